Context: an optimization exercise on an open-source flow, tuned for a short achievable clock period and few clock cycles per item. The choices shown serve that exercise and are no tape-out recipe. Only simulation tests tie the RTL to the original design; equivalence was not proved. The runs stand in the order in which they began. Some may have run side by side, so a run need not build on the results above it, and the first need not be the original design. Some runs may be left out. An edit can pass the tests and still lose a function that they never use. Power and IR drop assume default switching activity.

### flow/design.v
`default_nettype none
package rcn_pkg;
    localparam int MAX_DIM     = 4096;
    localparam int CHANNELS    = 3;
    localparam int CH_W        = 2;
    localparam int DIM_W       = 13;
    localparam int PIX_W       = 16;
    localparam int CNT_W       = 24;
    localparam int N_W         = 25;
    localparam int SUM_W       = 40;
    localparam int SQ_W        = 56;
    localparam int MEAN_W      = SUM_W + 1;
    localparam int INV_W       = 32;
    localparam int PROD_W      = PIX_W + INV_W;
    localparam int OUT_W       = 16;
    localparam int ACC_W       = 82;
    localparam int N2_W        = 49;
    localparam int N2_SHIFT    = 54;
    localparam int DVD_W       = N2_W + N2_SHIFT;
    localparam int ROOT_W      = 64;
    localparam int STEP_W      = 7;
    localparam int MUL_STEPS   = SUM_W;
    localparam int ROOT_STEPS  = ROOT_W / 2;
    localparam int ROUND_SHIFT = 17;
    localparam int FIFO_DEPTH  = 4;
    localparam int FIFO_AW     = 2;
    localparam int CFG_IDX_W   = 2;
    localparam logic [CFG_IDX_W-1:0] REG_WIDTH  = 2'd0;
    localparam logic [CFG_IDX_W-1:0] REG_HEIGHT = 2'd1;
    localparam logic MODE_STATS = 1'b0;
    localparam logic MODE_NORM  = 1'b1;
    typedef struct packed {
        logic             mode;
        logic [PIX_W-1:0] red_in;
        logic [PIX_W-1:0] green_in;
        logic [PIX_W-1:0] blue_in;
    } pixel_in_t;
    typedef struct packed {
        logic signed [OUT_W-1:0] red_out;
        logic signed [OUT_W-1:0] green_out;
        logic signed [OUT_W-1:0] blue_out;
        logic [CHANNELS-1:0]     flat_mask;
        logic                    clipped;
        logic                    not_ready;
    } pixel_out_t;
    typedef struct packed {
        logic             start;
        logic [N_W-1:0]   count;
        logic [SUM_W-1:0] sum;
        logic [SQ_W-1:0]  square_sum;
    } solve_req_t;
    typedef struct packed {
        logic             done;
        logic [PIX_W-1:0] mean;
        logic [INV_W-1:0] inv_sigma;
        logic             zero;
    } solve_rsp_t;
    typedef enum logic [2:0] {
        SV_IDLE, SV_MEAN, SV_MUL, SV_CHECK, SV_DIV, SV_ROOT, SV_DONE
    } solve_state_t;
    typedef enum logic [2:0] {
        EN_IDLE, EN_MUL, EN_FIN, EN_START, EN_WAIT
    } engine_state_t;
    function automatic logic [DIM_W-1:0] clamp_dim(input logic [DIM_W-1:0] v);
        logic [DIM_W-1:0] r;
        if (v == '0) begin
            r = DIM_W'(1);
        end else if (v > DIM_W'(MAX_DIM)) begin
            r = DIM_W'(MAX_DIM);
        end else begin
            r = v;
        end
        clamp_dim = r;
    endfunction
endpackage
`default_nettype wire
`default_nettype none
module rcn_front (
    input  wire logic              aclk,
    input  wire logic              aresetn,
    input  wire logic              in_valid,
    output logic                   in_ready,
    input  wire rcn_pkg::pixel_in_t in_data,
    output logic                   out_valid,
    input  wire logic              out_pop,
    output rcn_pkg::pixel_in_t     out_data
);
    logic [rcn_pkg::PIX_W*3:0]          entry_reg [rcn_pkg::FIFO_DEPTH];
    logic [rcn_pkg::FIFO_AW-1:0]      wr_ptr_reg;
    logic [rcn_pkg::FIFO_AW-1:0]      rd_ptr_reg;
    logic [rcn_pkg::FIFO_AW:0]        count_reg;
    logic [rcn_pkg::FIFO_AW:0]        count_next;
    logic                             push;
    logic                             pop;
    assign in_ready  = (count_reg != (rcn_pkg::FIFO_AW+1)'(rcn_pkg::FIFO_DEPTH));
    assign out_valid = (count_reg != '0);
    assign out_data  = entry_reg[rd_ptr_reg];
    assign push      = in_valid && in_ready;
    assign pop       = out_pop && out_valid;
    always_comb begin
        count_next = count_reg;
        if (push && !pop) begin
            count_next = count_reg + 1'b1;
        end else if (pop && !push) begin
            count_next = count_reg - 1'b1;
        end
    end
    always_ff @(posedge aclk) begin
        if (!aresetn) begin
            wr_ptr_reg <= '0;
            rd_ptr_reg <= '0;
            count_reg  <= '0;
        end else begin
            count_reg <= count_next;
            if (push) begin
                wr_ptr_reg <= wr_ptr_reg + 1'b1;
            end
            if (pop) begin
                rd_ptr_reg <= rd_ptr_reg + 1'b1;
            end
        end
    end
    always_ff @(posedge aclk) begin
        if (push) begin
            entry_reg[wr_ptr_reg] <= in_data;
        end
    end
endmodule
`default_nettype wire
`default_nettype none
module rcn_solver (
    input  wire logic               aclk,
    input  wire logic               aresetn,
    input  wire rcn_pkg::solve_req_t req,
    output rcn_pkg::solve_rsp_t      rsp
);
    rcn_pkg::solve_state_t             state_reg;
    rcn_pkg::solve_state_t             state_next;
    logic [rcn_pkg::STEP_W-1:0]        step_reg;
    logic [rcn_pkg::N_W-1:0]           n_reg;
    logic [rcn_pkg::SUM_W-1:0]         s1_reg;
    logic [rcn_pkg::SQ_W-1:0]          s2_reg;
    logic [rcn_pkg::DVD_W-1:0]         dvd_reg;
    logic [rcn_pkg::ACC_W-1:0]         dvs_reg;
    logic [rcn_pkg::ACC_W-1:0]         rem_reg;
    logic [rcn_pkg::DVD_W-1:0]         quo_reg;
    logic [rcn_pkg::ACC_W-1:0]         a_reg;
    logic [rcn_pkg::ACC_W-1:0]         b_reg;
    logic [rcn_pkg::SUM_W-1:0]         mpn_reg;
    logic [rcn_pkg::SUM_W-1:0]         mps_reg;
    logic [rcn_pkg::N2_W-1:0]          n2_reg;
    logic [rcn_pkg::PIX_W-1:0]         mean_reg;
    logic [rcn_pkg::INV_W-1:0]         inv_reg;
    logic                              zero_reg;
    logic                              sat_reg;
    logic [rcn_pkg::ROOT_W-1:0]        rv_reg;
    logic [rcn_pkg::ROOT_W-1:0]        rres_reg;
    logic [rcn_pkg::ROOT_W-1:0]        rbit_reg;
    logic [rcn_pkg::ACC_W:0]           rem_sh;
    logic                              div_ge;
    logic [rcn_pkg::ACC_W-1:0]         rem_next;
    logic [rcn_pkg::DVD_W-1:0]         quo_next;
    logic [rcn_pkg::ACC_W-1:0]         a_next;
    logic [rcn_pkg::ACC_W-1:0]         b_next;
    logic [rcn_pkg::ROOT_W-1:0]        root_t;
    logic                              root_ge;
    logic [rcn_pkg::ROOT_W-1:0]        rv_next;
    logic [rcn_pkg::ROOT_W-1:0]        rres_next;
    logic [rcn_pkg::MEAN_W-1:0]        sum_half;
    logic                              last_step;
    assign last_step = (step_reg == '0);
    assign sum_half  = rcn_pkg::MEAN_W'(req.sum) + rcn_pkg::MEAN_W'(req.count >> 1);
    always_comb begin
        rem_sh   = {rem_reg, dvd_reg[rcn_pkg::DVD_W-1]};
        div_ge   = (rem_sh >= {1'b0, dvs_reg});
        rem_next = div_ge ? rcn_pkg::ACC_W'(rem_sh - {1'b0, dvs_reg})
                          : rem_sh[rcn_pkg::ACC_W-1:0];
        quo_next = {quo_reg[rcn_pkg::DVD_W-2:0], div_ge};
        a_next = {a_reg[rcn_pkg::ACC_W-2:0], 1'b0}
               + (mpn_reg[rcn_pkg::SUM_W-1] ? rcn_pkg::ACC_W'(s2_reg) : '0);
        b_next = {b_reg[rcn_pkg::ACC_W-2:0], 1'b0}
               + (mps_reg[rcn_pkg::SUM_W-1] ? rcn_pkg::ACC_W'(s1_reg) : '0);
        root_t    = rres_reg + rbit_reg;
        root_ge   = (rv_reg >= root_t);
        rv_next   = root_ge ? rv_reg - root_t : rv_reg;
        rres_next = root_ge ? (rres_reg >> 1) + rbit_reg : rres_reg >> 1;
    end
    always_comb begin
        state_next = state_reg;
        case (state_reg)
            rcn_pkg::SV_IDLE: begin
                if (req.start) begin
                    state_next = rcn_pkg::SV_MEAN;
                end
            end
            rcn_pkg::SV_MEAN: begin
                if (last_step) begin
                    state_next = rcn_pkg::SV_MUL;
                end
            end
            rcn_pkg::SV_MUL: begin
                if (last_step) begin
                    state_next = rcn_pkg::SV_CHECK;
                end
            end
            rcn_pkg::SV_CHECK: begin
                state_next = (a_reg <= b_reg) ? rcn_pkg::SV_DONE : rcn_pkg::SV_DIV;
            end
            rcn_pkg::SV_DIV: begin
                if (last_step) begin
                    state_next = rcn_pkg::SV_ROOT;
                end
            end
            rcn_pkg::SV_ROOT: begin
                if (last_step) begin
                    state_next = rcn_pkg::SV_DONE;
                end
            end
            rcn_pkg::SV_DONE: begin
                state_next = rcn_pkg::SV_IDLE;
            end
            default: begin
                state_next = rcn_pkg::SV_IDLE;
            end
        endcase
    end
    always_ff @(posedge aclk) begin
        if (!aresetn) begin
            state_reg <= rcn_pkg::SV_IDLE;
        end else begin
            state_reg <= state_next;
        end
    end
    always_ff @(posedge aclk) begin
        case (state_reg)
            rcn_pkg::SV_IDLE: begin
                n_reg    <= req.count;
                s1_reg   <= req.sum;
                s2_reg   <= req.square_sum;
                dvd_reg  <= {sum_half, {(rcn_pkg::DVD_W-rcn_pkg::MEAN_W){1'b0}}};
                dvs_reg  <= rcn_pkg::ACC_W'(req.count);
                rem_reg  <= '0;
                quo_reg  <= '0;
                step_reg <= rcn_pkg::STEP_W'(rcn_pkg::MEAN_W - 1);
            end
            rcn_pkg::SV_MEAN: begin
                rem_reg  <= rem_next;
                quo_reg  <= quo_next;
                dvd_reg  <= dvd_reg << 1;
                step_reg <= step_reg - 1'b1;
                if (last_step) begin
                    mean_reg <= (|quo_next[rcn_pkg::MEAN_W-1:rcn_pkg::PIX_W])
                              ? '1 : quo_next[rcn_pkg::PIX_W-1:0];
                    a_reg    <= '0;
                    b_reg    <= '0;
                    mpn_reg  <= rcn_pkg::SUM_W'(n_reg);
                    mps_reg  <= s1_reg;
                    n2_reg   <= rcn_pkg::N2_W'(n_reg) * rcn_pkg::N2_W'(n_reg);
                    step_reg <= rcn_pkg::STEP_W'(rcn_pkg::MUL_STEPS - 1);
                end
            end
            rcn_pkg::SV_MUL: begin
                a_reg    <= a_next;
                b_reg    <= b_next;
                mpn_reg  <= mpn_reg << 1;
                mps_reg  <= mps_reg << 1;
                step_reg <= step_reg - 1'b1;
            end
            rcn_pkg::SV_CHECK: begin
                zero_reg <= (a_reg <= b_reg);
                inv_reg  <= '0;
                dvs_reg  <= a_reg - b_reg;
                dvd_reg  <= {n2_reg, {rcn_pkg::N2_SHIFT{1'b0}}};
                rem_reg  <= '0;
                quo_reg  <= '0;
                step_reg <= rcn_pkg::STEP_W'(rcn_pkg::DVD_W - 1);
            end
            rcn_pkg::SV_DIV: begin
                rem_reg  <= rem_next;
                quo_reg  <= quo_next;
                dvd_reg  <= dvd_reg << 1;
                step_reg <= step_reg - 1'b1;
                if (last_step) begin
                    sat_reg  <= |quo_next[rcn_pkg::DVD_W-1:rcn_pkg::ROOT_W];
                    rv_reg   <= quo_next[rcn_pkg::ROOT_W-1:0];
                    rres_reg <= '0;
                    rbit_reg <= rcn_pkg::ROOT_W'(1) << (rcn_pkg::ROOT_W - 2);
                    step_reg <= rcn_pkg::STEP_W'(rcn_pkg::ROOT_STEPS - 1);
                end
            end
            rcn_pkg::SV_ROOT: begin
                rv_reg   <= rv_next;
                rres_reg <= rres_next;
                rbit_reg <= rbit_reg >> 2;
                step_reg <= step_reg - 1'b1;
                if (last_step) begin
                    inv_reg <= sat_reg ? '1 : rres_next[rcn_pkg::INV_W-1:0];
                end
            end
            default: begin
                step_reg <= step_reg;
            end
        endcase
    end
    assign rsp.done      = (state_reg == rcn_pkg::SV_DONE);
    assign rsp.mean      = mean_reg;
    assign rsp.inv_sigma = inv_reg;
    assign rsp.zero      = zero_reg;
endmodule
`default_nettype wire
`default_nettype none
module rcn_engine (
    input  wire logic                          aclk,
    input  wire logic                          aresetn,
    input  wire logic                          cfg_we,
    input  wire logic [rcn_pkg::CFG_IDX_W-1:0] cfg_index,
    input  wire logic [rcn_pkg::DIM_W-1:0]     cfg_data,
    input  wire logic                          q_valid,
    input  wire rcn_pkg::pixel_in_t            q_data,
    output logic                               q_pop,
    output logic                               m_valid,
    input  wire logic                          m_ready,
    output rcn_pkg::pixel_out_t                m_data,
    output rcn_pkg::solve_req_t                solve_req,
    input  wire rcn_pkg::solve_rsp_t           solve_rsp
);
    rcn_pkg::engine_state_t             state_reg;
    rcn_pkg::engine_state_t             state_next;
    logic [rcn_pkg::DIM_W-1:0]          width_reg;
    logic [rcn_pkg::DIM_W-1:0]          height_reg;
    logic [rcn_pkg::SUM_W-1:0]          sum_reg   [rcn_pkg::CHANNELS];
    logic [rcn_pkg::SQ_W-1:0]           sq_reg    [rcn_pkg::CHANNELS];
    logic [rcn_pkg::CNT_W-1:0]          cnt_reg;
    logic [rcn_pkg::N_W-1:0]            count_reg;
    logic [rcn_pkg::PIX_W-1:0]          mean_reg  [rcn_pkg::CHANNELS];
    logic [rcn_pkg::INV_W-1:0]          inv_reg   [rcn_pkg::CHANNELS];
    logic [rcn_pkg::CHANNELS-1:0]       zero_reg;
    logic                               stats_reg;
    logic [rcn_pkg::CH_W-1:0]           ch_reg;
    logic [rcn_pkg::PIX_W-1:0]          diff_reg  [rcn_pkg::CHANNELS];
    logic [rcn_pkg::CHANNELS-1:0]       neg_reg;
    logic [rcn_pkg::PROD_W-1:0]         prod_reg  [rcn_pkg::CHANNELS];
    logic                               nr_reg;
    logic                               out_valid_reg;
    rcn_pkg::pixel_out_t                out_reg;
    logic [rcn_pkg::PIX_W-1:0]          x [rcn_pkg::CHANNELS];
    logic [rcn_pkg::N_W-1:0]            total;
    logic [rcn_pkg::N_W-1:0]            count_next;
    logic                               frame_end;
    logic                               out_load;
    logic                               cfg_hit;
    logic signed [rcn_pkg::OUT_W-1:0]   res [rcn_pkg::CHANNELS];
    logic [rcn_pkg::CHANNELS-1:0]       clip_bits;
    logic [rcn_pkg::PROD_W:0]           rnd [rcn_pkg::CHANNELS];
    logic [rcn_pkg::INV_W-1:0]          mag [rcn_pkg::CHANNELS];
    rcn_pkg::pixel_out_t                out_next;
    assign x[0] = q_data.red_in;
    assign x[1] = q_data.green_in;
    assign x[2] = q_data.blue_in;
    assign total      = rcn_pkg::N_W'(width_reg) * rcn_pkg::N_W'(height_reg);
    assign count_next = rcn_pkg::N_W'(cnt_reg) + 1'b1;
    assign frame_end  = (count_next >= total);
    assign cfg_hit    = cfg_we && (cfg_index == rcn_pkg::REG_WIDTH
                                   || cfg_index == rcn_pkg::REG_HEIGHT);
    always_comb begin
        state_next = state_reg;
        q_pop      = 1'b0;
        out_load   = 1'b0;
        case (state_reg)
            rcn_pkg::EN_IDLE: begin
                if (q_valid) begin
                    q_pop = 1'b1;
                    if (q_data.mode == rcn_pkg::MODE_NORM) begin
                        state_next = rcn_pkg::EN_MUL;
                    end else if (frame_end) begin
                        state_next = rcn_pkg::EN_START;
                    end
                end
            end
            rcn_pkg::EN_MUL: begin
                state_next = rcn_pkg::EN_FIN;
            end
            rcn_pkg::EN_FIN: begin
                if (!out_valid_reg || m_ready) begin
                    out_load   = 1'b1;
                    state_next = rcn_pkg::EN_IDLE;
                end
            end
            rcn_pkg::EN_START: begin
                state_next = rcn_pkg::EN_WAIT;
            end
            rcn_pkg::EN_WAIT: begin
                if (solve_rsp.done) begin
                    state_next = (ch_reg == rcn_pkg::CH_W'(rcn_pkg::CHANNELS - 1))
                               ? rcn_pkg::EN_IDLE : rcn_pkg::EN_START;
                end
            end
            default: begin
                state_next = rcn_pkg::EN_IDLE;
            end
        endcase
    end
    always_comb begin
        for (int c = 0; c < rcn_pkg::CHANNELS; c++) begin
            rnd[c] = {1'b0, prod_reg[c]} + ((rcn_pkg::PROD_W+1)'(1) << (rcn_pkg::ROUND_SHIFT-1));
            mag[c] = rnd[c][rcn_pkg::PROD_W:rcn_pkg::ROUND_SHIFT];
            clip_bits[c] = 1'b0;
            if (zero_reg[c] || nr_reg) begin
                res[c] = '0;
            end else if (!neg_reg[c]) begin
                if (mag[c] > rcn_pkg::INV_W'(32767)) begin
                    res[c]       = 16'sh7FFF;
                    clip_bits[c] = 1'b1;
                end else begin
                    res[c] = mag[c][rcn_pkg::OUT_W-1:0];
                end
            end else begin
                if (mag[c] > rcn_pkg::INV_W'(32768)) begin
                    res[c]       = 16'sh8000;
                    clip_bits[c] = 1'b1;
                end else begin
                    res[c] = rcn_pkg::OUT_W'(0 - mag[c][rcn_pkg::OUT_W:0]);
                end
            end
        end
        out_next.red_out   = res[0];
        out_next.green_out = res[1];
        out_next.blue_out  = res[2];
        out_next.flat_mask = nr_reg ? '0 : zero_reg;
        out_next.clipped   = |clip_bits;
        out_next.not_ready = nr_reg;
    end
    always_ff @(posedge aclk) begin
        if (!aresetn) begin
            state_reg <= rcn_pkg::EN_IDLE;
        end else begin
            state_reg <= state_next;
        end
    end
    always_ff @(posedge aclk) begin
        if (!aresetn) begin
            width_reg     <= rcn_pkg::DIM_W'(1);
            height_reg    <= rcn_pkg::DIM_W'(1);
            cnt_reg       <= '0;
            zero_reg      <= '0;
            stats_reg     <= 1'b0;
            ch_reg        <= '0;
            out_valid_reg <= 1'b0;
            for (int c = 0; c < rcn_pkg::CHANNELS; c++) begin
                sum_reg[c]  <= '0;
                sq_reg[c]   <= '0;
                mean_reg[c] <= '0;
                inv_reg[c]  <= '0;
            end
        end else begin
            if (out_load) begin
                out_valid_reg <= 1'b1;
            end else if (m_ready) begin
                out_valid_reg <= 1'b0;
            end
            if (cfg_hit) begin
                if (cfg_index == rcn_pkg::REG_WIDTH) begin
                    width_reg <= rcn_pkg::clamp_dim(cfg_data);
                end else begin
                    height_reg <= rcn_pkg::clamp_dim(cfg_data);
                end
                cnt_reg <= '0;
                for (int c = 0; c < rcn_pkg::CHANNELS; c++) begin
                    sum_reg[c] <= '0;
                    sq_reg[c]  <= '0;
                end
            end else if (state_reg == rcn_pkg::EN_IDLE && q_valid
                         && q_data.mode == rcn_pkg::MODE_STATS) begin
                for (int c = 0; c < rcn_pkg::CHANNELS; c++) begin
                    sum_reg[c] <= sum_reg[c] + rcn_pkg::SUM_W'(x[c]);
                    sq_reg[c]  <= sq_reg[c] + rcn_pkg::SQ_W'(x[c]) * rcn_pkg::SQ_W'(x[c]);
                end
                if (frame_end) begin
                    ch_reg <= '0;
                end else begin
                    cnt_reg <= cnt_reg + 1'b1;
                end
            end else if (state_reg == rcn_pkg::EN_WAIT && solve_rsp.done) begin
                mean_reg[ch_reg] <= solve_rsp.mean;
                inv_reg[ch_reg]  <= solve_rsp.inv_sigma;
                zero_reg[ch_reg] <= solve_rsp.zero;
                if (ch_reg == rcn_pkg::CH_W'(rcn_pkg::CHANNELS - 1)) begin
                    stats_reg <= 1'b1;
                    cnt_reg   <= '0;
                    for (int c = 0; c < rcn_pkg::CHANNELS; c++) begin
                        sum_reg[c] <= '0;
                        sq_reg[c]  <= '0;
                    end
                end else begin
                    ch_reg <= ch_reg + 1'b1;
                end
            end
        end
    end
    always_ff @(posedge aclk) begin
        if (state_reg == rcn_pkg::EN_IDLE && q_valid) begin
            count_reg <= count_next;
            nr_reg    <= !stats_reg;
            for (int c = 0; c < rcn_pkg::CHANNELS; c++) begin
                neg_reg[c]  <= (x[c] < mean_reg[c]);
                diff_reg[c] <= (x[c] < mean_reg[c]) ? mean_reg[c] - x[c]
                                                    : x[c] - mean_reg[c];
            end
        end
        if (state_reg == rcn_pkg::EN_MUL) begin
            for (int c = 0; c < rcn_pkg::CHANNELS; c++) begin
                prod_reg[c] <= rcn_pkg::PROD_W'(diff_reg[c]) * rcn_pkg::PROD_W'(inv_reg[c]);
            end
        end
        if (out_load) begin
            out_reg <= out_next;
        end
    end
    assign solve_req.start      = (state_reg == rcn_pkg::EN_START);
    assign solve_req.count      = count_reg;
    assign solve_req.sum        = sum_reg[ch_reg];
    assign solve_req.square_sum = sq_reg[ch_reg];
    assign m_valid = out_valid_reg;
    assign m_data  = out_reg;
endmodule
`default_nettype wire
`default_nettype none
module rms_contrast_normalize (
    input  wire logic                          aclk,
    input  wire logic                          aresetn,
    input  wire logic                          s_valid,
    output logic                               s_ready,
    input  wire logic                          s_mode,
    input  wire logic [15:0]                   s_red,
    input  wire logic [15:0]                   s_green,
    input  wire logic [15:0]                   s_blue,
    output logic                               m_valid,
    input  wire logic                          m_ready,
    output logic [15:0]                        m_red,
    output logic [15:0]                        m_green,
    output logic [15:0]                        m_blue,
    output logic [2:0]                         m_flat,
    output logic                               m_clipped,
    output logic                               m_not_ready,
    input  wire logic                          cfg_we,
    input  wire logic [1:0]                    cfg_index,
    input  wire logic [12:0]                   cfg_data
);
    logic                q_valid;
    logic                q_pop;
    rcn_pkg::pixel_in_t  q_data;
    rcn_pkg::pixel_in_t  s_data;
    rcn_pkg::pixel_out_t m_data;
    rcn_pkg::solve_req_t solve_req;
    rcn_pkg::solve_rsp_t solve_rsp;
    assign s_data.mode     = s_mode;
    assign s_data.red_in   = s_red;
    assign s_data.green_in = s_green;
    assign s_data.blue_in  = s_blue;
    assign m_red       = m_data.red_out;
    assign m_green     = m_data.green_out;
    assign m_blue      = m_data.blue_out;
    assign m_flat      = m_data.flat_mask;
    assign m_clipped   = m_data.clipped;
    assign m_not_ready = m_data.not_ready;
    rcn_front u_front (
        .aclk      (aclk),
        .aresetn   (aresetn),
        .in_valid  (s_valid),
        .in_ready  (s_ready),
        .in_data   (s_data),
        .out_valid (q_valid),
        .out_pop   (q_pop),
        .out_data  (q_data)
    );
    rcn_solver u_solver (
        .aclk    (aclk),
        .aresetn (aresetn),
        .req     (solve_req),
        .rsp     (solve_rsp)
    );
    rcn_engine u_engine (
        .aclk      (aclk),
        .aresetn   (aresetn),
        .cfg_we    (cfg_we),
        .cfg_index (cfg_index),
        .cfg_data  (cfg_data),
        .q_valid   (q_valid),
        .q_data    (q_data),
        .q_pop     (q_pop),
        .m_valid   (m_valid),
        .m_ready   (m_ready),
        .m_data    (m_data),
        .solve_req (solve_req),
        .solve_rsp (solve_rsp)
    );
endmodule
`default_nettype wire
### flow/run.sh
#!/bin/bash
# synth_recipe.tcl (not shown) runs the flow's synth.tcl, then flattens the netlist and writes it again
# the make line also repeats each setting of config.mk as NAME=value (left out here)
make -C /OpenROAD-flow-scripts/flow DESIGN_CONFIG=/design/flow/config.mk WORK_HOME=/design/flow/orfs CLKGATE_MAP_FILE= SYNTH_SCRIPT=/design/flow/synth_recipe.tcl finish
### flow/config.mk
export PLATFORM = sky130hd
export DESIGN_NAME = rms_contrast_normalize
export DESIGN_NICKNAME = rms_contrast_normalize
export VERILOG_FILES = /design/flow/design.v
export SDC_FILE = /design/flow/constraint.sdc
export NUM_CORES = 4
export LEC_CHECK = 0
export CAP_MARGIN = 20
export CORE_MARGIN = 2
export CORE_UTILIZATION = 40
export SLEW_MARGIN = 20
### flow/constraint.sdc
create_clock -name core_clock -period 12.0 [get_ports {aclk}]
set_input_delay 2.4000 -clock core_clock [delete_from_list [all_inputs] [get_ports {aclk}]]
set_output_delay 2.4000 -clock core_clock [all_outputs]
set_load 0.01 [all_outputs]
==> impl_metrics.json, run 1 <==
{
  "hold_viol": 0,
  "slowest_stage": "a21oi_1",
  "port_buffers": 123,
  "cts_max_path_buffers": 4,
  "synth-edff-count": 1511,
  "postCtsSetupRepairBufs": 0,
  "syn_area_per_cell_um2": 9.38,
  "postRouteAntennaNets": 0,
  "holdPathStages": 1,
  "setup_viol": 0,
  "syn_nets": 25200,
  "clk_pin_slew_ns": 0.06,
  "rr_endpoint": "u_engine.sq_reg[1][42]",
  "rows": 258,
  "path_class": "flip-flop to flip-flop",
  "end_kind": "flip-flop",
  "finalNetCount": 25000,
  "crit_top_cell": "fa_1",
  "period_needed_ns": 11.30,
  "hold_class": "flip-flop to flip-flop",
  "finalMaxSlewViolations": 0,
  "max_cap_violations": 0,
  "start_util_pct": 40.2,
  "dieArea_um2": 502000,
  "path_max_fanout": 38,
  "cp.required_ns": 12.82,
  "drive_above_1_share_pct": 4.05,
  "drc_errors": 0,
  "nFillCells": 47700,
  "synth_cells": 21200,
  "grt_start_max_net_pins": 140,
  "relSlewSlack_pct": 19.1,
  "ys_ff_latch": 1871,
  "start_kind": "flip-flop",
  "drt_first_iter_violations": 10500,
  "htreeDepth": 4,
  "hold_end": "u_engine.stats_reg",
  "core-area_um2": 494000,
  "final.setup.tns_ns": 0,
  "ys.flop_type": "edfxtp_1",
  "clkLatencyLatePin_ns": 0.99,
  "cts_root_buf": "clkbuf_16",
  "min_period_over_period_pct": 94.2,
  "ios": 124,
  "skew_ns": 0.140,
  "gp_congestion": 0.925,
  "multi_input_area_um2": 132000,
  "cts_buffers": 229,
  "grt-ovfl-total": 0,
  "async_reset_ff_share_pct": 0,
  "grtUsageTotal_pct": 22.4,
  "largest_register_ff_count": 196,
  "chipHeight_um": 709,
  "drt_pass1_iterations": 6,
  "cts_num_sinks": 1871,
  "drt_wl_total_um": 565000,
  "worst_slew_pin_slew_ns": 1.21,
  "synth-seq-area-share_pct": 26.5,
  "ys_types": 90,
  "vias": 147000,
  "wl_per_cell_um": 20.3,
  "register_area_um2": 52600,
  "antenna_found_initial": 21,
  "area_growth_pct": 8.47,
  "cp.arrival_ns": 12.12,
  "ctsHoldBuffers": 0,
  "viasPerCell": 5.31,
  "critPathMaxStageDelay_ns": 0.86,
  "fmax_mhz": 88.5,
  "yosys_warnings": 11,
  "reg2reg_depth": 40,
  "status": "complete, no violations",
  "cts_tree": "done",
  "dp_hpwl_um": 432000,
  "post_cts_resized": 0,
  "syn_area_um2": 199000,
  "grt_pass1_vias": 150000,
  "grt_pass1_wl_um": 883000,
  "r2r_setup_slack_ns": 0.70,
  "min-delay-start": "u_engine.stats_reg",
  "die_w_um": 709,
  "rsz0062_at_grt": "no"
}
[cell type report]
type,count,area share [%]
multi-input cells,15400,61.1
clock inverters,154,0.911
diodes,20,0.0232
flip-flops and latches,1871,24.4
well taps,6630,3.85
inverters,3054,5.33
repair buffers,386,1.53
clock buffers,274,2.85
[metrics by stage]
step                      area (um^2)  setup WS (ns)  cells  utilization, %  hold WS [ns]
after floorplan                199000          0.800  21200               -         0.426
after global placement         207000          0.648  27300            41.9         0.434
after detailed placement       207000          0.600  27300            41.9         0.441
after CTS                      215000          0.622  27800            43.6         0.456
after global routing           215000         0.0390  27800            43.6         0.486
final                          215000          0.701  27800            43.6         0.451
[cell usage in the layout, fill, tap and decap left out, types with 480 or more instances in the layout]
cell type  Yosys  routed
inv_1       3024    3022
nand2_1     2808    2802
fa_1        2336    2336
ha_1        1616    1613
edfxtp_1    1511    1511
nor2_1      1276    1272
a21oi_1     1182    1176
and2_1      1042    1042
o21ai_0      700     686
xnor2_1      639     639
xor2_1       484     484
a21o_1       481     480
[layer usage]
metal	track usage [%]	vias to the layer above	routed length, um
met2	36.8	4056	263000
met4	6.90	0	19300
met5	0	-	0
li1	-	69100	-
met1	30.8	73400	249000
met3	2.84	782	33000
[cell usage after synthesis, types with 37 or more instances]
master    instances  area, um^2
clkbuf_1        822        3090
xor2_1          484        4240
and3_1          187        1170
nor2_1         1276        4790
nand2b_1        112         701
a22oi_1         147        1100
ha_1           1616       20200
nand4_1         185        1160
fa_1           2336       46800
a31oi_1         130         813
edfxtp_1       1511       45400
xnor2_1         639        5600
inv_1          3024       11400
or2_2            42         263
nor2b_1         166        1040
a21boi_0         57         428
a211oi_1         83         623
nor3_1          180         901
and2_1         1042        6520
mux2i_1         107        1070
or3_1           115         719
o21a_1          107         803
o21bai_1        162        1220
nor4_1           63         394
o31ai_1          43         323
mux2_2           49         552
a21oi_1        1182        5920
a21o_1          481        3610
nand3_1         388        1940
dfxtp_1         360        7210
o21ai_1          37         185
o21ai_0         700        3500
nand2_1        2808       10500
[cell families (layout without fill, tap and decap cells)]
family / Yosys count / after routing / share of synthesized area, %
and+or+nand+nor: 6675 / 6675 / 15.6
adders and majority gates: 3952 / 3952 / 33.7
buffers and inverters: 3911 / 3868 / 7.40
AOI/OAI and AO/OA: 3481 / 3481 / 10.9
DFF: 1871 / 1871 / 26.5
xor gates and xnor gates: 1123 / 1123 / 4.95
muxes: 163 / 163 / 0.897
other: 0 / 20 / 0
[worst max-delay path, delay by kind of cell (launching register included)]
| kind | cells | cell delay (ns) |
|---|---|---|
| AOI/OAI and AO/OA | 14 | 3.66 |
| xor gates and xnor gates | 2 | 0.29 |
| adders and majority gates | 8 | 3.74 |
| buffers and inverters | 9 | 1.77 |
| DFF | 1 | 0.65 |
| and+or+nand+nor | 7 | 1.04 |
[how the worst max path moves through the flow]
stage | slack (ns) | depth (start not counted) | endpoint
2_1_floorplan | 0.80 | 4 | u_solver.dvs_reg[0]
3_3_place_gp | 0.65 | 38 | u_engine.sq_reg[2][53]
3_5_place_dp | 0.60 | 38 | u_engine.sq_reg[2][53]
4_1_cts | 0.62 | 38 | u_engine.sq_reg[2][53]
5_1_grt | 0.04 | 38 | u_engine.sq_reg[2][53]
6_report | 0.70 | 40 | u_engine.sq_reg[1][42]
Testbench counts, summed over its fixed seeds: cycles 116,888, items 53,176.
Power of run 1 is left out: the tool's default activity adds up to more than one toggle a clock period on the data nets, which glitch-free logic cannot reach.
==> run 2, diff against run 1 <==
==> flow/design.v (replaced) <==
`default_nettype none
package rcn_pkg;
    localparam int DIM_W      = 13;
    localparam int MAX_DIM    = 4096;
    localparam int PIX_W      = 16;
    localparam int N_W        = 25;
    localparam int N2_W       = 48;
    localparam int SUM_W      = 40;
    localparam int SQ_W       = 56;
    localparam int INV_W      = 32;
    localparam int OUT_W      = 16;
    localparam int WORD_W     = 1 + 3 * PIX_W;
    localparam int RES_W      = 3 * OUT_W + 5;
    localparam int IN_DEPTH   = 8;
    localparam int IN_AW      = 3;
    localparam int OUT_DEPTH  = 16;
    localparam int OUT_AW     = 4;
    function automatic logic [DIM_W-1:0] clamp_dim(input logic [DIM_W-1:0] v);
        logic [DIM_W-1:0] r;
        if (v == '0) begin
            r = DIM_W'(1);
        end else if (v > DIM_W'(MAX_DIM)) begin
            r = DIM_W'(MAX_DIM);
        end else begin
            r = v;
        end
        clamp_dim = r;
    endfunction
endpackage
`default_nettype wire
`default_nettype none
module rcn_fifo #(
    parameter int W  = 8,
    parameter int D  = 8,
    parameter int AW = 3
) (
    input  wire logic         aclk,
    input  wire logic         rst,
    input  wire logic         push,
    input  wire logic [W-1:0] wdata,
    input  wire logic         pop,
    output logic [W-1:0]      rdata,
    output logic [AW:0]       count
);
    logic [W-1:0]  mem [D];
    logic [AW-1:0] wr_ptr;
    logic [AW-1:0] rd_ptr;
    assign rdata = mem[rd_ptr];
    always_ff @(posedge aclk) begin
        if (rst) begin
            wr_ptr <= '0;
            rd_ptr <= '0;
            count  <= '0;
        end else begin
            if (push) begin
                wr_ptr <= wr_ptr + 1'b1;
            end
            if (pop) begin
                rd_ptr <= rd_ptr + 1'b1;
            end
            if (push && !pop) begin
                count <= count + 1'b1;
            end else if (pop && !push) begin
                count <= count - 1'b1;
            end
        end
    end
    always_ff @(posedge aclk) begin
        if (push) begin
            mem[wr_ptr] <= wdata;
        end
    end
endmodule
`default_nettype wire
`default_nettype none
module rcn_solver (
    input  wire logic                      aclk,
    input  wire logic                      rst,
    input  wire logic                      go,
    input  wire logic [rcn_pkg::SUM_W-1:0] s1_in,
    input  wire logic [rcn_pkg::SQ_W-1:0]  s2_in,
    input  wire logic [rcn_pkg::N_W-1:0]   n_in,
    input  wire logic [rcn_pkg::N2_W-1:0]  n2_in,
    output logic                           done,
    output logic [rcn_pkg::PIX_W-1:0]      mean,
    output logic [rcn_pkg::INV_W-1:0]      inv,
    output logic [rcn_pkg::INV_W+1:0]      inv3,
    output logic                           flat
);
    localparam int AW = 86;    
    localparam int BW = 86;    
    localparam int DW = 84;    
    localparam int RW = 103;   
    localparam int SW = 144;   
    typedef enum logic [2:0] {
        S_IDLE, S_MUL, S_FIN, S_INIT, S_ROOT, S_RES, S_DONE
    } state_t;
    state_t                    state;
    logic [5:0]                step;
    logic [rcn_pkg::SUM_W-1:0] s1_q;
    logic [rcn_pkg::SQ_W-1:0]  s2_q;
    logic [rcn_pkg::N_W-1:0]   n_q;
    logic [rcn_pkg::N2_W-1:0]  n2_q;
    logic [24:0]               ndig_q;    
    logic [39:0]               sdig_q;    
    logic [AW-1:0]             as_q, ac_q;
    logic [BW-1:0]             bs_q, bc_q;
    logic [DW-1:0]             d_q;
    logic [RW-1:0]             r_q;
    logic [RW-1:0]             qs_q;
    logic [SW-1:0]             ds_q;
    logic [rcn_pkg::INV_W-1:0] root_q;
    logic                      flat_q;
    logic [rcn_pkg::SUM_W:0]   num_q;
    logic [rcn_pkg::N_W-1:0]   rem_q;
    logic [15:0]               nb_q;
    logic [15:0]               quo_q;
    logic [3:0]                dstep;
    logic                      dnum;
    logic                      dini;
    logic                      drun;
    logic [AW-1:0] a_rows [7];
    logic [BW-1:0] b_rows [10];
    logic [AW-1:0] a_s, a_c;
    logic [BW-1:0] b_s, b_c;
    function automatic logic [AW-1:0] maj(input logic [AW-1:0] x, input logic [AW-1:0] y,
                                          input logic [AW-1:0] z);
        maj = ((x & y) | (x & z) | (y & z)) << 1;
    endfunction
    always_comb begin
        a_rows[0] = as_q << 5;
        a_rows[1] = ac_q << 5;
        for (int b = 0; b < 5; b++) begin
            a_rows[2 + b] = ndig_q[20 + b] ? (AW'(s2_q) << b) : '0;
        end
        b_rows[0] = bs_q << 8;
        b_rows[1] = bc_q << 8;
        for (int b = 0; b < 8; b++) begin
            b_rows[2 + b] = sdig_q[32 + b] ? (BW'(s1_q) << b) : '0;
        end
    end
    always_comb begin
        logic [AW-1:0] s1, c1, s2, c2, s3, c3, s4, c4;
        s1 = a_rows[0] ^ a_rows[1] ^ a_rows[2];
        c1 = maj(a_rows[0], a_rows[1], a_rows[2]);
        s2 = a_rows[3] ^ a_rows[4] ^ a_rows[5];
        c2 = maj(a_rows[3], a_rows[4], a_rows[5]);
        s3 = s1 ^ c1 ^ s2;
        c3 = maj(s1, c1, s2);
        s4 = s3 ^ c3 ^ c2;
        c4 = maj(s3, c3, c2);
        a_s = s4 ^ c4 ^ a_rows[6];
        a_c = maj(s4, c4, a_rows[6]);
    end
    always_comb begin
        logic [BW-1:0] s1, c1, s2, c2, s3, c3, s4, c4, s5, c5, s6, c6, s7, c7;
        s1 = b_rows[0] ^ b_rows[1] ^ b_rows[2];
        c1 = maj(b_rows[0], b_rows[1], b_rows[2]);
        s2 = b_rows[3] ^ b_rows[4] ^ b_rows[5];
        c2 = maj(b_rows[3], b_rows[4], b_rows[5]);
        s3 = b_rows[6] ^ b_rows[7] ^ b_rows[8];
        c3 = maj(b_rows[6], b_rows[7], b_rows[8]);
        s4 = s1 ^ c1 ^ s2;
        c4 = maj(s1, c1, s2);
        s5 = c2 ^ s3 ^ c3;
        c5 = maj(c2, s3, c3);
        s6 = s4 ^ c4 ^ s5;
        c6 = maj(s4, c4, s5);
        s7 = s6 ^ c6 ^ c5;
        c7 = maj(s6, c6, c5);
        b_s = s7 ^ c7 ^ b_rows[9];
        b_c = maj(s7, c7, b_rows[9]);
    end
    logic [RW:0]   diff;
    logic          accept;
    logic [RW-1:0] qs_half;
    assign diff    = {1'b0, r_q} - {1'b0, qs_q} - {1'b0, ds_q[RW-1:0]};
    assign accept  = !diff[RW] && !(|ds_q[SW-1:RW]);
    assign qs_half = qs_q >> 1;
    logic [rcn_pkg::N_W:0] rem_sh;
    logic [rcn_pkg::N_W:0] rem_sub;
    assign rem_sh  = {rem_q, nb_q[15]};
    assign rem_sub = rem_sh - {1'b0, n_q};
    always_ff @(posedge aclk) begin
        if (rst) begin
            state <= S_IDLE;
            done  <= 1'b0;
            drun  <= 1'b0;
            dnum  <= 1'b0;
            dini  <= 1'b0;
        end else begin
            done <= 1'b0;
            case (state)
                S_IDLE: begin
                    if (go) begin
                        state <= S_MUL;
                        dnum  <= 1'b1;
                    end
                end
                S_MUL: begin
                    if (step == 6'd4) begin
                        state <= S_FIN;
                    end
                end
                S_FIN: begin
                    state <= S_INIT;
                end
                S_INIT: begin
                    state <= S_ROOT;
                end
                S_ROOT: begin
                    if (step == 6'd31) begin
                        state <= S_RES;
                    end
                end
                S_RES: begin
                    state <= S_DONE;
                end
                S_DONE: begin
                    done  <= 1'b1;
                    state <= S_IDLE;
                end
                default: begin
                    state <= S_IDLE;
                end
            endcase
            dini <= dnum;
            if (dnum) begin
                dnum <= 1'b0;
            end
            if (dini) begin
                drun <= 1'b1;
            end else if (drun && dstep == 4'd15) begin
                drun <= 1'b0;
            end
        end
    end
    always_ff @(posedge aclk) begin
        case (state)
            S_IDLE: begin
                s1_q   <= s1_in;
                s2_q   <= s2_in;
                n_q    <= n_in;
                n2_q   <= n2_in;
                ndig_q <= n_in;
                sdig_q <= s1_in;
                as_q   <= '0;
                ac_q   <= '0;
                bs_q   <= '0;
                bc_q   <= '0;
                step   <= '0;
            end
            S_MUL: begin
                as_q   <= a_s;
                ac_q   <= a_c;
                bs_q   <= b_s;
                bc_q   <= b_c;
                ndig_q <= ndig_q << 5;
                sdig_q <= sdig_q << 8;
                step   <= step + 1'b1;
            end
            S_FIN: begin
                d_q <= DW'(as_q) + DW'(ac_q) - DW'(bs_q) - DW'(bc_q);
            end
            S_INIT: begin
                flat_q <= d_q[DW-1] || (d_q == '0);
                r_q    <= {n2_q, 54'd0};
                qs_q   <= '0;
                ds_q   <= {d_q[DW-3:0], 62'd0};
                root_q <= '0;
                step   <= '0;
            end
            S_ROOT: begin
                step   <= step + 1'b1;
                root_q <= {root_q[rcn_pkg::INV_W-2:0], accept};
                ds_q   <= ds_q >> 2;
                if (accept) begin
                    r_q  <= diff[RW-1:0];
                    qs_q <= qs_half + ds_q[RW-1:0];
                end else begin
                    qs_q <= qs_half;
                end
            end
            S_RES: begin
                inv  <= flat_q ? '0 : root_q;
                flat <= flat_q;
            end
            S_DONE: begin
                inv3 <= {2'b00, inv} + {1'b0, inv, 1'b0};
            end
            default: begin
                step <= step;
            end
        endcase
    end
    always_ff @(posedge aclk) begin
        if (dnum) begin
            num_q <= {1'b0, s1_q} + (rcn_pkg::SUM_W+1)'(n_q >> 1);
        end
        if (dini) begin
            rem_q <= num_q[rcn_pkg::SUM_W-1:16];
            nb_q  <= num_q[15:0];
            dstep <= '0;
        end else if (drun) begin
            rem_q <= rem_sub[rcn_pkg::N_W] ? rem_sh[rcn_pkg::N_W-1:0]
                                            : rem_sub[rcn_pkg::N_W-1:0];
            quo_q <= {quo_q[14:0], !rem_sub[rcn_pkg::N_W]};
            nb_q  <= nb_q << 1;
            dstep <= dstep + 1'b1;
        end
    end
    assign mean = quo_q;
endmodule
`default_nettype wire
`default_nettype none
module rcn_norm (
    input  wire logic                      aclk,
    input  wire logic                      in_load,
    input  wire logic [rcn_pkg::PIX_W-1:0] x,
    input  wire logic [rcn_pkg::PIX_W-1:0] mean,
    input  wire logic [rcn_pkg::INV_W-1:0] inv,
    input  wire logic [rcn_pkg::INV_W+1:0] inv3,
    output logic [rcn_pkg::OUT_W-1:0]      res,
    output logic                           clip
);
    localparam int PW = rcn_pkg::INV_W + 2;    
    logic [rcn_pkg::PIX_W-1:0] d1;
    logic                      neg1, neg2, neg3, neg4;
    logic [PW+1:0]             s2 [4];
    logic [PW+5:0]             t3 [2];
    logic [49:0]               p4;
    always_ff @(posedge aclk) begin
        if (in_load) begin
            neg1 <= (x < mean);
            d1   <= (x < mean) ? mean - x : x - mean;
        end
    end
    logic [PW-1:0] pp [8];
    always_comb begin
        for (int k = 0; k < 8; k++) begin
            case (d1[2*k +: 2])
                2'd0: pp[k] = '0;
                2'd1: pp[k] = PW'(inv);
                2'd2: pp[k] = PW'({inv, 1'b0});
                default: pp[k] = inv3;
            endcase
        end
    end
    always_ff @(posedge aclk) begin
        neg2 <= neg1;
        for (int j = 0; j < 4; j++) begin
            s2[j] <= (PW+2)'(pp[2*j]) + ((PW+2)'(pp[2*j+1]) << 2);
        end
    end
    always_ff @(posedge aclk) begin
        neg3  <= neg2;
        t3[0] <= (PW+6)'(s2[0]) + ((PW+6)'(s2[1]) << 4);
        t3[1] <= (PW+6)'(s2[2]) + ((PW+6)'(s2[3]) << 4);
    end
    always_ff @(posedge aclk) begin
        neg4 <= neg3;
        p4   <= 50'(t3[0]) + (50'(t3[1]) << 8)
              + (neg3 ? {{34{1'b1}}, 16'h0000} : 50'h10000);
    end
    logic [32:0] q;
    logic        big;
    logic [15:0] mag;
    assign q    = p4[49:17];
    assign big  = !q[32] && (|q[31:15]);
    assign mag  = big ? 16'h7FFF : q[15:0];
    assign res  = neg4 ? ~mag : mag;
    assign clip = big;
endmodule
`default_nettype wire
`default_nettype none
module rms_contrast_normalize (
    input  wire logic                          aclk,
    input  wire logic                          aresetn,
    input  wire logic                          s_valid,
    output logic                               s_ready,
    input  wire logic                          s_mode,
    input  wire logic [15:0]                   s_red,
    input  wire logic [15:0]                   s_green,
    input  wire logic [15:0]                   s_blue,
    output logic                               m_valid,
    input  wire logic                          m_ready,
    output logic [15:0]                        m_red,
    output logic [15:0]                        m_green,
    output logic [15:0]                        m_blue,
    output logic [2:0]                         m_flat,
    output logic                               m_clipped,
    output logic                               m_not_ready,
    input  wire logic                          cfg_we,
    input  wire logic [1:0]                    cfg_index,
    input  wire logic [12:0]                   cfg_data
);
    localparam int DIM_W     = rcn_pkg::DIM_W;
    localparam int PIX_W     = rcn_pkg::PIX_W;
    localparam int N_W       = rcn_pkg::N_W;
    localparam int N2_W      = rcn_pkg::N2_W;
    localparam int SUM_W     = rcn_pkg::SUM_W;
    localparam int SQ_W      = rcn_pkg::SQ_W;
    localparam int INV_W     = rcn_pkg::INV_W;
    localparam int OUT_W     = rcn_pkg::OUT_W;
    localparam int WORD_W    = rcn_pkg::WORD_W;
    localparam int RES_W     = rcn_pkg::RES_W;
    localparam int IN_DEPTH  = rcn_pkg::IN_DEPTH;
    localparam int IN_AW     = rcn_pkg::IN_AW;
    localparam int OUT_DEPTH = rcn_pkg::OUT_DEPTH;
    localparam int OUT_AW    = rcn_pkg::OUT_AW;
    logic rstn_q;
    logic rst;
    always_ff @(posedge aclk) begin
        rstn_q <= aresetn;
    end
    assign rst = !rstn_q;
    logic               rdy_q;
    logic               iv_q;
    logic [WORD_W-1:0]  iw_q;
    logic [IN_AW:0]     icnt;
    logic [WORD_W-1:0]  head;
    logic               head_v;
    logic               pop;
    always_ff @(posedge aclk) begin
        iw_q <= {s_mode, s_red, s_green, s_blue};
        if (!aresetn || rst) begin
            rdy_q <= 1'b0;
            iv_q  <= 1'b0;
        end else begin
            iv_q  <= s_valid && rdy_q;
            rdy_q <= ((IN_AW+2)'(icnt) + (IN_AW+2)'(iv_q) + (IN_AW+2)'(rdy_q) + 1'b1)
                     <= (IN_AW+2)'(IN_DEPTH);
        end
    end
    assign s_ready = rdy_q;
    rcn_fifo #(.W(WORD_W), .D(IN_DEPTH), .AW(IN_AW)) u_in (
        .aclk  (aclk),
        .rst   (rst),
        .push  (iv_q),
        .wdata (iw_q),
        .pop   (pop),
        .rdata (head),
        .count (icnt)
    );
    assign head_v = (icnt != '0);
    logic             cwe_q;
    logic [1:0]       cidx_q;
    logic [DIM_W-1:0] cdat_q;
    logic             cfg_hit;
    logic [DIM_W-1:0] w_q, h_q, wm1_q, hm1_q;
    logic [DIM_W-1:0] cx_q, cy_q;
    always_ff @(posedge aclk) begin
        cwe_q  <= cfg_we;
        cidx_q <= cfg_index;
        cdat_q <= cfg_data;
    end
    assign cfg_hit = cwe_q && !cidx_q[1];
    logic             dims_rdy;
    logic [2:0]       dph;
    logic [4:0]       dcnt;
    logic [N_W-1:0]   n_q;
    logic [N2_W-1:0]  n2_q;
    logic [N_W-1:0]   macc;
    logic [N2_W-1:0]  macc2;
    logic [DIM_W-1:0] hb_q;
    logic [N_W-1:0]   nb_q;
    always_ff @(posedge aclk) begin
        if (rst) begin
            w_q      <= DIM_W'(1);
            h_q      <= DIM_W'(1);
            wm1_q    <= '0;
            hm1_q    <= '0;
            n_q      <= N_W'(1);
            n2_q     <= N2_W'(1);
            dims_rdy <= 1'b1;
            dph      <= 3'd0;
        end else if (cfg_hit) begin
            if (cidx_q[0] == 1'b0) begin
                w_q   <= rcn_pkg::clamp_dim(cdat_q);
                wm1_q <= rcn_pkg::clamp_dim(cdat_q) - 1'b1;
            end else begin
                h_q   <= rcn_pkg::clamp_dim(cdat_q);
                hm1_q <= rcn_pkg::clamp_dim(cdat_q) - 1'b1;
            end
            dims_rdy <= 1'b0;
            dph      <= 3'd1;
        end else begin
            case (dph)
                3'd1: begin
                    macc <= '0;
                    hb_q <= h_q;
                    dcnt <= '0;
                    dph  <= 3'd2;
                end
                3'd2: begin
                    macc <= (macc << 1) + (hb_q[DIM_W-1] ? N_W'(w_q) : '0);
                    hb_q <= hb_q << 1;
                    dcnt <= dcnt + 1'b1;
                    if (dcnt == 5'(DIM_W - 1)) begin
                        dph <= 3'd3;
                    end
                end
                3'd3: begin
                    n_q   <= macc;
                    nb_q  <= macc;
                    macc2 <= '0;
                    dcnt  <= '0;
                    dph   <= 3'd4;
                end
                3'd4: begin
                    macc2 <= (macc2 << 1) + (nb_q[N_W-1] ? N2_W'(n_q) : '0);
                    nb_q  <= nb_q << 1;
                    dcnt  <= dcnt + 1'b1;
                    if (dcnt == 5'(N_W - 1)) begin
                        dph <= 3'd0;
                    end
                end
                default: begin
                    if (!dims_rdy) begin
                        n2_q     <= macc2;
                        dims_rdy <= 1'b1;
                    end
                end
            endcase
        end
    end
    logic           busy_q;
    logic           pend_q;
    logic           stats_q;
    logic           at_last;
    logic           st_pop;
    logic           nm_pop;
    logic [4:0]     outst_q;
    logic           take_q;
    logic           a1_v, a2_v, a3_v;
    logic           a1_fe, a2_fe, a3_fe, a4_fe;
    logic [15:0]    a1_x [3];
    logic [15:0]    a2_x [3];
    logic [15:0]    a2_ll [3], a2_lh [3], a2_hh [3];
    logic [31:0]    a3_sq [3];
    logic [15:0]    a3_x [3];
    logic [SUM_W-1:0] s1_q [3];
    logic [SQ_W-1:0]  s2_q [3];
    logic           go;
    logic [2:0]     sv_done;
    logic [PIX_W-1:0] sv_mean [3];
    logic [INV_W-1:0] sv_inv [3];
    logic [INV_W+1:0] sv_inv3 [3];
    logic [2:0]       sv_flat;
    logic [PIX_W-1:0] mean_q [3];
    logic [INV_W-1:0] inv_q [3];
    logic [INV_W+1:0] inv3_q [3];
    logic [2:0]       flat_q;
    assign at_last = (cx_q == wm1_q) && (cy_q == hm1_q);
    assign st_pop  = head_v && !busy_q && !head[WORD_W-1];
    assign nm_pop  = head_v && !busy_q && head[WORD_W-1] && !outst_q[4];
    assign pop     = st_pop || nm_pop;
    assign go      = pend_q && dims_rdy;
    always_ff @(posedge aclk) begin
        if (rst) begin
            busy_q  <= 1'b0;
            pend_q  <= 1'b0;
            stats_q <= 1'b0;
            cx_q    <= '0;
            cy_q    <= '0;
            a1_v    <= 1'b0;
            a2_v    <= 1'b0;
            a3_v    <= 1'b0;
            a1_fe   <= 1'b0;
            a2_fe   <= 1'b0;
            a3_fe   <= 1'b0;
            a4_fe   <= 1'b0;
            outst_q <= '0;
            take_q  <= 1'b0;
            flat_q  <= '0;
            for (int c = 0; c < 3; c++) begin
                s1_q[c]   <= '0;
                s2_q[c]   <= '0;
                mean_q[c] <= '0;
                inv_q[c]  <= '0;
                inv3_q[c] <= '0;
            end
        end else begin
            take_q  <= m_valid && m_ready;
            outst_q <= outst_q + 5'(nm_pop) - 5'(take_q);
            a1_v  <= st_pop;
            a1_fe <= st_pop && at_last;
            a2_v  <= a1_v;
            a2_fe <= a1_fe;
            a3_v  <= a2_v;
            a3_fe <= a2_fe;
            a4_fe <= a3_fe;
            if (cfg_hit) begin
                cx_q <= '0;
                cy_q <= '0;
            end else if (st_pop) begin
                if (at_last) begin
                    cx_q   <= '0;
                    cy_q   <= '0;
                    busy_q <= 1'b1;
                end else if (cx_q == wm1_q) begin
                    cx_q <= '0;
                    cy_q <= cy_q + 1'b1;
                end else begin
                    cx_q <= cx_q + 1'b1;
                end
            end
            if (a4_fe) begin
                pend_q <= 1'b1;
            end else if (go) begin
                pend_q <= 1'b0;
            end
            if (cfg_hit || go) begin
                for (int c = 0; c < 3; c++) begin
                    s1_q[c] <= '0;
                    s2_q[c] <= '0;
                end
            end else if (a3_v) begin
                for (int c = 0; c < 3; c++) begin
                    s1_q[c] <= s1_q[c] + SUM_W'(a3_x[c]);
                    s2_q[c] <= s2_q[c] + SQ_W'(a3_sq[c]);
                end
            end
            if (sv_done[0]) begin
                busy_q  <= 1'b0;
                stats_q <= 1'b1;
                flat_q  <= sv_flat;
                for (int c = 0; c < 3; c++) begin
                    mean_q[c] <= sv_mean[c];
                    inv_q[c]  <= sv_inv[c];
                    inv3_q[c] <= sv_inv3[c];
                end
            end
        end
    end
    always_ff @(posedge aclk) begin
        for (int c = 0; c < 3; c++) begin
            a1_x[c]  <= head[16*(2-c) +: 16];
            a2_x[c]  <= a1_x[c];
            a2_ll[c] <= a1_x[c][7:0] * a1_x[c][7:0];
            a2_lh[c] <= a1_x[c][7:0] * a1_x[c][15:8];
            a2_hh[c] <= a1_x[c][15:8] * a1_x[c][15:8];
            a3_x[c]  <= a2_x[c];
            a3_sq[c] <= {a2_hh[c], 16'h0000} + {7'd0, a2_lh[c], 9'd0} + {16'h0000, a2_ll[c]};
        end
    end
    genvar gc;
    generate
        for (gc = 0; gc < 3; gc++) begin : g_ch
            rcn_solver u_solver (
                .aclk  (aclk),
                .rst   (rst),
                .go    (go),
                .s1_in (s1_q[gc]),
                .s2_in (s2_q[gc]),
                .n_in  (n_q),
                .n2_in (n2_q),
                .done  (sv_done[gc]),
                .mean  (sv_mean[gc]),
                .inv   (sv_inv[gc]),
                .inv3  (sv_inv3[gc]),
                .flat  (sv_flat[gc])
            );
        end
    endgenerate
    logic       p1_v, p2_v, p3_v, p4_v;
    logic       p1_nr, p2_nr, p3_nr, p4_nr;
    logic [2:0] p1_fl, p2_fl, p3_fl, p4_fl;
    logic [OUT_W-1:0] nres [3];
    logic [2:0]       nclip;
    always_ff @(posedge aclk) begin
        if (rst) begin
            p1_v <= 1'b0;
            p2_v <= 1'b0;
            p3_v <= 1'b0;
            p4_v <= 1'b0;
        end else begin
            p1_v <= nm_pop;
            p2_v <= p1_v;
            p3_v <= p2_v;
            p4_v <= p3_v;
        end
    end
    always_ff @(posedge aclk) begin
        p1_nr <= !stats_q;
        p1_fl <= flat_q;
        p2_nr <= p1_nr;
        p2_fl <= p1_fl;
        p3_nr <= p2_nr;
        p3_fl <= p2_fl;
        p4_nr <= p3_nr;
        p4_fl <= p3_fl;
    end
    generate
        for (gc = 0; gc < 3; gc++) begin : g_norm
            rcn_norm u_norm (
                .aclk    (aclk),
                .in_load (nm_pop),
                .x       (head[16*(2-gc) +: 16]),
                .mean    (mean_q[gc]),
                .inv     (inv_q[gc]),
                .inv3    (inv3_q[gc]),
                .res     (nres[gc]),
                .clip    (nclip[gc])
            );
        end
    endgenerate
    logic [RES_W-1:0] rword;
    logic [OUT_W-1:0] ro [3];
    logic             rclip;
    always_comb begin
        rclip = 1'b0;
        for (int c = 0; c < 3; c++) begin
            if (p4_nr || p4_fl[c]) begin
                ro[c] = '0;
            end else begin
                ro[c] = nres[c];
                rclip = rclip | nclip[c];
            end
        end
        rword = {ro[0], ro[1], ro[2], p4_nr ? 3'b000 : p4_fl, rclip, p4_nr};
    end
    logic [OUT_AW:0]   ocnt;
    logic [RES_W-1:0]  ohead;
    logic              opop;
    logic              mv_q;
    logic [RES_W-1:0]  md_q;
    assign opop = (ocnt != '0) && (!mv_q || m_ready);
    rcn_fifo #(.W(RES_W), .D(OUT_DEPTH), .AW(OUT_AW)) u_out (
        .aclk  (aclk),
        .rst   (rst),
        .push  (p4_v),
        .wdata (rword),
        .pop   (opop),
        .rdata (ohead),
        .count (ocnt)
    );
    always_ff @(posedge aclk) begin
        if (!aresetn || rst) begin
            mv_q <= 1'b0;
        end else if (!mv_q || m_ready) begin
            mv_q <= (ocnt != '0);
        end
    end
    always_ff @(posedge aclk) begin
        if (!mv_q || m_ready) begin
            md_q <= ohead;
        end
    end
    assign m_valid     = mv_q;
    assign m_red       = md_q[52:37];
    assign m_green     = md_q[36:21];
    assign m_blue      = md_q[20:5];
    assign m_flat      = md_q[4:2];
    assign m_clipped   = md_q[1];
    assign m_not_ready = md_q[0];
endmodule
`default_nettype wire
--- a/flow/config.mk
+++ b/flow/config.mk
@@ -6,6 +6,8 @@
 export NUM_CORES = 4
 export LEC_CHECK = 0
+export ABC_CLOCK_PERIOD_IN_PS = 3000
 export CAP_MARGIN = 20
 export CORE_MARGIN = 2
 export CORE_UTILIZATION = 40
+export SETUP_SLACK_MARGIN = 5
 export SLEW_MARGIN = 20
==> run 2 against run 1 <==
- still clean on timing, DRC and antenna
- maximum frequency increased by 69%
- first-iteration DRC count grew 130%
- clock skew increased by 0.012 ns
- flip-flop and latch count is 5147 higher
- via count rose by 110%
- core utilization grew 0.52 points
- synthesized cell count up 100%
- worst setup slack better by 4.6 ns
- sequential share of layout area increased by 13 points
==> impl_metrics.json, run 2 <==
{
  "worst_hold_slack_ns": 0.290,
  "fin_util_pct": 44.1,
  "die_w_um": 1080,
  "area_growth_pct": 9.89,
  "ios": 124,
  "clk_pin_slew_ns": 0.06,
  "register_area_um2": 191000,
  "grt-ovfl-total": 0,
  "async_reset_ff_share_pct": 0,
  "vias": 313000,
  "cp.required_ns": 12.92,
  "path_max_fanout": 5,
  "path_class": "flip-flop to flip-flop",
  "viasPerCell": 5.35,
  "grtUsageTotal_pct": 21.0,
  "rr_endpoint": "g_ch[2].u_solver.d_q[76]",
  "skew_ns": 0.152,
  "multi_input_area_um2": 252000,
  "p_seq_share_pct": 33.7,
  "grt_pass1_vias": 322000,
  "finalMaxSlewViolations": 0,
  "yosys_warnings": 40,
  "hold_viol": 0,
  "relSlewSlack_pct": 16.3,
  "r2r_setup_slack_ns": 5.31,
  "drt_pass1_iterations": 6,
  "synth_most_common_cell": "edfxtp_1",
  "combPwrFrac_pct": 38.2,
  "min_period_over_period_pct": 55.8,
  "powerDensity_nw_per_um2": 178,
  "synth.top_cell.area_share_pct": 32.7,
  "power.internal_w": 0.0582,
  "wl_per_cell_um": 21.4,
  "period_needed_ns": 6.69,
  "clkLatencyLatePin_ns": 1.24,
  "path_delay_family": "compound AO/OA/AOI/OAI gates",
  "port_buffers": 123,
  "ys_ff_latch": 7018,
  "largest_register_ff_count": 848,
  "chipHeight_um": 1080,
  "cts_tree": "done",
  "peakVddDrop_mv": 0.382,
  "ys.flop_type": "edfxtp_1",
  "synth_cells": 42600,
  "start_util_pct": 40.1,
  "drt_wl_total_um": 1250000,
  "syn_area_um2": 464000,
  "postRouteAntennaNets": 0,
  "finalNetCount": 48700,
  "gp_congestion": 0.919,
  "sw_frac_of_total_pct": 36.0,
  "max_cap_violations": 0,
  "placed_cells": 56800,
  "power_leakage_nw": 220,
  "pwr-share-clk_pct": 28.2,
  "core-area_um2": 1160000,
  "rsz0062_at_grt": "no",
  "cts_buffers": 796,
  "end_kind": "flip-flop",
  "cp_num_buf_inv": 3,
  "grt_pass1_wl_um": 1920000,
  "hold_class": "flip-flop to flip-flop",
  "netSwitchingPower_w": 0.0328,
  "dieArea_um2": 1170000,
  "mostFrequentLayoutCell": "edfxtp_1",
  "r2r-start": "g_ch[2].u_solver.ac_q[9]",
  "final_cell_mix": "5051 x edfxtp_1, 4029 x inv_1, 3652 x ha_1, 3261 x nand2_1, 2818 x and2_1",
  "fmax_mhz": 149,
  "drc_errors": 0,
  "dp_hpwl_um": 940000,
  "synth-seq-area-share_pct": 41.1,
  "slowest_stage": "a31oi_1",
  "grt_start_max_net_pins": 200,
  "worst_slew_pin_slew_ns": 1.24,
  "synth-edff-count": 5051,
  "syn_area_per_cell_um2": 10.9,
  "synth_top_area_cell": "edfxtp_1",
  "critPathMaxStageDelay_ns": 0.70,
  "min-delay-start": "a2_ll[0][6]",
  "cts_num_sinks": 7018,
  "synth_top_cells_by_area": "edfxtp_1 33%, fa_1 12%, ha_1 9.8%",
  "start_kind": "flip-flop",
  "p_total_w": 0.0910,
  "holdPathStages": 0,
  "cts_root_buf": "clkbuf_16",
  "ctsHoldBuffers": 0,
  "rows": 395,
  "nFillCells": 107000,
  "path_cells": "inv_1, fa_1, fa_1, inv_1, ha_1, a21oi_1, o21ai_0, a31oi_1, a2111oi_0, buf_4, o21ai_0, a21oi_1, o21ai_0, o22ai_1, a31oi_1, nor3_1, o211a_1, or2_2, a21oi_1, o21bai_1, xor2_1",
  "drt_first_iter_violations": 24300,
  "setup_viol": 0,
  "final_cells": 58400,
  "syn_nets": 49100,
  "synth_common_cells": "5051 x edfxtp_1, 4030 x inv_1, 3652 x ha_1",
  "reg2reg_depth": 21,
  "antenna_found_initial": 86,
  "drive_above_1_share_pct": 7.37,
  "status": "complete, no violations",
  "htreeDepth": 6,
  "cts_max_path_buffers": 5,
  "ys_types": 105,
  "hold_end": "a3_sq[0][6]",
  "cp.arrival_ns": 7.61,
  "final.setup.tns_ns": 0
}
run 2: worst register-to-register path: cells and delay by family (launching register included):
family | cells | cell delay (ns)
adder cells (fa/ha/maj) | 3 | 1.26
buffers and inverters | 3 | 0.40
AND/OR/NAND/NOR | 2 | 0.45
AO/OA/AOI/OAI | 12 | 3.73
XOR/XNOR | 1 | 0.17
flip-flops | 1 | 0.42
run 2: repair_timing:
action                     in CTS  in global routing
setup buffers                   0                  6
setup endpoints to repair     243                295
pin swaps                       1                  2
gates resized for setup        10                 15
gates cloned                    3                  1
run 2: cell type report:
| class | count | area share (%) |
|---|---|---|
| Antenna cell | 59 | 0.0289 |
| Clock buffer | 1022 | 4.27 |
| Clock inverter | 457 | 1.13 |
| Inverter | 4032 | 2.97 |
| Multi-Input combinational cell | 29800 | 49.4 |
| Sequential cell | 7018 | 37.5 |
| Tap cell | 15500 | 3.80 |
| Timing Repair Buffer | 552 | 0.933 |
run 2: metal layers:
layer	up-vias	wire length (um)	track usage (%)
met5	-	105	0
met1	156000	546000	28.1
met4	16	43300	6.59
met2	8499	584000	34.9
met3	1866	78800	3.29
li1	146000	-	-
run 2: worst max path at each step:
stage                                           to                      start  slack (ns)  cells past startpoint
after floorplan            g_ch[0].u_solver.r_q[0]  g_ch[0].u_solver.ds_q[16]        2.93                     19
after global placement    g_ch[1].u_solver.r_q[42]  g_ch[1].u_solver.ds_q[14]        3.75                     19
after detailed placement  g_ch[1].u_solver.r_q[42]   g_ch[1].u_solver.qs_q[2]        3.75                     19
after CTS                 g_ch[0].u_solver.r_q[49]  g_ch[0].u_solver.qs_q[16]        5.01                     18
after global routing      g_ch[2].u_solver.d_q[80]   g_ch[2].u_solver.ac_q[9]        5.01                     21
final                     g_ch[2].u_solver.d_q[76]   g_ch[2].u_solver.ac_q[9]        5.31                     21
run 2: stage by stage:
stage               setup slack, ns  area [um^2]
finish                         5.31       510000
CTS                            5.01       510000
floorplan                      2.93       464000
global route                   5.01       510000
global placement               3.75       482000
detailed placement             3.75       482000
run 2: logic make-up (layout without fill, tap and decap cells):
kind of cell	Yosys count	in the layout	synth area share, %
AO/OA/AOI/OAI	7422	7423	10.4
XOR/XNOR	2365	2365	4.46
adder cells (fa/ha/maj)	6436	6436	21.8
buffers and inverters	5777	6063	4.70
flip-flops	7018	7018	41.1
multiplexers	1751	1752	4.97
other	0	59	0
AND/OR/NAND/NOR	11800	11800	12.5
run 2: power by group through the flow:
stage,Combinational (W),Clock [W],Sequential [W]
floorplan,0.0258,0,0.0300
global placement,0.0341,0,0.0311
detailed placement,0.0347,0,0.0312
CTS,0.0350,0.0262,0.0307
global route,0.0392,0.0271,0.0308
finish,0.0347,0.0256,0.0306
Testbench counts for the RTL of run 2, summed over its fixed seeds: cycles 54,000, items 53,176.
==> run 3, diff against run 2 <==
--- a/flow/design.v
+++ b/flow/design.v
@@ -5,5 +5,5 @@
     localparam int PIX_W      = 16;
     localparam int N_W        = 25;
-    localparam int N2_W       = 48;
+    localparam int N2_W       = 49;
     localparam int SUM_W      = 40;
     localparam int SQ_W       = 56;
@@ -12,19 +12,8 @@
     localparam int WORD_W     = 1 + 3 * PIX_W;
     localparam int RES_W      = 3 * OUT_W + 5;
-    localparam int IN_DEPTH   = 8;
-    localparam int IN_AW      = 3;
-    localparam int OUT_DEPTH  = 16;
-    localparam int OUT_AW     = 4;
-    function automatic logic [DIM_W-1:0] clamp_dim(input logic [DIM_W-1:0] v);
-        logic [DIM_W-1:0] r;
-        if (v == '0) begin
-            r = DIM_W'(1);
-        end else if (v > DIM_W'(MAX_DIM)) begin
-            r = DIM_W'(MAX_DIM);
-        end else begin
-            r = v;
-        end
-        clamp_dim = r;
-    endfunction
+    localparam int IN_DEPTH   = 4;
+    localparam int IN_AW      = 2;
+    localparam int OUT_DEPTH  = 8;
+    localparam int OUT_AW     = 3;
 endpackage
 `default_nettype wire
@@ -85,5 +74,4 @@
     output logic [rcn_pkg::PIX_W-1:0]      mean,
     output logic [rcn_pkg::INV_W-1:0]      inv,
-    output logic [rcn_pkg::INV_W+1:0]      inv3,
     output logic                           flat
 );
@@ -94,17 +82,14 @@
     localparam int SW = 144;   
     typedef enum logic [2:0] {
-        S_IDLE, S_MUL, S_FIN, S_INIT, S_ROOT, S_RES, S_DONE
+        S_IDLE, S_MUL, S_CSA, S_ADDLO, S_ADDHI, S_ROOT
     } state_t;
     state_t                    state;
     logic [5:0]                step;
-    logic [rcn_pkg::SUM_W-1:0] s1_q;
-    logic [rcn_pkg::SQ_W-1:0]  s2_q;
-    logic [rcn_pkg::N_W-1:0]   n_q;
-    logic [rcn_pkg::N2_W-1:0]  n2_q;
     logic [24:0]               ndig_q;    
     logic [39:0]               sdig_q;    
     logic [AW-1:0]             as_q, ac_q;
     logic [BW-1:0]             bs_q, bc_q;
-    logic [DW-1:0]             d_q;
+    logic                      dneg_q;
+    logic                      dcy_q;
     logic [RW-1:0]             r_q;
     logic [RW-1:0]             qs_q;
@@ -112,4 +97,5 @@
     logic [rcn_pkg::INV_W-1:0] root_q;
     logic                      flat_q;
+    logic                      ph_q;
     logic [rcn_pkg::SUM_W:0]   num_q;
     logic [rcn_pkg::N_W-1:0]   rem_q;
@@ -118,6 +104,10 @@
     logic [3:0]                dstep;
     logic                      dnum;
+    logic                      dnum2;
     logic                      dini;
     logic                      drun;
+    logic                      dph_q;
+    logic                      ncy_q;
+    logic [rcn_pkg::N_W:0]     sub_q;
     logic [AW-1:0] a_rows [7];
     logic [BW-1:0] b_rows [10];
@@ -132,10 +122,10 @@
         a_rows[1] = ac_q << 5;
         for (int b = 0; b < 5; b++) begin
-            a_rows[2 + b] = ndig_q[20 + b] ? (AW'(s2_q) << b) : '0;
+            a_rows[2 + b] = ndig_q[20 + b] ? (AW'(s2_in) << b) : '0;
         end
         b_rows[0] = bs_q << 8;
         b_rows[1] = bc_q << 8;
         for (int b = 0; b < 8; b++) begin
-            b_rows[2 + b] = sdig_q[32 + b] ? (BW'(s1_q) << b) : '0;
+            b_rows[2 + b] = sdig_q[32 + b] ? (BW'(s1_in) << b) : '0;
         end
     end
@@ -172,14 +162,57 @@
         b_c = maj(s7, c7, b_rows[9]);
     end
-    logic [RW:0]   diff;
-    logic          accept;
-    logic [RW-1:0] qs_half;
-    assign diff    = {1'b0, r_q} - {1'b0, qs_q} - {1'b0, ds_q[RW-1:0]};
-    assign accept  = !diff[RW] && !(|ds_q[SW-1:RW]);
+    localparam int DH = DW / 2;
+    logic [DW-1:0] fu, fv;
+    logic [DH:0]   dlo;
+    logic [DH-1:0] dhi;
+    always_comb begin
+        logic [DW-1:0] x0, x1, x2, x3, s1, c1;
+        x0 = DW'(as_q);
+        x1 = DW'(ac_q);
+        x2 = ~(DW'(bs_q));
+        x3 = ~(DW'(bc_q));
+        s1 = x0 ^ x1 ^ x2;
+        c1 = ((x0 & x1) | (x0 & x2) | (x1 & x2)) << 1;
+        fu = s1 ^ c1 ^ x3;
+        fv = {((s1[DW-2:0] & c1[DW-2:0]) | (s1[DW-2:0] & x3[DW-2:0])
+               | (c1[DW-2:0] & x3[DW-2:0])), 1'b1};
+    end
+    logic [DH+1:0] dlo_x;
+    logic [DH:0]   dhi_x;
+    assign dlo_x = {1'b0, as_q[DH-1:0], 1'b1} + {1'b0, ac_q[DH-1:0], 1'b1};
+    assign dlo   = dlo_x[DH+1:1];
+    assign dhi_x = {as_q[DW-1:DH], 1'b1} + {ac_q[DW-1:DH], dcy_q};
+    assign dhi   = dhi_x[DH:1];
+    localparam int SP = 68;
+    localparam int TW = RW + 1;
+    logic [TW-1:0]    t_r, t_q, t_d, t_s, t_c;
+    logic [SP+1:0]    t_lo;
+    logic [TW-SP:0]   t_hi;
+    logic             accept;
+    logic [RW-1:0]    qs_half;
+    logic [SP:0]      q_lo;
+    logic [RW-SP:0]   q_hi;
+    logic [SP-1:0]    tlo_q;
+    logic             tcy_q;
+    logic [SP-1:0]    qlo_q;
+    logic             qcy_q;
+    assign t_r     = {1'b0, r_q};
+    assign t_q     = ~{1'b0, qs_q};
+    assign t_d     = ~{1'b0, ds_q[RW-1:0]};
+    assign t_s     = t_r ^ t_q ^ t_d;
+    assign t_c     = {((t_r[TW-2:0] & t_q[TW-2:0]) | (t_r[TW-2:0] & t_d[TW-2:0])
+                       | (t_q[TW-2:0] & t_d[TW-2:0])), 1'b1};
+    assign t_lo    = {1'b0, t_s[SP-1:0], 1'b1} + {1'b0, t_c[SP-1:0], 1'b1};
+    assign t_hi    = {t_s[TW-1:SP], 1'b1} + {t_c[TW-1:SP], tcy_q};
+    assign accept  = !t_hi[TW-SP] && !(|ds_q[SW-1:RW]);
     assign qs_half = qs_q >> 1;
+    assign q_lo    = {1'b0, qs_half[SP-1:0]} + {1'b0, ds_q[SP-1:0]};
+    assign q_hi    = {qs_half[RW-1:SP], 1'b1} + {ds_q[RW-1:SP], qcy_q};
     logic [rcn_pkg::N_W:0] rem_sh;
     logic [rcn_pkg::N_W:0] rem_sub;
+    logic [21:0] nlo;
+    assign nlo     = {1'b0, s1_in[20:0]} + {1'b0, n_in[21:1]};
     assign rem_sh  = {rem_q, nb_q[15]};
-    assign rem_sub = rem_sh - {1'b0, n_q};
+    assign rem_sub = rem_sh - {1'b0, n_in};
     always_ff @(posedge aclk) begin
         if (rst) begin
@@ -188,4 +221,5 @@
             drun  <= 1'b0;
             dnum  <= 1'b0;
+            dnum2 <= 1'b0;
             dini  <= 1'b0;
         end else begin
@@ -200,30 +234,28 @@
                 S_MUL: begin
                     if (step == 6'd4) begin
-                        state <= S_FIN;
+                        state <= S_CSA;
                     end
                 end
-                S_FIN: begin
-                    state <= S_INIT;
+                S_CSA: begin
+                    state <= S_ADDLO;
                 end
-                S_INIT: begin
+                S_ADDLO: begin
+                    state <= S_ADDHI;
+                end
+                S_ADDHI: begin
                     state <= S_ROOT;
                 end
                 S_ROOT: begin
-                    if (step == 6'd31) begin
-                        state <= S_RES;
+                    if (step == 6'd31 && ph_q) begin
+                        state <= S_IDLE;
+                        done  <= 1'b1;
                     end
                 end
-                S_RES: begin
-                    state <= S_DONE;
-                end
-                S_DONE: begin
-                    done  <= 1'b1;
-                    state <= S_IDLE;
-                end
                 default: begin
                     state <= S_IDLE;
                 end
             endcase
-            dini <= dnum;
+            dnum2 <= dnum;
+            dini  <= dnum2;
             if (dnum) begin
                 dnum <= 1'b0;
@@ -231,5 +263,5 @@
             if (dini) begin
                 drun <= 1'b1;
-            end else if (drun && dstep == 4'd15) begin
+            end else if (drun && dph_q && dstep == 4'd15) begin
                 drun <= 1'b0;
             end
@@ -239,8 +271,4 @@
         case (state)
             S_IDLE: begin
-                s1_q   <= s1_in;
-                s2_q   <= s2_in;
-                n_q    <= n_in;
-                n2_q   <= n2_in;
                 ndig_q <= n_in;
                 sdig_q <= s1_in;
@@ -258,35 +286,44 @@
                 ndig_q <= ndig_q << 5;
                 sdig_q <= sdig_q << 8;
-                step   <= step + 1'b1;
-            end
-            S_FIN: begin
-                d_q <= DW'(as_q) + DW'(ac_q) - DW'(bs_q) - DW'(bc_q);
+                step   <= (step == 6'd4) ? 6'd0 : step + 1'b1;
             end
-            S_INIT: begin
-                flat_q <= d_q[DW-1] || (d_q == '0);
-                r_q    <= {n2_q, 54'd0};
+            S_CSA: begin
+                as_q <= AW'(fu);
+                ac_q <= AW'(fv);
+            end
+            S_ADDLO: begin
+                as_q <= {as_q[AW-1:DH], dlo[DH-1:0]};
+                dcy_q        <= dlo[DH];
+            end
+            S_ADDHI: begin
+                dneg_q <= dhi[DH-1];
+                r_q    <= {n2_in, 54'd0};
                 qs_q   <= '0;
-                ds_q   <= {d_q[DW-3:0], 62'd0};
+                ds_q   <= {dhi[DH-3:0], as_q[DH-1:0], 62'd0};
                 root_q <= '0;
-                step   <= '0;
+                ph_q   <= 1'b0;
             end
             S_ROOT: begin
-                step   <= step + 1'b1;
-                root_q <= {root_q[rcn_pkg::INV_W-2:0], accept};
-                ds_q   <= ds_q >> 2;
-                if (accept) begin
-                    r_q  <= diff[RW-1:0];
-                    qs_q <= qs_half + ds_q[RW-1:0];
+                ph_q <= !ph_q;
+                if (step == 6'd0) begin
+                    flat_q <= dneg_q || (ds_q == '0);
+                end
+                if (!ph_q) begin
+                    tlo_q <= t_lo[SP:1];
+                    tcy_q <= t_lo[SP+1];
+                    qlo_q <= q_lo[SP-1:0];
+                    qcy_q <= q_lo[SP];
                 end else begin
-                    qs_q <= qs_half;
+                    step   <= step + 1'b1;
+                    root_q <= {root_q[rcn_pkg::INV_W-2:0], accept};
+                    ds_q   <= ds_q >> 2;
+                    if (accept) begin
+                        r_q  <= {t_hi[TW-SP-1:1], tlo_q};
+                        qs_q <= {q_hi[RW-SP:1], qlo_q};
+                    end else begin
+                        qs_q <= qs_half;
+                    end
                 end
             end
-            S_RES: begin
-                inv  <= flat_q ? '0 : root_q;
-                flat <= flat_q;
-            end
-            S_DONE: begin
-                inv3 <= {2'b00, inv} + {1'b0, inv, 1'b0};
-            end
             default: begin
                 step <= step;
@@ -296,5 +333,11 @@
     always_ff @(posedge aclk) begin
         if (dnum) begin
-            num_q <= {1'b0, s1_q} + (rcn_pkg::SUM_W+1)'(n_q >> 1);
+            num_q[20:0] <= nlo[20:0];
+            ncy_q       <= nlo[21];
+        end
+        if (dnum2) begin
+            num_q[rcn_pkg::SUM_W:21] <= {1'b0, s1_in[rcn_pkg::SUM_W-1:21]}
+                                       + (rcn_pkg::SUM_W-20)'(n_in[rcn_pkg::N_W-1:22])
+                                       + (rcn_pkg::SUM_W-20)'(ncy_q);
         end
         if (dini) begin
@@ -302,13 +345,21 @@
             nb_q  <= num_q[15:0];
             dstep <= '0;
+            dph_q <= 1'b0;
         end else if (drun) begin
-            rem_q <= rem_sub[rcn_pkg::N_W] ? rem_sh[rcn_pkg::N_W-1:0]
-                                            : rem_sub[rcn_pkg::N_W-1:0];
-            quo_q <= {quo_q[14:0], !rem_sub[rcn_pkg::N_W]};
-            nb_q  <= nb_q << 1;
-            dstep <= dstep + 1'b1;
+            dph_q <= !dph_q;
+            if (!dph_q) begin
+                sub_q <= rem_sub;
+            end else begin
+                rem_q <= sub_q[rcn_pkg::N_W] ? rem_sh[rcn_pkg::N_W-1:0]
+                                             : sub_q[rcn_pkg::N_W-1:0];
+                quo_q <= {quo_q[14:0], !sub_q[rcn_pkg::N_W]};
+                nb_q  <= nb_q << 1;
+                dstep <= dstep + 1'b1;
+            end
         end
     end
     assign mean = quo_q;
+    assign inv  = root_q;
+    assign flat = flat_q;
 endmodule
 `default_nettype wire
@@ -316,5 +367,4 @@
 module rcn_norm (
     input  wire logic                      aclk,
-    input  wire logic                      in_load,
     input  wire logic [rcn_pkg::PIX_W-1:0] x,
     input  wire logic [rcn_pkg::PIX_W-1:0] mean,
@@ -325,46 +375,67 @@
 );
     localparam int PW = rcn_pkg::INV_W + 2;    
+    localparam int SW = 50;                    
     logic [rcn_pkg::PIX_W-1:0] d1;
     logic                      neg1, neg2, neg3, neg4;
-    logic [PW+1:0]             s2 [4];
-    logic [PW+5:0]             t3 [2];
-    logic [49:0]               p4;
+    logic [SW-1:0]             cs_s2, cs_c2;
+    function automatic logic [SW-1:0] maj(input logic [SW-1:0] a, input logic [SW-1:0] b,
+                                          input logic [SW-1:0] c);
+        maj = ((a & b) | (a & c) | (b & c)) << 1;
+    endfunction
     always_ff @(posedge aclk) begin
-        if (in_load) begin
-            neg1 <= (x < mean);
-            d1   <= (x < mean) ? mean - x : x - mean;
-        end
+        neg1 <= (x < mean);
+        d1   <= (x < mean) ? mean - x : x - mean;
     end
-    logic [PW-1:0] pp [8];
+    logic [SW-1:0] row [9];
     always_comb begin
         for (int k = 0; k < 8; k++) begin
             case (d1[2*k +: 2])
-                2'd0: pp[k] = '0;
-                2'd1: pp[k] = PW'(inv);
-                2'd2: pp[k] = PW'({inv, 1'b0});
-                default: pp[k] = inv3;
+                2'd0: row[k] = '0;
+                2'd1: row[k] = SW'(inv) << (2 * k);
+                2'd2: row[k] = SW'({inv, 1'b0}) << (2 * k);
+                default: row[k] = SW'(inv3) << (2 * k);
             endcase
         end
+        row[8] = neg1 ? {{34{1'b1}}, 16'h0000} : SW'(20'h10000);
     end
     always_ff @(posedge aclk) begin
-        neg2 <= neg1;
-        for (int j = 0; j < 4; j++) begin
-            s2[j] <= (PW+2)'(pp[2*j]) + ((PW+2)'(pp[2*j+1]) << 2);
-        end
-    end
-    always_ff @(posedge aclk) begin
-        neg3  <= neg2;
-        t3[0] <= (PW+6)'(s2[0]) + ((PW+6)'(s2[1]) << 4);
-        t3[1] <= (PW+6)'(s2[2]) + ((PW+6)'(s2[3]) << 4);
-    end
-    always_ff @(posedge aclk) begin
+        logic [SW-1:0] s1, c1, s2, c2, s3, c3, s4, c4, s5, c5, s6, c6;
+        s1 = row[0] ^ row[1] ^ row[2];
+        c1 = maj(row[0], row[1], row[2]);
+        s2 = row[3] ^ row[4] ^ row[5];
+        c2 = maj(row[3], row[4], row[5]);
+        s3 = row[6] ^ row[7] ^ row[8];
+        c3 = maj(row[6], row[7], row[8]);
+        s4 = s1 ^ c1 ^ s2;
+        c4 = maj(s1, c1, s2);
+        s5 = c2 ^ s3 ^ c3;
+        c5 = maj(c2, s3, c3);
+        s6 = s4 ^ c4 ^ s5;
+        c6 = maj(s4, c4, s5);
+        cs_s2 <= s6 ^ c6 ^ c5;
+        cs_c2 <= maj(s6, c6, c5);
+        neg2  <= neg1;
+    end
+    logic [7:0]  lo3;
+    logic        cy3;
+    logic [24:0] hs3, hc3;
+    logic [24:0] hi4;
+    logic [7:0]  lo4;
+    logic [25:0] sum25;
+    assign sum25 = {1'b0, cs_s2[24:0]} + {1'b0, cs_c2[24:0]};
+    always_ff @(posedge aclk) begin
+        lo3  <= sum25[24:17];
+        cy3  <= sum25[25];
+        hs3  <= cs_s2[49:25];
+        hc3  <= cs_c2[49:25];
+        neg3 <= neg2;
+        hi4  <= hs3 + hc3 + 25'(cy3);
+        lo4  <= lo3;
         neg4 <= neg3;
-        p4   <= 50'(t3[0]) + (50'(t3[1]) << 8)
-              + (neg3 ? {{34{1'b1}}, 16'h0000} : 50'h10000);
     end
     logic [32:0] q;
     logic        big;
     logic [15:0] mag;
-    assign q    = p4[49:17];
+    assign q    = {hi4, lo4};
     assign big  = !q[32] && (|q[31:15]);
     assign mag  = big ? 16'h7FFF : q[15:0];
@@ -456,4 +527,9 @@
     end
     assign cfg_hit = cwe_q && !cidx_q[1];
+    logic [DIM_W-1:0] cclamp;
+    logic [DIM_W-1:0] cclamp_m1;
+    assign cclamp    = (cdat_q == '0) ? DIM_W'(1)
+                     : (cdat_q > DIM_W'(4096)) ? DIM_W'(4096) : cdat_q;
+    assign cclamp_m1 = cclamp - 1'b1;
     logic             dims_rdy;
     logic [2:0]       dph;
@@ -463,4 +539,8 @@
     logic [N_W-1:0]   macc;
     logic [N2_W-1:0]  macc2;
+    logic [N2_W-1:0]  mcar2;
+    logic             mcy;
+    logic [24:0]      m2lo;
+    assign m2lo = {1'b0, macc2[23:0]} + {1'b0, mcar2[23:0]};
     logic [DIM_W-1:0] hb_q;
     logic [N_W-1:0]   nb_q;
@@ -477,9 +557,9 @@
         end else if (cfg_hit) begin
             if (cidx_q[0] == 1'b0) begin
-                w_q   <= rcn_pkg::clamp_dim(cdat_q);
-                wm1_q <= rcn_pkg::clamp_dim(cdat_q) - 1'b1;
+                w_q   <= cclamp;
+                wm1_q <= cclamp_m1;
             end else begin
-                h_q   <= rcn_pkg::clamp_dim(cdat_q);
-                hm1_q <= rcn_pkg::clamp_dim(cdat_q) - 1'b1;
+                h_q   <= cclamp;
+                hm1_q <= cclamp_m1;
             end
             dims_rdy <= 1'b0;
@@ -505,15 +585,28 @@
                     nb_q  <= macc;
                     macc2 <= '0;
+                    mcar2 <= '0;
                     dcnt  <= '0;
                     dph   <= 3'd4;
                 end
                 3'd4: begin
-                    macc2 <= (macc2 << 1) + (nb_q[N_W-1] ? N2_W'(n_q) : '0);
+                    macc2 <= (macc2 << 1) ^ (mcar2 << 1) ^ (nb_q[N_W-1] ? N2_W'(n_q) : '0);
+                    mcar2 <= (((macc2 << 1) & (mcar2 << 1))
+                            | ((macc2 << 1) & (nb_q[N_W-1] ? N2_W'(n_q) : '0))
+                            | ((mcar2 << 1) & (nb_q[N_W-1] ? N2_W'(n_q) : '0))) << 1;
                     nb_q  <= nb_q << 1;
                     dcnt  <= dcnt + 1'b1;
                     if (dcnt == 5'(N_W - 1)) begin
-                        dph <= 3'd0;
+                        dph <= 3'd5;
                     end
                 end
+                3'd5: begin
+                    macc2 <= {macc2[N2_W-1:24], m2lo[23:0]};
+                    mcy   <= m2lo[24];
+                    dph   <= 3'd6;
+                end
+                3'd6: begin
+                    macc2 <= {macc2[N2_W-1:24] + mcar2[N2_W-1:24] + (N2_W-24)'(mcy), macc2[23:0]};
+                    dph <= 3'd0;
+                end
                 default: begin
                     if (!dims_rdy) begin
@@ -536,25 +629,40 @@
     logic           a1_fe, a2_fe, a3_fe, a4_fe;
     logic [15:0]    a1_x [3];
-    logic [15:0]    a2_x [3];
-    logic [15:0]    a2_ll [3], a2_lh [3], a2_hh [3];
+    logic [17:0]    a1_x3 [3];
+    logic [31:0]    a2_s [3], a2_c [3];
     logic [31:0]    a3_sq [3];
-    logic [15:0]    a3_x [3];
     logic [SUM_W-1:0] s1_q [3];
     logic [SQ_W-1:0]  s2_q [3];
+    logic [2:0]       s1c_q, s2c_q;
+    localparam int S1H = 20;
+    localparam int S2H = 32;
+    logic [S1H:0]         s1_lo [3];
+    logic [SUM_W-S1H-1:0] s1_hi [3];
+    logic [S2H:0]         s2_lo [3];
+    logic [SQ_W-S2H-1:0]  s2_hi [3];
     logic           go;
     logic [2:0]     sv_done;
     logic [PIX_W-1:0] sv_mean [3];
     logic [INV_W-1:0] sv_inv [3];
-    logic [INV_W+1:0] sv_inv3 [3];
     logic [2:0]       sv_flat;
     logic [PIX_W-1:0] mean_q [3];
     logic [INV_W-1:0] inv_q [3];
     logic [INV_W+1:0] inv3_q [3];
+    logic [16:0]      i3lo_q [3];
+    logic [2:0]       i3c_q;
+    logic [17:0]      i3lo [3];
+    logic [16:0]      i3hi [3];
+    always_comb begin
+        for (int c = 0; c < 3; c++) begin
+            i3lo[c] = {1'b0, inv_q[c][16:0]} + {1'b0, inv_q[c][15:0], 1'b0};
+            i3hi[c] = {2'b00, inv_q[c][31:17]} + {1'b0, inv_q[c][31:16]} + 17'(i3c_q[c]);
+        end
+    end
     logic [2:0]       flat_q;
     assign at_last = (cx_q == wm1_q) && (cy_q == hm1_q);
     assign st_pop  = head_v && !busy_q && !head[WORD_W-1];
-    assign nm_pop  = head_v && !busy_q && head[WORD_W-1] && !outst_q[4];
+    assign nm_pop  = head_v && !busy_q && head[WORD_W-1] && (outst_q < 5'(OUT_DEPTH + 1));
     assign pop     = st_pop || nm_pop;
-    assign go      = pend_q && dims_rdy;
+    assign go      = (a4_fe || pend_q) && dims_rdy;
     always_ff @(posedge aclk) begin
         if (rst) begin
@@ -577,7 +685,8 @@
                 s1_q[c]   <= '0;
                 s2_q[c]   <= '0;
+                s1c_q[c]  <= 1'b0;
+                s2c_q[c]  <= 1'b0;
                 mean_q[c] <= '0;
                 inv_q[c]  <= '0;
-                inv3_q[c] <= '0;
             end
         end else begin
@@ -606,18 +715,22 @@
                 end
             end
-            if (a4_fe) begin
-                pend_q <= 1'b1;
-            end else if (go) begin
+            if (go) begin
                 pend_q <= 1'b0;
+            end else if (a4_fe) begin
+                pend_q <= 1'b1;
             end
-            if (cfg_hit || go) begin
+            if (cfg_hit || sv_done[0]) begin
                 for (int c = 0; c < 3; c++) begin
                     s1_q[c] <= '0;
                     s2_q[c] <= '0;
+                    s1c_q[c] <= 1'b0;
+                    s2c_q[c] <= 1'b0;
                 end
-            end else if (a3_v) begin
+            end else begin
                 for (int c = 0; c < 3; c++) begin
-                    s1_q[c] <= s1_q[c] + SUM_W'(a3_x[c]);
-                    s2_q[c] <= s2_q[c] + SQ_W'(a3_sq[c]);
+                    s1_q[c]  <= {s1_hi[c], s1_lo[c][S1H-1:0]};
+                    s1c_q[c] <= s1_lo[c][S1H];
+                    s2_q[c]  <= {s2_hi[c], s2_lo[c][S2H-1:0]};
+                    s2c_q[c] <= s2_lo[c][S2H];
                 end
             end
@@ -628,19 +741,61 @@
                 for (int c = 0; c < 3; c++) begin
                     mean_q[c] <= sv_mean[c];
-                    inv_q[c]  <= sv_inv[c];
-                    inv3_q[c] <= sv_inv3[c];
+                    inv_q[c]  <= sv_flat[c] ? '0 : sv_inv[c];
                 end
             end
+            for (int c = 0; c < 3; c++) begin
+                i3lo_q[c] <= i3lo[c][16:0];
+                i3c_q[c]  <= i3lo[c][17];
+                inv3_q[c] <= {i3hi[c], i3lo_q[c]};
+            end
+        end
+    end
+    always_comb begin
+        for (int c = 0; c < 3; c++) begin
+            s1_lo[c] = {1'b0, s1_q[c][S1H-1:0]} + (a1_v ? (S1H+1)'(a1_x[c]) : '0);
+            s1_hi[c] = s1_q[c][SUM_W-1:S1H] + (SUM_W-S1H)'(s1c_q[c]);
+            s2_lo[c] = {1'b0, s2_q[c][S2H-1:0]} + (a3_v ? (S2H+1)'(a3_sq[c]) : '0);
+            s2_hi[c] = s2_q[c][SQ_W-1:S2H] + (SQ_W-S2H)'(s2c_q[c]);
+        end
+    end
+    logic [17:0] hx3 [3];
+    always_comb begin
+        for (int c = 0; c < 3; c++) begin
+            hx3[c] = {2'b00, head[16*(2-c) +: 16]} + {1'b0, head[16*(2-c) +: 16], 1'b0};
+        end
+    end
+    logic [31:0] sq_row [3][8];
+    always_comb begin
+        for (int c = 0; c < 3; c++) begin
+            for (int k = 0; k < 8; k++) begin
+                case (a1_x[c][2*k +: 2])
+                    2'd0: sq_row[c][k] = '0;
+                    2'd1: sq_row[c][k] = 32'(a1_x[c]) << (2 * k);
+                    2'd2: sq_row[c][k] = 32'({a1_x[c], 1'b0}) << (2 * k);
+                    default: sq_row[c][k] = 32'(a1_x3[c]) << (2 * k);
+                endcase
+            end
         end
     end
     always_ff @(posedge aclk) begin
         for (int c = 0; c < 3; c++) begin
+            logic [31:0] s1, c1, s2, c2, s3, c3, s4, c4, s5, c5;
             a1_x[c]  <= head[16*(2-c) +: 16];
-            a2_x[c]  <= a1_x[c];
-            a2_ll[c] <= a1_x[c][7:0] * a1_x[c][7:0];
-            a2_lh[c] <= a1_x[c][7:0] * a1_x[c][15:8];
-            a2_hh[c] <= a1_x[c][15:8] * a1_x[c][15:8];
-            a3_x[c]  <= a2_x[c];
-            a3_sq[c] <= {a2_hh[c], 16'h0000} + {7'd0, a2_lh[c], 9'd0} + {16'h0000, a2_ll[c]};
+            a1_x3[c] <= hx3[c];
+            s1 = sq_row[c][0] ^ sq_row[c][1] ^ sq_row[c][2];
+            c1 = ((sq_row[c][0] & sq_row[c][1]) | (sq_row[c][0] & sq_row[c][2])
+                | (sq_row[c][1] & sq_row[c][2])) << 1;
+            s2 = sq_row[c][3] ^ sq_row[c][4] ^ sq_row[c][5];
+            c2 = ((sq_row[c][3] & sq_row[c][4]) | (sq_row[c][3] & sq_row[c][5])
+                | (sq_row[c][4] & sq_row[c][5])) << 1;
+            s3 = s1 ^ c1 ^ s2;
+            c3 = ((s1 & c1) | (s1 & s2) | (c1 & s2)) << 1;
+            s4 = c2 ^ sq_row[c][6] ^ sq_row[c][7];
+            c4 = ((c2 & sq_row[c][6]) | (c2 & sq_row[c][7]) | (sq_row[c][6] & sq_row[c][7])) << 1;
+            s5 = s3 ^ c3 ^ s4;
+            c5 = ((s3 & c3) | (s3 & s4) | (c3 & s4)) << 1;
+            a2_s[c]  <= s5 ^ c5 ^ c4;
+            a2_c[c]  <= ((s5 & c5) | (s5 & c4) | (c5 & c4)) << 1;
+            a3_sq[c] <= a2_s[c] + a2_c[c];
         end
     end
@@ -659,16 +814,17 @@
                 .mean  (sv_mean[gc]),
                 .inv   (sv_inv[gc]),
-                .inv3  (sv_inv3[gc]),
                 .flat  (sv_flat[gc])
             );
         end
     endgenerate
-    logic       p1_v, p2_v, p3_v, p4_v;
-    logic       p1_nr, p2_nr, p3_nr, p4_nr;
-    logic [2:0] p1_fl, p2_fl, p3_fl, p4_fl;
+    logic       p0_v, p1_v, p2_v, p3_v, p4_v;
+    logic       p0_nr, p1_nr, p2_nr, p3_nr, p4_nr;
+    logic [2:0] p0_fl, p1_fl, p2_fl, p3_fl, p4_fl;
+    logic [PIX_W-1:0] p0_x [3];
     logic [OUT_W-1:0] nres [3];
     logic [2:0]       nclip;
     always_ff @(posedge aclk) begin
         if (rst) begin
+            p0_v <= 1'b0;
             p1_v <= 1'b0;
             p2_v <= 1'b0;
@@ -676,5 +832,6 @@
             p4_v <= 1'b0;
         end else begin
-            p1_v <= nm_pop;
+            p0_v <= nm_pop;
+            p1_v <= p0_v;
             p2_v <= p1_v;
             p3_v <= p2_v;
@@ -683,6 +840,11 @@
     end
     always_ff @(posedge aclk) begin
-        p1_nr <= !stats_q;
-        p1_fl <= flat_q;
+        p0_nr <= !stats_q;
+        p0_fl <= flat_q;
+        for (int c = 0; c < 3; c++) begin
+            p0_x[c] <= head[16*(2-c) +: 16];
+        end
+        p1_nr <= p0_nr;
+        p1_fl <= p0_fl;
         p2_nr <= p1_nr;
         p2_fl <= p1_fl;
@@ -696,6 +858,5 @@
             rcn_norm u_norm (
                 .aclk    (aclk),
-                .in_load (nm_pop),
-                .x       (head[16*(2-gc) +: 16]),
+                .x       (p0_x[gc]),
                 .mean    (mean_q[gc]),
                 .inv     (inv_q[gc]),
==> run 3 against run 2 <==
- critical path depth decreased by 4
- synthesized cell count is 11% lower
- area after synthesis decreased by 12%
- flip-flop and latch count is 1142 lower
- critical path type unchanged
- highest routed layer unchanged
==> impl_metrics.json, run 3 <==
{
  "grtUsageTotal_pct": 22.5,
  "hold_class": "flip-flop to flip-flop",
  "synth_most_common_cell": "inv_1",
  "syn_nets": 44400,
  "grt_start_max_net_pins": 216,
  "port_buffers": 123,
  "min-delay-start": "g_norm[0].u_norm.cs_c2[45]",
  "drt_pass1_iterations": 6,
  "postRouteAntennaNets": 0,
  "finalMaxSlewViolations": 0,
  "mostFrequentLayoutCell": "inv_1",
  "ys.flop_type": "edfxtp_1",
  "start_kind": "flip-flop",
  "cts_root_buf": "clkbuf_16",
  "worst_slew_pin_slew_ns": 1.36,
  "synth-seq-area-share_pct": 38.8,
  "hold_viol": 0,
  "r2r-start": "g_ch[2].u_solver.ds_q[68]",
  "rr_endpoint": "g_ch[2].u_solver.r_q[67]",
  "register_area_um2": 159000,
  "ctsHoldBuffers": 0,
  "final.setup.tns_ns": 0,
  "end_kind": "flip-flop",
  "drt_wl_total_um": 1190000,
  "synth-edff-count": 4141,
  "setup_viol": 0,
  "drive_above_1_share_pct": 7.18,
  "synth.top_cell.area_share_pct": 30.3,
  "htreeDepth": 6,
  "cp.arrival_ns": 7.39,
  "grt-ovfl-total": 0,
  "cp-startpoint": "g_ch[2].u_solver.ds_q[68]",
  "fin_util_pct": 44.0,
  "start_util_pct": 40.1,
  "die_w_um": 1020,
  "antenna_found_initial": 79,
  "powerDensity_nw_per_um2": 162,
  "ys_ff_latch": 5876,
  "path_max_fanout": 41,
  "wl_per_cell_um": 23.0,
  "synth_cells": 38000,
  "rsz0062_at_grt": "no",
  "skew_ns": 0.0862,
  "async_reset_ff_share_pct": 0,
  "ys_types": 99,
  "fmax_mhz": 151,
  "cp.required_ns": 12.76,
  "dieArea_um2": 1030000,
  "cts_tree": "done",
  "placed_area_um2": 425000,
  "critPathCapture": "g_ch[2].u_solver.r_q[67]",
  "r2r_setup_slack_ns": 5.36,
  "syn_area_per_cell_um2": 10.8,
  "vias": 283000,
  "max_cap_violations": 0,
  "clkLatencyLatePin_ns": 1.17,
  "multi_input_area_um2": 229000,
  "reg2reg_depth": 17,
  "finalNetCount": 43900,
  "synth_top_area_cell": "edfxtp_1",
  "cts_num_sinks": 5876,
  "largest_register_ff_count": 432,
  "synth_common_cells": "4256 x inv_1, 4141 x edfxtp_1, 3561 x fa_1",
  "clk_pin_slew_ns": 0.06,
  "cts_max_path_buffers": 5,
  "dp_hpwl_um": 862000,
  "area_growth_pct": 9.55,
  "ios": 124,
  "drc_errors": 0,
  "relSlewSlack_pct": 9.08,
  "syn_area_um2": 410000,
  "viasPerCell": 5.48,
  "path_class": "flip-flop to flip-flop",
  "synth_top_cells_by_area": "edfxtp_1 30%, fa_1 17%, ha_1 8.7%",
  "status": "complete, no violations",
  "min_period_over_period_pct": 55.3,
  "cts_buffers": 687,
  "drt_first_iter_violations": 24900,
  "peakVddDrop_mv": 0.324,
  "core-area_um2": 1020000,
  "power_leakage_nw": 188,
  "period_needed_ns": 6.64,
  "final_area_um2": 449000,
  "rows": 371,
  "nFillCells": 95400,
  "gp_congestion": 0.937,
  "yosys_warnings": 53,
  "grt_pass1_wl_um": 1810000,
  "final_cell_mix": "4250 x inv_1, 4141 x edfxtp_1, 3560 x fa_1, 3486 x nand2_1, 2843 x ha_1",
  "chipHeight_um": 1020,
  "grt_pass1_vias": 291000
}
[run 3: changes by cell type after synthesis, moves of 401 or more]
cell      change
ha_1        -807
and2_1     -1366
a21o_1      -401
edfxtp_1    -910
nor2_1      -434
fa_1        +777
and3_1      +449
xnor2_1     -531
[run 3: power breakdown]
group          internal, W  total, W  switching (W)
Sequential          0.0237    0.0256        0.00187
Combinational       0.0102    0.0253         0.0152
Clock               0.0126    0.0218        0.00915
Total               0.0465    0.0727         0.0262
[run 3: timing repair]
item,CTS,global route
gates resized for setup,1,2
endpoints found under the setup margin,38,92
gates cloned,1,1
setup buffers,1,0
pin swaps,1,1
[run 3: critical path: stages (launching register included)]
cell,delay [ns]
edfxtp_1,0.48
fa_1,0.56
inv_1,0.07
fa_1,0.41
a21oi_1,0.27
o211ai_1,0.19
nand3_1,0.17
nand2_1,0.16
a211oi_2,0.31
a21oi_1,0.20
a221o_1,0.43
a221o_1,0.41
o41ai_4,0.38
mux2i_4,0.71
nand2_1,0.30
a21oi_4,0.25
buf_6,0.39
buf_6,0.41
[run 3: layout make-up]
cell class,instances,share of cell area (%)
clock buffer,940,4.37
inverter,4276,3.58
multi-input combinational,26000,50.9
tap,13600,3.79
antenna,62,0.0346
sequential,5876,35.5
timing repair buffer,524,1.02
clock inverter,327,0.814
[run 3: metrics by stage]
step,hold WS [ns],power [W],instances,setup WS (ns)
final,0.314,0.0727,51600,5.36
after global routing,0.316,0.0774,51600,5.02
after CTS,0.303,0.0731,51600,5.03
after detailed placement,0.312,0.0511,50300,4.42
after global placement,0.311,0.0507,50300,4.50
after floorplan,0.310,0.0419,38000,2.46
[run 3: routing by layer]
| metal | vias up | track usage, % | wire length [um] |
|---|---|---|---|
| met1 | 142000 | 31.5 | 523000 |
| li1 | 129000 | - | - |
| met5 | - | 0 | 162 |
| met4 | 24 | 7.90 | 45100 |
| met3 | 1886 | 4.17 | 90600 |
| met2 | 9953 | 35.1 | 526000 |
[run 3: logic make-up after synthesis]
family | synth area share [%]
and+or+nand+nor | 11.3
AOI/OAI and AO/OA | 10.4
adders and majority gates | 26.1
buffers and inverters | 5.60
DFF | 38.8
xor gates and xnor gates | 3.45
muxes | 4.37
[run 3: how the worst min path moves through the flow]
stage | endpoint | slack (ns) | cells after the start
floorplan | a3_sq[0][0] | 0.31 | 0
global placement | g_norm[0].u_norm.hc3[24] | 0.31 | 0
detailed placement | g_norm[2].u_norm.lo4[6] | 0.31 | 0
CTS | g_norm[0].u_norm.hc3[20] | 0.30 | 0
global route | g_norm[0].u_norm.hc3[20] | 0.32 | 0
finish | g_norm[0].u_norm.hc3[20] | 0.31 | 0
Testbench counts for the RTL of run 3, summed over its fixed seeds: cycles 54,488, items 53,176.

==> re-timing with driven ports <==
The results above use ideal ports. As a check the final layouts listed here were re-extracted and re-timed, cells and wires unchanged. Step 1 (the two cells are an assumption about what drives the block):
set clk [get_ports {aclk}]
set_driving_cell -lib_cell sky130_fd_sc_hd__clkbuf_16 $clk
set_driving_cell -lib_cell sky130_fd_sc_hd__buf_2 [delete_from_list [all_inputs] $clk]
Step 2 adds t to the input delays and takes it off the output delays; t is the mean of the earliest and latest rising clock arrival at the registers after step 1. Input paths then give back, and output paths get back, about the clock's delay inside the block. Slacks: ideal ports / drivers / drivers and shift; pairs: ideal ports / drivers.
| run | t, ns | setup WS [ns] | worst slew at a driven data input, ns |
|---|---|---|---|
| run 1 | 1.032 | 0.701 / 0.701 / 0.701 | 0.22 |
| run 2 | 1.306 | 5.310 / 5.310 / 5.310 | 0.20 |
| run 3 | 1.294 | 5.365 / 5.365 / 5.365 | 0.10 |
After both steps setup and hold are still met in every run listed.
